What follows belongs to an exercise in optimizing a design on an open flow for small area; a production flow would make more cautious choices.
Where RTL was checked, it was by simulation tests only, not by an equivalence proof against the original.
Order is by start time. A run may have started before the one above it ended, and the first run may already hold edits.
Not every run is shown, and edits may drop behaviour that the tests do not exercise.
No functional check of the RTL was part of run 1.
Power is estimated from default activity; no workload was simulated. The clock port is modelled as an ideal driver; clocking choices that lean on that would not hold on a real chip.

==> design/flow/design.v <==
module operand_fetch #(
    parameter int DATA_WIDTH = 32,
    parameter int ADDR_WIDTH = 5
) (
    input  logic                  clk,
    input  logic                  rst_n,
    input  logic                  in_valid,
    output logic                  in_ready,
    input  logic [ADDR_WIDTH-1:0] rs1,
    input  logic [ADDR_WIDTH-1:0] rs2,
    input  logic [DATA_WIDTH-1:0] imm,
    input  logic                  ALUsrc,
    input  logic                  ALUctrl_in,
    input  logic                  flush,
    input  logic                  we,
    input  logic [ADDR_WIDTH-1:0] wad,
    input  logic [DATA_WIDTH-1:0] wd,
    output logic                  out_valid,
    input  logic                  out_ready,
    output logic [DATA_WIDTH-1:0] ALUop1,
    output logic [DATA_WIDTH-1:0] ALUop2,
    output logic                  ALUctrl,
    output logic [DATA_WIDTH-1:0] a0
);
    localparam int NREGS  = 1 << ADDR_WIDTH;
    localparam int A0_IDX = 10;
    typedef enum logic {
        EMPTY = 1'b0,
        FULL  = 1'b1
    } state_t;
    logic [DATA_WIDTH-1:0] rf_q [NREGS];
    generate
        for (genvar gi = 0; gi < NREGS; gi++) begin : g_rf
            if (gi == 0) begin : g_zero
                assign rf_q[gi] = '0;
            end else begin : g_reg
                always_ff @(posedge clk or negedge rst_n) begin
                    if (!rst_n) begin
                        rf_q[gi] <= '0;
                    end else if (we && (wad == ADDR_WIDTH'(gi))) begin
                        rf_q[gi] <= wd;
                    end
                end
            end
        end
    endgenerate
    assign a0 = rf_q[A0_IDX];
    logic [DATA_WIDTH-1:0] rs1_val;
    logic [DATA_WIDTH-1:0] rs2_val;
    assign rs1_val = rf_q[rs1];
    assign rs2_val = rf_q[rs2];
    state_t state_q;
    state_t state_d;
    logic   accept;
    assign accept = in_valid && in_ready && !flush;
    always_ff @(posedge clk or negedge rst_n) begin
        if (!rst_n) begin
            state_q <= EMPTY;
        end else begin
            state_q <= state_d;
        end
    end
    always_comb begin
        state_d = state_q;
        case (state_q)
            EMPTY:   if (accept) state_d = FULL;
            FULL:    if (out_ready && !accept) state_d = EMPTY;
            default: state_d = EMPTY;
        endcase
        if (flush) begin
            state_d = EMPTY;
        end
    end
    always_comb begin
        out_valid = (state_q == FULL);
        in_ready  = !out_valid || out_ready;
    end
    logic [DATA_WIDTH-1:0] op1_q;
    logic [DATA_WIDTH-1:0] op1_d;
    logic [DATA_WIDTH-1:0] op2_q;
    logic [DATA_WIDTH-1:0] op2_d;
    logic                  ctrl_q;
    logic                  ctrl_d;
    always_comb begin
        op1_d  = op1_q;
        op2_d  = op2_q;
        ctrl_d = ctrl_q;
        if (accept) begin
            op1_d  = rs1_val;
            op2_d  = ALUsrc ? imm : rs2_val;
            ctrl_d = ALUctrl_in;
        end
    end
    always_ff @(posedge clk or negedge rst_n) begin
        if (!rst_n) begin
            op1_q  <= '0;
            op2_q  <= '0;
            ctrl_q <= 1'b0;
        end else begin
            op1_q  <= op1_d;
            op2_q  <= op2_d;
            ctrl_q <= ctrl_d;
        end
    end
    assign ALUop1  = op1_q;
    assign ALUop2  = op2_q;
    assign ALUctrl = ctrl_q;
endmodule
==> design/flow/run.sh <==
#!/bin/bash
# synth_recipe.tcl (not shown) runs the flow's synth.tcl, then flattens the netlist and writes it again
# the make line also repeats each setting of config.mk as NAME=value (left out here)
make -C /OpenROAD-flow-scripts/flow DESIGN_CONFIG=/design/flow/config.mk WORK_HOME=/design/flow/orfs CLKGATE_MAP_FILE= SYNTH_SCRIPT=/design/flow/synth_recipe.tcl finish
==> design/flow/config.mk <==
export PLATFORM = sky130hd
export DESIGN_NAME = operand_fetch
export DESIGN_NICKNAME = operand_fetch
export VERILOG_FILES = /design/flow/design.v
export SDC_FILE = /design/flow/constraint.sdc
export NUM_CORES = 4
export LEC_CHECK = 0
export CAP_MARGIN = 20
export CORE_MARGIN = 2
export CORE_UTILIZATION = 40
export SLEW_MARGIN = 20
==> design/flow/constraint.sdc <==
create_clock -name core_clock -period 5.0 [get_ports {clk}]
set_input_delay 1.0000 -clock core_clock [delete_from_list [all_inputs] [get_ports {clk}]]
set_output_delay 1.0000 -clock core_clock [all_outputs]
set_load 0.01 [all_outputs]
==> impl_results.md, run 1 <==
* Status: finished clean
* Placed cell area at 58,800 µm²
* Max_cap viols at 0
* Syn Inst Count at ~4,500
* Worst EP required at 5.70 ns
* Final worst path period need at 3.72 ns
* EDFF count, synth at 0
* First-pass GRT wire length at just under 400,000 µm
* Period utilisation layout at between 70 and 80%
* Post-CTS Setup Inserts at 0
* Place WS at between 0.7 and 0.8 ns
* Total CTS buffers at about 120
* Average routed wire per standard cell at 45.0 µm
* DRC viols at 0
* Ys async rst share at 100%
* Synth top area share at around half
* CP Capture Type: flip-flop
* Final WL at a little under 300,000 µm
* Top Ports at ~190
* Final Instance Area at between 60,000 and 70,000 µm²
* Worst setup SP type: input pin
* RSZ-0062 raised after global routing: false
* Largest net degree at the start of global routing at 110
* IR drop worst, VDD at roughly 0.3 mV
* Leakage at between 20 and 30 nW
* P per Cell Area at around 400 nW/µm²
* Max-slew violations at 0
* Area delta synth->final at 18.1%
* Root Buffer: clkbuf_16
* Total number of vias at between 40,000 and 50,000
* Initial DRC Count at ~10,000
* Post-synthesis cell area at ~53,000 µm²
* Crit path kind: input pin to flip-flop
* Core area at ~130,000 µm²
* CTS Sinks at between 1,000 and 1,500
* Number of port buffers at 185
* Setup ws final at ~1.3 ns
* CTS resizes at 0
* CTS tree: done
* Vias in the first global route at approximately 46,000
* Top-count cell post-synth: dfrtp_1
* Final ANT Viol Nets at 0
* DRT Pass-1 Iters at 10
* CTS clk-pin slew, worst paths at around 0.060 ns
* Post-Syn Nets at between 4,000 and 5,000
* Syn Area/Cell at 11.9 µm²
* Std cell rows at around 130
* CTS Buffer Depth at 3
* Setup tns final at 0 ns
* Crit path arrival time at between 4 and 5 ns
* Initial antenna violation count at 19
* Post-synth cell types at 71
* Starting Density at a little over 40%
* Critical Path Fanout Max at 15
* Final nets at about 4,700
* Worst relative slew slack at ~8%
* Max H-tree Level at 3
* Clk_skew at approximately 0.032 ns
* Die H at 369 µm
* Hold/Removal Path Class: input pin to asynchronous set/reset pin
* Residual overflow from global routing at 0
* Hold Vio Cnt, Final at 0
* Top achievable clock speed at between 0.2 and 0.3 GHz
* Fraction of layout cells with a size suffix above 1 at approximately a third
* Placed insts at 6,260
* Post-synthesis sequential area ratio at 49.8%
* Fin cells at around 6,500
* Post-synth top cells: 1,058 x dfrtp_1, 989 x mux2_2, 590 x a22oi_1, 230 x clkbuf_1, 167 x nand2_1
* Clock latency on the worst-skew pair at slightly below 0.8 ns
* Flops & latches, synth at approximately 1,100
* Cts hold-fix bufs at 0
* Main synth FF type: dfrtp_1
* Hpwl dp at ~180,000 µm
* Fillers at around 12,000
* Largest cells by area after synthesis: dfrtp_1 50%, mux2_2 21%, a22oi_1 8.3%
* Yosys warns at 2
* Die area at ~140,000 µm²
* Worst-Margin Slew at 1.38 ns
* Area leader, netlist: dfrtp_1
* Placer's final routability congestion estimate at between 1 and 1.5
* Gr usage total at roughly two fifths
* Chip width at about 370 µm
* DR vias/cell at 7.57
* Min Hold Slack at a little over 0.3 ns
* Finish-stage setup viols at 0
## metal layers
layer  share of wire, %  global-route usage, %
met1                 36                   53.2
met2                 39                   55.6
met3                 16                   20.1
met4                8.6                   28.0
met5               0.15                   1.71
## layout make-up
class	count	area, µm²	share of cell area [%]
diodes	30	75.1	0.120
clock buffers	158	3290	5.23
clock inverters	56	676	1.08
inverters	3	11.3	0.0179
multi-input cells	2976	25400	40.4
flip-flops and latches	1058	26500	42.2
well taps	1755	2200	3.50
repair buffers	469	4710	7.50
## cells by family (layout without fill, tap and decap cells)
kind of cell,count (synthesis),count (layout),synth area share [%]
AND/OR/NAND/NOR,816,816,8.32
other,0,30,0
flip-flops,1058,1058,49.8
AO/OA/AOI/OAI,1046,1046,14.8
buffers and inverters,440,686,3.66
multiplexers,1114,1114,23.4
## critical path: stages
cell and delay, ns:
clkdlybuf4s50_1 0.68, buf_4 0.33, or3b_1 0.53, nor2_4 1.03, buf_12 0.29, a22o_1 0.16
a221oi_1 0.04, and3_1 0.17, a31oi_1 0.15
## worst paths after layout
check                                         from                      to  slack [ns]  cells past startpoint
worst max-delay path                        rs2[2]   op2_q[22]$_DFFE_PN0P_        1.28                      9
worst min-delay path                         rst_n      ctrl_q$_DFFE_PN0P_        0.30                      1
worst max register to register   state_q$_DFF_PN0_    op1_q[6]$_DFFE_PN0P_        2.25                      8
worst min register to register  ctrl_q$_DFFE_PN0P_      ctrl_q$_DFFE_PN0P_        0.49                      2
max in group asynchronous                    rst_n  rf_q[5][9]$_DFFE_PN0P_        3.48                      2
min in group core_clock         ctrl_q$_DFFE_PN0P_      ctrl_q$_DFFE_PN0P_        0.49                      2
## flip-flops by register name, indices dropped and copies added (netlist names)
name and cells:
state_q 1, op1_q 32, rf_q 992, ctrl_q 1, op2_q 32
## power breakdown
part | leakage, nW | internal [W] | switching [W] | total (W)
logic | 11.7 | 0.00194 | 0.00189 | 0.00383
clock network | 1.95 | 0.00527 | 0.00391 | 0.00918
registers | 13.5 | 0.0102 | 0.00188 | 0.0121
## layout by cell type, fill, tap and decap left out, types with 89 or more instances in the layout
master,n
nand4_1,94
buf_4,225
mux2_2,989
a22oi_1,590
clkbuf_16,120
and3_1,138
nand2_1,156
clkdlybuf4s50_1,165
a21oi_1,89
mux2i_1,93
dfrtp_1,1058
## per-stage QoR
| step | total power, W | util, % |
|---|---|---|
| 2_1_floorplan | 0.0136 | - |
| 3_3_place_gp | 0.0157 | 44.5 |
| 3_5_place_dp | 0.0158 | 44.6 |
| 4_1_cts | 0.0248 | 47.6 |
| 5_1_grt | 0.0257 | 47.6 |
| 6_report | 0.0251 | 47.6 |
==> inputs of run 2 (changes only) <==
==> design/flow/design.v (replaced) <==
module operand_fetch #(
    parameter int DATA_WIDTH = 32,
    parameter int ADDR_WIDTH = 5
) (
    input  logic                  clk,
    input  logic                  rst_n,
    input  logic                  in_valid,
    output logic                  in_ready,
    input  logic [ADDR_WIDTH-1:0] rs1,
    input  logic [ADDR_WIDTH-1:0] rs2,
    input  logic [DATA_WIDTH-1:0] imm,
    input  logic                  ALUsrc,
    input  logic                  ALUctrl_in,
    input  logic                  flush,
    input  logic                  we,
    input  logic [ADDR_WIDTH-1:0] wad,
    input  logic [DATA_WIDTH-1:0] wd,
    output logic                  out_valid,
    input  logic                  out_ready,
    output logic [DATA_WIDTH-1:0] ALUop1,
    output logic [DATA_WIDTH-1:0] ALUop2,
    output logic                  ALUctrl,
    output logic [DATA_WIDTH-1:0] a0
);
    localparam int NREGS  = 1 << ADDR_WIDTH;
    localparam int A0_IDX = 10;
    logic [DATA_WIDTH-1:0] rf_q [NREGS];
    logic [NREGS-1:0]      vld;
    logic [NREGS-1:0]      wsel;
    always_comb begin
        for (int i = 0; i < NREGS; i++) begin
            wsel[i] = we && (wad == ADDR_WIDTH'(i)) && (i != 0);
        end
    end
    generate
        for (genvar gi = 0; gi < NREGS; gi++) begin : g_rf
            if (gi == 0) begin : g_zero
                assign rf_q[gi] = '0;
                assign vld[gi]  = 1'b0;
            end else if (gi == A0_IDX) begin : g_a0
                always_ff @(posedge clk or negedge rst_n) begin
                    if (!rst_n) begin
                        rf_q[gi] <= '0;
                    end else if (wsel[gi]) begin
                        rf_q[gi] <= wd;
                    end
                end
                assign vld[gi] = 1'b1;
            end else begin : g_reg
                logic vld_q;
                always_ff @(posedge clk) begin
                    if (wsel[gi]) begin
                        rf_q[gi] <= wd;
                    end
                end
                always_ff @(posedge clk or negedge rst_n) begin
                    if (!rst_n) begin
                        vld_q <= 1'b0;
                    end else if (wsel[gi]) begin
                        vld_q <= 1'b1;
                    end
                end
                assign vld[gi] = vld_q;
            end
        end
    endgenerate
    assign a0 = rf_q[A0_IDX];
    logic v_q;
    logic accept;
    assign in_ready  = !v_q || out_ready;
    assign out_valid = v_q;
    assign accept    = in_valid && in_ready && !flush;
    always_ff @(posedge clk or negedge rst_n) begin
        if (!rst_n) begin
            v_q <= 1'b0;
        end else begin
            v_q <= !flush && (accept || (v_q && !out_ready));
        end
    end
    logic [NREGS-1:0]      sel1;
    logic [NREGS-1:0]      sel2;
    logic                  hold;
    logic                  isel;
    logic [DATA_WIDTH-1:0] op1_q;
    logic [DATA_WIDTH-1:0] op2_q;
    logic [DATA_WIDTH-1:0] op1_d;
    logic [DATA_WIDTH-1:0] op2_d;
    logic                  ctrl_q;
    always_comb begin
        for (int i = 0; i < NREGS; i++) begin
            sel1[i] = accept && (rs1 == ADDR_WIDTH'(i)) && vld[i];
            sel2[i] = accept && !ALUsrc && (rs2 == ADDR_WIDTH'(i)) && vld[i];
        end
        hold = !accept;
        isel = accept && ALUsrc;
    end
    generate
        for (genvar b = 0; b < DATA_WIDTH; b++) begin : g_rd
            logic [NREGS-1:0] col;
            for (genvar i = 0; i < NREGS; i++) begin : g_col
                assign col[i] = rf_q[i][b];
            end
            of_sel32 u_rd1 (
                .s({hold, sel1[NREGS-1:1]}),
                .d({op1_q[b], col[NREGS-1:1]}),
                .y(op1_d[b])
            );
            of_sel33 u_rd2 (
                .s({hold, isel, sel2[NREGS-1:1]}),
                .d({op2_q[b], imm[b], col[NREGS-1:1]}),
                .y(op2_d[b])
            );
        end
    endgenerate
    always_ff @(posedge clk or negedge rst_n) begin
        if (!rst_n) begin
            op1_q  <= '0;
            op2_q  <= '0;
            ctrl_q <= 1'b0;
        end else begin
            op1_q <= op1_d;
            op2_q <= op2_d;
            if (accept) begin
                ctrl_q <= ALUctrl_in;
            end
        end
    end
    assign ALUop1  = op1_q;
    assign ALUop2  = op2_q;
    assign ALUctrl = ctrl_q;
endmodule
module of_aoi222 (
    input  logic a1, a2, b1, b2, c1, c2,
    output logic y
);
    assign y = !((a1 && a2) || (b1 && b2) || (c1 && c2));
endmodule
module of_aoi22 (
    input  logic a1, a2, b1, b2,
    output logic y
);
    assign y = !((a1 && a2) || (b1 && b2));
endmodule
module of_nand11 (
    input  logic [10:0] n,
    output logic        y
);
    assign y = !(&n);
endmodule
module of_sel33 (
    input  logic [32:0] s,
    input  logic [32:0] d,
    output logic        y
);
    logic [10:0] n;
    for (genvar k = 0; k < 11; k++) begin : g_t
        of_aoi222 u_t (
            .a1(s[3*k]),   .a2(d[3*k]),
            .b1(s[3*k+1]), .b2(d[3*k+1]),
            .c1(s[3*k+2]), .c2(d[3*k+2]),
            .y(n[k])
        );
    end
    of_nand11 u_or (.n(n), .y(y));
endmodule
module of_sel32 (
    input  logic [31:0] s,
    input  logic [31:0] d,
    output logic        y
);
    logic [10:0] n;
    for (genvar k = 0; k < 10; k++) begin : g_t
        of_aoi222 u_t (
            .a1(s[3*k]),   .a2(d[3*k]),
            .b1(s[3*k+1]), .b2(d[3*k+1]),
            .c1(s[3*k+2]), .c2(d[3*k+2]),
            .y(n[k])
        );
    end
    of_aoi22 u_t10 (.a1(s[30]), .a2(d[30]), .b1(s[31]), .b2(d[31]), .y(n[10]));
    of_nand11 u_or (.n(n), .y(y));
endmodule
--- a/design/flow/config.mk
+++ b/design/flow/config.mk
@@ -10,2 +10,4 @@
 export CORE_UTILIZATION = 40
 export SLEW_MARGIN = 20
+export SYNTH_HIERARCHICAL = 1
+export SYNTH_MINIMUM_KEEP_SIZE = 0
==> impl_results.md, run 2 <==
* Initial DRC Count at 8,145 (-21%)
* Die H at 330 µm (-10%)
* Residual overflow from global routing at 0 (unchanged)
* Core area at 105,000 µm² (-20%)
* CP Capture Type: flip-flop
* Placed insts at 3,952 (-37%)
* Area leader, netlist: edfxtp_1
* Syn Inst Count at 2,298 (-49%)
* Yosys warns at 8 (+6)
* Hpwl dp at 91,400 µm (-49%)
* Period utilisation layout at 71.7% (-2.8 points)
* Final nets at 2,760 (-41%)
* Critical Path Fanout Max at 32 (+17)
* Post-Syn Nets at 2,385 (-48%)
* Post-synthesis cell area at 42,600 µm² (-20%)
* Sw Share at 22.3% (-8.3 points)
* CTS tree: done
* Post-synth cell types at 33 (-54%)
* Reg power frac at 52.6% (+4.4 points)
* Top achievable clock speed at 0.279 GHz (+3.9%)
* Fraction of layout cells with a size suffix above 1 at 16.0% (-18 points)
* Int Power at 0.0157 W (-10%)
* Post-CTS Setup Inserts at 0 (unchanged)
* CTS Buffer Depth at 3 (unchanged)
* Main synth FF type: edfxtp_1
* Fin cells at 4,163 (-36%)
* Root Buffer: clkbuf_16
* Number of port buffers at 185 (unchanged)
* Biggest register: rf_q
* Total number of vias at 30,700 (-38%)
* Hold/Removal Path Class: input pin to asynchronous set/reset pin
* Max-slew violations at 0 (unchanged)
* DRC viols at 0 (unchanged)
* Crit path kind: input pin to flip-flop
* Placer's final routability congestion estimate at 0.943 (-9.4%)
* Clock latency on the worst-skew pair at 0.69 ns (-0.10 ns)
* Max H-tree Level at 3 (unchanged)
* Hold Vio Cnt, Final at 0 (unchanged)
* Final WL at 159,000 µm (-46%)
* Vias in the first global route at 29,500 (-35%)
* Top-count cell post-synth: edfxtp_1
* Final ANT Viol Nets at 0 (unchanged)
* Initial antenna violation count at 7 (-12)
* Worst-Margin Slew at 1.13 ns (-0.242 ns)
* CTS resizes at 0 (unchanged)
* Leakage at 16.7 nW (-39%)
* CTS Sinks at 1,088 (+2.8%)
* Status: finished clean
* Max_cap viols at 0 (unchanged)
* Ys async rst share at 11.8% (-88 points)
* Setup tns final at 0 ns (unchanged)
* Crit path arrival time at 4.14 ns (-0.28 ns)
* Clock share of power at 41.4% (+4.8 points)
* Regs by FF count: rf_q (992), op1_q (32), op2_q (32)
* DRT Pass-1 Iters at 22 (+12)
* P per Cell Area at 396 nW/µm² (-0.82%)
* Area delta synth->final at 19.4%
* Most common cell after layout, fill and taps aside: edfxtp_1
* Synth top area share at 67.7% (+18 points)
* Worst relative slew slack at 24.4% (+16 points)
* Finish-stage setup viols at 0 (unchanged)
* Gr usage total at 28.4% (-14 points)
* Max FFs per register at 992 (unchanged)
* Average routed wire per standard cell at 38.2 µm (-15%)
* Worst setup SP type: input pin
* Final worst path period need at 3.58 ns (-0.140 ns)
* Worst EP required at 5.55 ns (-0.15 ns)
* Std cell rows at 119 (-11%)
* Largest net degree at the start of global routing at 78 (-29%)
* Chip width at 330 µm (-10%)
* Syn Area/Cell at 18.5 µm² (+56%)
* Cts hold-fix bufs at 0 (unchanged)
* Clk_skew at 0.0196 ns (-0.0119 ns)
* Sw Pwr at 0.00450 W (-41%)
* Post-synthesis sequential area ratio at 75.2% (+25 points)
* Total CTS buffers at 110 (-6.0%)
* Fillers at 8,765 (-27%)
* DR vias/cell at 7.38 (-2.5%)
* Flops & latches, synth at 1,088 (+2.8%)
* Largest cells by area after synthesis: edfxtp_1 68%, a222oi_1 16%, dfrtp_1 7.5%
* Top Ports at 186 (unchanged)
* IR drop worst, VDD at 0.310 mV (+5.1%)
* First-pass GRT wire length at 219,000 µm (-44%)
* Most frequent cells in the layout: 960 x edfxtp_1, 672 x a222oi_1, 162 x clkdlybuf4s50_1
* Logic pwr share at 6.1% (-9.2 points)
* RSZ-0062 raised after global routing: false
* Starting Density at 40.4% (+0.042 points)
* Post-synth top cells: 960 x edfxtp_1, 672 x a222oi_1, 129 x nand4_1, 128 x dfrtp_1
* CTS clk-pin slew, worst paths at 0.06 ns (about the same)
* Die area at 109,000 µm² (-20%)
* EDFF count, synth at 960 (+960)
run 2: per-stage QoR:
step	cell area, µm²	worst slack (ns)	total power [W]	hold slack [ns]	utilization (%)
global route	50800	1.36	0.0207	0.432	48.2
floorplan	42600	1.61	0.0111	0.446	-
CTS	50900	1.54	0.0202	0.423	48.3
global placement	47300	0.850	0.0119	0.458	44.9
finish	50800	1.42	0.0202	0.391	48.2
detailed placement	47300	0.841	0.0120	0.461	44.9
run 2: final timing paths:
kind | depth (start not counted) | start | slack (ns) | to
max reg2reg | 8 | v_q$_DFF_PN0_ | 1.98 | op1_q[0]$_DFF_PN0_
max in group asynchronous | 2 | rst_n | 3.54 | v_q$_DFF_PN0_
min in group core_clock | 1 | g_rf[31].genblk1.g_reg.vld_q$_DFFE_PN0P_ | 0.47 | g_rf[31].genblk1.g_reg.vld_q$_DFFE_PN0P_
min | 1 | rst_n | 0.39 | rf_q[10][7]$_DFFE_PN0P_
max | 8 | flush | 1.42 | op1_q[0]$_DFF_PN0_
min reg2reg | 1 | g_rf[31].genblk1.g_reg.vld_q$_DFFE_PN0P_ | 0.47 | g_rf[31].genblk1.g_reg.vld_q$_DFFE_PN0P_
run 2: modules after synthesis, one instance, submodules excluded, a selection:
| module | copies in the design | flip-flops and latches | cells |
|---|---|---|---|
| of_nand11 | 64 | 0 | 4 |
| of_aoi22 | 32 | 0 | 1 |
| operand_fetch | 1 | 1088 | 1338 |
| of_aoi222 | 672 | 0 | 1 |
run 2: cell families after synthesis:
group                  count (synthesis)  synth area share [%]
AO/OA/AOI/OAI                        715                  16.9
buffers and inverters                 44                 0.805
flip-flops                          1088                  75.2
multiplexers                          33                  1.14
AND/OR/NAND/NOR                      418                  5.92
run 2: critical path, stage by stage:
cell and delay, ns:
clkdlybuf4s50_1 0.48, nand2b_1 0.38, and4bb_2 0.40, and3_1 0.21, buf_4 0.27, a222oi_1 0.38, nand4_1 0.46, or3_1 0.50
run 2: layer usage:
metal / vias to the layer above / share of wire [%] / global-route usage (%)
met5: - / 0.030 / 0
met4: 4 / 5.9 / 14.0
met3: 415 / 15 / 7.16
met2: 2931 / 43 / 42.5
met1: 15400 / 36 / 38.7
li1: 12000 / - / -
run 2: final cells by class:
| cell class | instances | area [µm²] | share of cell area [%] |
|---|---|---|---|
| inverter | 2 | 8.76 | 0.0172 |
| clock buffer | 146 | 3060 | 6.02 |
| antenna | 4 | 10.0 | 0.0197 |
| clock inverter | 61 | 593 | 1.17 |
| tap | 1391 | 1740 | 3.42 |
| multi-input combinational | 1166 | 10500 | 20.6 |
| timing repair buffer | 305 | 2940 | 5.79 |
| sequential | 1088 | 32000 | 63.0 |
run 2: power by group through the flow:
stage,clock (W),sequential (W),combinational [W]
after floorplan,0,0.0106,0.000490
after global placement,0,0.0108,0.00119
after detailed placement,0,0.0108,0.00122
after CTS,0.00839,0.0106,0.00123
after global routing,0.00876,0.0106,0.00130
final,0.00833,0.0106,0.00122
==> inputs of run 3 (changes only) <==
--- a/design/flow/design.v
+++ b/design/flow/design.v
@@ -38,13 +38,4 @@
                 assign rf_q[gi] = '0;
                 assign vld[gi]  = 1'b0;
-            end else if (gi == A0_IDX) begin : g_a0
-                always_ff @(posedge clk or negedge rst_n) begin
-                    if (!rst_n) begin
-                        rf_q[gi] <= '0;
-                    end else if (wsel[gi]) begin
-                        rf_q[gi] <= wd;
-                    end
-                end
-                assign vld[gi] = 1'b1;
             end else begin : g_reg
                 logic vld_q;
@@ -54,9 +45,11 @@
                     end
                 end
+                logic vld_d;
+                of_or2 u_vld (.a(vld_q), .b(wsel[gi]), .y(vld_d));
                 always_ff @(posedge clk or negedge rst_n) begin
                     if (!rst_n) begin
                         vld_q <= 1'b0;
-                    end else if (wsel[gi]) begin
-                        vld_q <= 1'b1;
+                    end else begin
+                        vld_q <= vld_d;
                     end
                 end
@@ -65,5 +58,5 @@
         end
     endgenerate
-    assign a0 = rf_q[A0_IDX];
+    assign a0 = rf_q[A0_IDX] & {DATA_WIDTH{vld[A0_IDX]}};
     logic v_q;
     logic accept;
@@ -136,10 +129,4 @@
     assign y = !((a1 && a2) || (b1 && b2) || (c1 && c2));
 endmodule
-module of_aoi22 (
-    input  logic a1, a2, b1, b2,
-    output logic y
-);
-    assign y = !((a1 && a2) || (b1 && b2));
-endmodule
 module of_nand11 (
     input  logic [10:0] n,
@@ -169,5 +156,5 @@
     output logic        y
 );
-    logic [10:0] n;
+    logic [11:0] n;
     for (genvar k = 0; k < 10; k++) begin : g_t
         of_aoi222 u_t (
@@ -178,5 +165,24 @@
         );
     end
-    of_aoi22 u_t10 (.a1(s[30]), .a2(d[30]), .b1(s[31]), .b2(d[31]), .y(n[10]));
-    of_nand11 u_or (.n(n), .y(y));
+    of_nand2 u_t10 (.a(s[30]), .b(d[30]), .y(n[10]));
+    of_nand2 u_t11 (.a(s[31]), .b(d[31]), .y(n[11]));
+    of_nand12 u_or (.n(n), .y(y));
 endmodule
+module of_nand2 (
+    input  logic a, b,
+    output logic y
+);
+    assign y = !(a && b);
+endmodule
+module of_nand12 (
+    input  logic [11:0] n,
+    output logic        y
+);
+    assign y = !(&n);
+endmodule
+module of_or2 (
+    input  logic a, b,
+    output logic y
+);
+    assign y = a || b;
+endmodule
--- a/design/flow/config.mk
+++ b/design/flow/config.mk
@@ -8,5 +8,6 @@
 export CAP_MARGIN = 20
 export CORE_MARGIN = 2
-export CORE_UTILIZATION = 40
+export CORE_UTILIZATION = 65
+export PLACE_DENSITY = 0.75
 export SLEW_MARGIN = 20
 export SYNTH_HIERARCHICAL = 1
==> impl_results.md, run 3 <==
* Ys async rst share at 8.91% (-2.9 points)
* P per Cell Area at 391 nW/µm² (-1.2%)
* Worst relative slew slack at 14.7% (-9.7 points)
* CTS Buffer Depth at 3 (unchanged)
* CTS Sinks at 1,089 (+0.092%)
* EDFF count, synth at 992 (+3.3%)
* Worst path bufs/invs at 1 (-1)
* Post-synthesis sequential area ratio at 76.2% (+0.99 points)
* RR Endpoint: op2_q[21]$_DFF_PN0_
* Final Instance Area at 49,900 µm² (-1.8%)
* Reg2Reg Setup Slack at 1.62 ns (-0.36 ns)
* Top-count cell post-synth: edfxtp_1
* Post-Syn Nets at 2,397 (+0.50%)
* Main combinational cell family by area after synthesis: compound AO/OA/AOI/OAI gates
* Syn Inst Count at 2,310 (+0.52%)
* Crit. Startpoint: g_rf[10].g_reg.vld_q$_DFF_PN0_
* Setup ws final at 1.20 ns (-0.212 ns)
* Total CTS buffers at 103 (-6.4%)
* Clk_skew at 0.0353 ns (+0.0157 ns)
* Max_cap viols at 0 (unchanged)
* Simple logic cell fraction of the synthesized area at 7.62% (+1.7 points)
* Starting Density at 65.7% (+25 points)
* Compound-gate portion of the synthesized area at 15.9% (-1.0 points)
* Die area at 67,100 µm² (-38%)
* Synth top area share at 70.5% (+2.8 points)
* Leakage at 16.3 nW (-2.6%)
* CTS resizes at 0 (unchanged)
* Setup tns final at 0 ns (unchanged)
* Critical path's largest stage delay at 1.15 ns (+0.65 ns)
* Core area at 64,300 µm² (-39%)
* Place WS at 0.760 ns (-0.0811 ns)
* Most frequent cells in the layout: 992 x edfxtp_1, 672 x a222oi_1, 184 x clkdlybuf4s50_1
* Syn Area/Cell at 18.3 µm² (-1.3%)
* DR vias/cell at 8.99 (+22%)
* Top Ports at 186 (unchanged)
* Top achievable clock speed at 0.263 GHz (-5.6%)
* Hold/Removal Path Class: input pin to asynchronous set/reset pin
* Max-slew violations at 0 (unchanged)
* Critical Path Fanout Max at 35 (+9.4%)
* Final worst path period need at 3.80 ns (+0.212 ns)
* Die H at 259 µm (-22%)
* Gr usage total at 47.2% (+19 points)
* Root Buffer: clkbuf_16
* Hold Vio Cnt, Final at 0 (unchanged)
* Cts hold-fix bufs at 0 (unchanged)
* Final nets at 2,792 (+1.2%)
* IR drop worst, VDD at 0.324 mV (+4.4%)
* Total number of vias at 32,800 (+6.9%)
* Initial DRC Count at 9,715 (+19%)
* Finish-stage setup viols at 0 (unchanged)
* CP max-delay cell: dfrtp_2
* Post-CTS Setup Inserts at 0 (unchanged)
* CTS tree: done
* Hpwl dp at 88,000 µm (-3.7%)
* CTS clk-pin slew, worst paths at 0.06 ns (about the same)
* Worst r2r path cells at 7 (-1)
* Period utilisation layout at 75.9% (+4.2 points)
* Crit path kind: flip-flop to output pin
* Crit path arrival time at 2.80 ns (-1.34 ns)
* Residual overflow from global routing at 0 (unchanged)
* CP Cell Sequence: and2_1, clkdlybuf4s50_1
* First-pass GRT wire length at 224,000 µm (+1.9%)
* Max FFs per register at 992 (unchanged)
* Most common cell after layout, fill and taps aside: edfxtp_1
* Regs by FF count: rf_q (992), op1_q (32), op2_q (32)
* Largest cells by area after synthesis: edfxtp_1 70%, a222oi_1 16%, dfrtp_1 5.7%
* Flops & latches, synth at 1,089 (+0.092%)
* Final WL at 160,000 µm (+0.72%)
* CP endpoint: a0[2]
* Number of port buffers at 185 (unchanged)
* CP Capture Type: output pin
* Area leader, netlist: edfxtp_1
* Post-synth cell types at 31 (-6.1%)
* Yosys warns at 8 (unchanged)
* Worst setup SP type: flip-flop
* CP top delay family: flip-flops
* Post-synthesis mux area share at 0.0355% (-1.1 points)
* Clock latency on the worst-skew pair at 0.71 ns (+0.02 ns)
* Status: finished clean
* Area delta synth->final at 18.1%
* Main synth FF type: edfxtp_1
* Average routed wire per standard cell at 43.8 µm (+15%)
* Biggest register: rf_q
* Max H-tree Level at 3 (unchanged)
* Adder-cell share of the synthesized area at 0% (unchanged)
* Vias in the first global route at 32,800 (+11%)
* DRC viols at 0 (unchanged)
* WP depth at 2 (-6)
* Post-synthesis xor/xnor area fraction at 0% (unchanged)
* Initial antenna violation count at 2 (-5)
* Post-synth top cells: 992 x edfxtp_1, 672 x a222oi_1, 161 x nand4_1, 97 x dfrtp_1, 70 x nand2_1
* Largest net degree at the start of global routing at 65 (-17%)
* Post-synthesis cell area at 42,300 µm² (-0.73%)
* Placer's final routability congestion estimate at 0.927 (-1.7%)
* Reg2Reg Launch Point: v_q$_DFF_PN0_
* DRT Pass-1 Iters at 15 (-32%)
* Std cell rows at 93 (-22%)
* Worst EP required at 4.00 ns (-1.55 ns)
* Chip width at 259 µm (-22%)
* RSZ-0062 raised after global routing: false
* Final ANT Viol Nets at 0 (unchanged)
* Worst-Margin Slew at 1.28 ns (+0.145 ns)
* Placed cell area at 46,400 µm² (-1.9%)
* Fraction of layout cells with a size suffix above 1 at 12.1% (-3.9 points)
-- run 3: cell types whose count changed after synthesis, sizes merged, moves of 6 or more --
cell	delta
or2	+14
dfrtp	-31
nand2	+65
and2	+32
a22oi	-32
edfxtp	+32
o21bai	-11
buf	-31
nor3b	-6
nor2b	+8
nand4	+32
mux2	-32
nand3	-28
-- run 3: through the flow --
step	hold WS, ns	cells	utilization [%]	power, W
after detailed placement	0.460	3452	72.1	0.0117
after CTS	0.340	3647	77.5	0.0194
after global routing	0.350	3650	77.6	0.0199
after global placement	0.460	3452	72.1	0.0116
final	0.331	3653	77.6	0.0195
after floorplan	0.437	2310	-	0.0109
-- run 3: worst min path at each step --
stage / slack (ns) / from / to
global placement: 0.46 / g_rf[23].g_reg.vld_q$_DFF_PN0_ / g_rf[23].g_reg.vld_q$_DFF_PN0_
CTS: 0.34 / rst_n / op2_q[29]$_DFF_PN0_
floorplan: 0.44 / g_rf[11].g_reg.vld_q$_DFF_PN0_ / g_rf[11].g_reg.vld_q$_DFF_PN0_
global route: 0.35 / rst_n / op2_q[29]$_DFF_PN0_
detailed placement: 0.46 / g_rf[5].g_reg.vld_q$_DFF_PN0_ / g_rf[5].g_reg.vld_q$_DFF_PN0_
finish: 0.33 / rst_n / op2_q[29]$_DFF_PN0_
-- run 3: where the power goes --
group	switching (W)	total, W	internal (W)
Combinational	0.000594	0.00109	0.000492
Sequential	0.000231	0.0104	0.0102
Clock	0.00347	0.00801	0.00454
Total	0.00430	0.0195	0.0152
-- run 3: cell type report --
| class | instances | area [µm²] |
|---|---|---|
| flip-flops and latches | 1089 | 32200 |
| fillers | 3507 | 14400 |
| multi-input cells | 1207 | 10200 |
| repair buffers | 302 | 2960 |
| clock buffers | 144 | 2870 |
| well taps | 855 | 1070 |
| clock inverters | 51 | 558 |
| inverters | 2 | 7.51 |
| diodes | 3 | 7.51 |
-- run 3: cell families (layout without fill, tap and decap cells) --
kind of cell | count (synthesis) | after routing
other cells | 0 | 3
buf+inv | 14 | 499
flops | 1089 | 1089
simple gates | 534 | 534
mux | 1 | 1
compound gates | 672 | 672
-- run 3: modules after synthesis (local to each module, per instance), a selection --
module         times used  cells inside  flops+latches
of_aoi222             672             1              0
of_nand11              32             4              0
of_nand12              32             4              0
of_nand2               64             1              0
of_or2                 31             1              0
operand_fetch           1          1287           1089
-- run 3: per-layer routing --
layer	GRT usage, %	part of all wire (%)
met1	58.6	29
met2	69.2	43
met4	32.2	8.3
met3	18.1	19
met5	0.427	0.0062
==> inputs of run 4 (changes only) <==
==> design/flow/flow/run.sh (new file) <==
#!/bin/bash
# Standard ORFS layout with a leaner clock tree (no dummy loads, clkbuf_16 leaf
# clusters of up to 24 sinks) and minimum-size port buffers.
set -euo pipefail
export BUFFER_PORTS_ARGS="-buffer_cell sky130_fd_sc_hd__buf_1"
export CTS_ARGS="-sink_clustering_enable -repair_clock_nets -dont_use_dummy_load -buf_list sky130_fd_sc_hd__clkbuf_16 -sink_clustering_size 24 -sink_clustering_max_diameter 80"
bash standard.sh > standard.log 2>&1
==> design/flow/standard.sh (new file) <==
#!/bin/bash
# synth_recipe.tcl (not shown) runs the flow's synth.tcl, then flattens the netlist and writes it again
# the make line also repeats each setting of config.mk as NAME=value (left out here)
make -C /OpenROAD-flow-scripts/flow DESIGN_CONFIG=/design/flow/config.mk WORK_HOME=/design/flow/orfs CLKGATE_MAP_FILE= SYNTH_SCRIPT=/design/flow/synth_recipe.tcl "${@:-finish}"
--- a/design/flow/config.mk
+++ b/design/flow/config.mk
@@ -8,6 +8,6 @@
 export CAP_MARGIN = 20
 export CORE_MARGIN = 2
-export CORE_UTILIZATION = 65
-export PLACE_DENSITY = 0.75
+export CORE_UTILIZATION = 55
+export PLACE_DENSITY = 0.7
 export SLEW_MARGIN = 20
 export SYNTH_HIERARCHICAL = 1
removed: design/flow/run.sh
==> impl_results.md, run 4 <==
* Status: finished clean
* Clock latency on the worst-skew pair at 0.66 ns (-0.05 ns)
* Reg power frac at 65.7% (+12 points)
* Residual overflow from global routing at 0 (unchanged)
* Main synth FF type: edfxtp_1
* Fraction of layout cells with a size suffix above 1 at 9.73% (-2.3 points)
* Post-synth cell types at 31 (unchanged)
* Cts hold-fix bufs at 0 (unchanged)
* Sw Pwr at 0.00354 W (-18%)
* Synth top area share at 70.5% (unchanged)
* CP max-delay cell: a222oi_1
* GR Util met3 at 13.0% (-5.1 points)
* P per Cell Area at 340 nW/µm² (-13%)
* Critical Path Fanout Max at 19 (-46%)
* Number of port buffers at 185 (unchanged)
* Adder-cell share of the synthesized area at 0% (unchanged)
* Most common cell after layout, fill and taps aside: edfxtp_1
* Finish-stage setup viols at 0 (unchanged)
* Root Buffer: clkbuf_16
* Largest cells by area after synthesis: edfxtp_1 70%, a222oi_1 16%, dfrtp_1 5.7%
* CTS resizes at 0 (unchanged)
* Post-synthesis mux area share at 0.0355% (unchanged)
* Worst EP required at 5.54 ns (+1.54 ns)
* EDFF count, synth at 992 (unchanged)
* Main combinational cell family by area after synthesis: compound AO/OA/AOI/OAI gates
* Syn Area/Cell at 18.3 µm² (unchanged)
* CTS Buffer Depth at 3 (unchanged)
* Initial DRC Count at 9,681 (-0.35%)
* Flops & latches, synth at 1,089 (unchanged)
* Simple logic cell fraction of the synthesized area at 7.62% (unchanged)
* IR drop worst, VDD at 0.261 mV (-20%)
* Placed insts at 3,618 (+4.8%)
* Initial antenna violation count at 10 (+8)
* Area delta synth->final at 10.3%
* Fillers at 5,572 (+59%)
* Met2 Resource Use GR at 58.7% (-10 points)
* Most used cell, CP: buf_4
* Max FFs per register at 992 (unchanged)
* Fin cells at 3,671 (+0.49%)
* Logic pwr share at 5.6% (about the same)
* Final nets at 2,729 (-2.3%)
* Final ANT Viol Nets at 0 (unchanged)
* DRT Pass-1 Iters at 13 (-2)
* Worst-Margin Slew at 1.32 ns (+0.0358 ns)
* CTS tree: done
* Ys async rst share at 8.91% (unchanged)
* First-pass GRT wire length at 220,000 µm (-1.7%)
* Most frequent cells in the layout: 992 x edfxtp_1, 672 x a222oi_1, 161 x nand4_1
* Hold/Removal Path Class: input pin to asynchronous set/reset pin
* Vias in the first global route at 31,000 (-5.4%)
* Regs by FF count: rf_q (992), op1_q (32), op2_q (32)
* Starting Density at 55.6% (-10 points)
* Average routed wire per standard cell at 43.5 µm (-0.84%)
* Clock share of power at 28.7% (-12 points)
* CTS Sinks at 1,089 (unchanged)
* Gr usage total at 39.7% (-7.5 points)
* Hpwl dp at 92,600 µm (+5.2%)
* Crit path kind: input pin to flip-flop
* Core area at 76,100 µm² (+18%)
* Final core occ at 61.3% (-16 points)
* Crit path arrival time at 4.04 ns (+1.24 ns)
* Setup tns final at 0 ns (unchanged)
* Max-slew violations at 0 (unchanged)
* Post-synthesis sequential area ratio at 76.2% (unchanged)
* Leakage at 14.7 nW (-9.5%)
* Compound-gate portion of the synthesized area at 15.9% (unchanged)
* Final worst path period need at 3.49 ns (-0.301 ns)
* Worst setup SP type: input pin
* Critical path's largest stage delay at 0.53 ns (-0.62 ns)
* Post-CTS Setup Inserts at 0 (unchanged)
* Chip width at 281 µm (+8.6%)
* Placer's final routability congestion estimate at 0.939 (+1.3%)
* CP Cell Sequence: buf_1, nor2b_4, buf_4, nor4_4, and3_1, buf_4, a222oi_1, nand4_1, or3_1
* DR vias/cell at 8.63 (-4.0%)
* Post-synthesis xor/xnor area fraction at 0% (unchanged)
* Hold Vio Cnt, Final at 0 (unchanged)
* Met1 Use GR at 52.0% (-6.5 points)
* Top achievable clock speed at 0.286 GHz (+8.6%)
* Period utilisation layout at 69.9% (-6.0 points)
* Area leader, netlist: edfxtp_1
* Total number of vias at 31,700 (-3.6%)
* Final WL at 160,000 µm (-0.35%)
* Post-synthesis cell area at 42,300 µm² (unchanged)
* RSZ-0062 raised after global routing: false
* Std cell rows at 101 (+8.6%)
* Sw Share at 22.3% (+0.35 points)
* Int Power at 0.0123 W (-19%)
* CP Capture Type: flip-flop
* Largest net degree at the start of global routing at 57 (-12%)
* DRC viols at 0 (unchanged)
* Post-Syn Nets at 2,397 (unchanged)
* Total CTS buffers at 52 (-50%)
* Syn Inst Count at 2,310 (unchanged)
* Yosys warns at 8 (unchanged)
* Die H at 281 µm (+8.6%)
* Top-count cell post-synth: edfxtp_1
* Top Ports at 186 (unchanged)
* Worst relative slew slack at 12.3% (-2.4 points)
* Clk_skew at 0.0506 ns (+0.0152 ns)
* GRT Max-Usage Layer: met2
* Biggest register: rf_q
* Die area at 79,100 µm² (+18%)
* Post-synth top cells: 992 x edfxtp_1, 672 x a222oi_1, 161 x nand4_1, 97 x dfrtp_1, 70 x nand2_1
* CTS clk-pin slew, worst paths at 0.10 ns (+0.04 ns)
* Max H-tree Level at 2 (-1)
* Max_cap viols at 0 (unchanged)
## run 4: critical path, delay by kind of cell
kind,cells,cell delay [ns]
AND/OR/NAND/NOR,5,1.69
buffers and inverters,3,0.80
AO/OA/AOI/OAI,1,0.53
## run 4: cells by family (layout without fill, tap and decap cells)
| logic type | after synthesis | after routing |
|---|---|---|
| AND/OR/NAND/NOR | 534 | 534 |
| AO/OA/AOI/OAI | 672 | 672 |
| multiplexers | 1 | 1 |
| flip-flops | 1089 | 1089 |
| other | 0 | 1 |
| buffers and inverters | 14 | 344 |
## run 4: modules after synthesis (local to each module, per instance), a selection
module	times used	cells	area [µm²]
of_aoi222	672	1	10.0
operand_fetch	1	1287	33600
of_nand2	64	1	3.75
of_nand12	32	4	25.0
of_nand11	32	4	23.8
of_or2	31	1	6.26
## run 4: per-layer routing
| layer | wire, µm | vias to the layer above | share of wire [%] |
|---|---|---|---|
| li1 | - | 11800 | - |
| met1 | 50200 | 15400 | 31 |
| met2 | 69200 | 3714 | 43 |
| met3 | 29200 | 736 | 18 |
| met4 | 10800 | 12 | 6.8 |
| met5 | 90 | - | 0.056 |
## run 4: worst paths after layout
path | end | slack (ns) | cells past startpoint | startpoint
setup / recovery | op2_q[2]$_DFF_PN0_ | 1.51 | 9 | out_ready
hold / removal | v_q$_DFF_PN0_ | 0.49 | 1 | rst_n
setup reg to reg | op2_q[2]$_DFF_PN0_ | 1.59 | 8 | v_q$_DFF_PN0_
hold reg to reg | g_rf[14].g_reg.vld_q$_DFF_PN0_ | 0.49 | 1 | g_rf[14].g_reg.vld_q$_DFF_PN0_
max in group asynchronous | op1_q[19]$_DFF_PN0_ | 3.65 | 2 | rst_n
min in group core_clock | g_rf[14].g_reg.vld_q$_DFF_PN0_ | 0.49 | 1 | g_rf[14].g_reg.vld_q$_DFF_PN0_
## run 4: stage by stage
step | area (µm²) | total power (W) | setup WS, ns | hold WS (ns)
final | 46600 | 0.0159 | 1.51 | 0.485
after global routing | 46600 | 0.0162 | 1.44 | 0.505
after CTS | 46600 | 0.0158 | 1.45 | 0.486
after detailed placement | 45300 | 0.0115 | 0.760 | 0.463
after global placement | 45200 | 0.0114 | 0.789 | 0.456
after floorplan | 42300 | 0.0109 | 1.31 | 0.437
## run 4: area by class of cell
type | instances | area [µm²] | share of cell area [%]
sequential | 1089 | 32200 | 69.1
multi-input combinational | 1207 | 10200 | 22.0
timing repair buffer | 290 | 1550 | 3.32
clock buffer | 52 | 1300 | 2.79
tap | 1030 | 1290 | 2.76
inverter | 2 | 7.51 | 0.0161
antenna | 1 | 2.50 | 0.00537
## run 4: power groups by stage
stage / Combinational, W / Sequential (W) / Clock (W)
2_1_floorplan: 0.000348 / 0.0106 / 0
3_3_place_gp: 0.000834 / 0.0106 / 0
3_5_place_dp: 0.000864 / 0.0106 / 0
4_1_cts: 0.000864 / 0.0104 / 0.00452
5_1_grt: 0.000941 / 0.0104 / 0.00482
6_report: 0.000886 / 0.0104 / 0.00456
==> inputs of run 5 (changes only) <==
==> design/flow/flow/run.sh (replaced) <==
#!/bin/bash
# Standard ORFS layout with a leaner clock tree (no dummy loads, clkbuf_16 leaf
# clusters of up to 28 sinks) and minimum-size port buffers.
set -euo pipefail
export BUFFER_PORTS_ARGS="-buffer_cell sky130_fd_sc_hd__buf_1"
export CTS_ARGS="-sink_clustering_enable -repair_clock_nets -dont_use_dummy_load -buf_list sky130_fd_sc_hd__clkbuf_16 -sink_clustering_size 28 -sink_clustering_max_diameter 90"
bash standard.sh > standard.log 2>&1
==> impl_results.md, run 5 <==
* Status: finished clean
* CTS clk-pin slew, worst paths at 0.10 ns (about the same)
* Syn Inst Count at 2,310 (unchanged)
* Crit. Startpoint: out_ready
* DRC viols at 0 (unchanged)
* DRT Pass-1 Iters at 15 (+2)
* Largest cells by area after synthesis: edfxtp_1 70%, a222oi_1 16%, dfrtp_1 5.7%
* Core area at 76,100 µm² (unchanged)
* Hpwl dp at 92,600 µm (unchanged)
* Critical Path Fanout Max at 17 (-2)
* RR Endpoint: op2_q[2]$_DFF_PN0_
* Yosys warns at 8 (unchanged)
* Initial antenna violation count at 8 (-2)
* Final nets at 2,722 (-0.26%)
* Number of port buffers at 185 (unchanged)
* Final WL at 159,000 µm (-0.29%)
* Final ANT Viol Nets at 0 (unchanged)
* Worst r2r path cells at 8 (unchanged)
* Flops & latches, synth at 1,089 (unchanged)
* Post-Syn Nets at 2,397 (unchanged)
* Top Ports at 186 (unchanged)
* Period utilisation layout at 74.6% (+4.7 points)
* Worst setup SP type: input pin
* Die H at 281 µm (unchanged)
* Leakage at 14.6 nW (-0.58%)
* Area leader, netlist: edfxtp_1
* Reg2Reg Launch Point: v_q$_DFF_PN0_
* Post-synthesis sequential area ratio at 76.2% (unchanged)
* CP Capture Type: flip-flop
* Initial DRC Count at 9,569 (-1.2%)
* Syn Area/Cell at 18.3 µm² (unchanged)
* Max H-tree Level at 2 (unchanged)
* Worst relative slew slack at 12.7% (+0.44 points)
* Worst EP required at 5.52 ns (-0.02 ns)
* Total CTS buffers at 45 (-13%)
* Biggest register: rf_q
* Fin cells at 3,667 (-0.11%)
* Vias in the first global route at 31,000 (-0.27%)
* Root Buffer: clkbuf_16
* CTS Buffer Depth at 3 (unchanged)
* Setup tns final at 0 ns (unchanged)
* Hold/Removal Path Class: flip-flop to flip-flop
* Top-count cell post-synth: edfxtp_1
* CTS tree: done
* Std cell rows at 101 (unchanged)
* EDFF count, synth at 992 (unchanged)
* Post-synth top cells: 992 x edfxtp_1, 672 x a222oi_1, 161 x nand4_1, 97 x dfrtp_1, 70 x nand2_1
* DR vias/cell at 8.64 (+0.13%)
* Average routed wire per standard cell at 43.4 µm (-0.18%)
* Crit path kind: input pin to flip-flop
* Clk_skew at 0.0455 ns (-0.00507 ns)
* Regs by FF count: rf_q (992), op1_q (32), op2_q (32)
* Hold Vio Cnt, Final at 0 (unchanged)
* CP endpoint: op2_q[2]$_DFF_PN0_
* Finish-stage setup viols at 0 (unchanged)
* P per Cell Area at 335 nW/µm² (-1.5%)
* Max-slew violations at 0 (unchanged)
* Cts hold-fix bufs at 0 (unchanged)
* First-pass GRT wire length at 220,000 µm (-0.11%)
* CTS Sinks at 1,089 (unchanged)
* CTS resizes at 0 (unchanged)
* Worst-Margin Slew at 1.31 ns (-0.00656 ns)
* Most common cell after layout, fill and taps aside: edfxtp_1
* Main synth FF type: edfxtp_1
* Placer's final routability congestion estimate at 0.939 (unchanged)
* Area delta synth->final at 9.86%
* Residual overflow from global routing at 0 (unchanged)
* Top achievable clock speed at 0.268 GHz (-6.3%)
* Ys async rst share at 8.91% (unchanged)
* Chip width at 281 µm (unchanged)
* Starting Density at 55.6% (unchanged)
* Post-synth cell types at 31 (unchanged)
* Die area at 79,100 µm² (unchanged)
* Largest net degree at the start of global routing at 57 (unchanged)
* Total number of vias at 31,700 (+0.022%)
* Post-CTS Setup Inserts at 0 (unchanged)
* RSZ-0062 raised after global routing: false
* Max_cap viols at 0 (unchanged)
* Gr usage total at 39.7% (-0.052 points)
* Crit path arrival time at 4.25 ns (+0.21 ns)
* Fraction of layout cells with a size suffix above 1 at 9.42% (-0.32 points)
* IR drop worst, VDD at 0.221 mV (-15%)
* Post-synthesis cell area at 42,300 µm² (unchanged)
* Most frequent cells in the layout: 992 x edfxtp_1, 672 x a222oi_1, 161 x nand4_1
* Placed insts at 3,618 (unchanged)
* Fillers at 5,580 (+0.14%)
* Reg2Reg Setup Slack at 1.39 ns (-0.20 ns)
* Max FFs per register at 992 (unchanged)
* Synth top area share at 70.5% (unchanged)
* Final worst path period need at 3.73 ns (+0.237 ns)
* Critical hold path startpoint: g_rf[14].g_reg.vld_q$_DFF_PN0_
* Clock latency on the worst-skew pair at 0.64 ns (-0.02 ns)
## run 5: cell types whose count changed in the layout (fill, tap and decap cells not counted), sizes merged
cell	change
clkbuf	-7
diode	+3
## run 5: worst min path at each step
stage / to / slack, ns / depth (start not counted)
final: g_rf[14].g_reg.vld_q$_DFF_PN0_ / 0.49 / 1
after global routing: g_rf[13].g_reg.vld_q$_DFF_PN0_ / 0.51 / 1
after CTS: g_rf[14].g_reg.vld_q$_DFF_PN0_ / 0.49 / 1
after detailed placement: g_rf[14].g_reg.vld_q$_DFF_PN0_ / 0.46 / 1
after global placement: g_rf[13].g_reg.vld_q$_DFF_PN0_ / 0.46 / 1
after floorplan: g_rf[11].g_reg.vld_q$_DFF_PN0_ / 0.44 / 1
## run 5: per-stage QoR
| stage | total power, W | utilization (%) | setup slack, ns | hold WS (ns) | cell area [µm²] |
|---|---|---|---|---|---|
| global route | 0.0159 | 61.0 | 1.32 | 0.508 | 46400 |
| detailed placement | 0.0115 | 59.5 | 0.760 | 0.463 | 45300 |
| CTS | 0.0155 | 61.0 | 1.44 | 0.489 | 46400 |
| floorplan | 0.0109 | - | 1.31 | 0.437 | 42300 |
| finish | 0.0156 | 61.1 | 1.27 | 0.494 | 46400 |
| global placement | 0.0114 | 59.5 | 0.789 | 0.456 | 45200 |
## run 5: routing by layer
layer  up-vias  wire (µm)  global-route usage (%)
met5         -         30                       0
met4         4      10700                    22.3
li1      11800          -                       -
met2      3734      68600                    58.5
met1     15400      50600                    51.9
met3       722      29100                    13.4
## run 5: report_power, final
group          internal [W]  switching (W)  leakage (nW)  total (W)
registers            0.0102       0.000229          10.1     0.0104
logic              0.000273       0.000613          3.93   0.000886
clock network       0.00162        0.00263         0.555    0.00426
## run 5: layout make-up
class | instances | area, µm² | share of cell area (%)
flip-flops and latches | 1089 | 32200 | 69.4
multi-input cells | 1207 | 10200 | 22.1
repair buffers | 290 | 1550 | 3.33
well taps | 1030 | 1290 | 2.77
clock buffers | 45 | 1130 | 2.42
diodes | 4 | 10.0 | 0.0216
inverters | 2 | 7.51 | 0.0162
## run 5: Yosys stat by module, one instance, submodules excluded, a selection
module,times used,cells inside,cell area [µm²]
of_aoi222,672,1,10.0
of_nand11,32,4,23.8
of_nand12,32,4,25.0
of_nand2,64,1,3.75
of_or2,31,1,6.26
operand_fetch,1,1287,33600
## run 5: critical path, cell delays in order
cell and delay (ns):
buf_1 0.10, nor2b_4 0.51, buf_4 0.28, nor4_4 0.07, and3_1 0.64, buf_4 0.46
a222oi_1 0.59, nand4_1 0.17, or3_1 0.41
## run 5: cell families (layout without fill, tap and decap cells)
group / Yosys count / in the layout / synth area share, %
AND/OR/NAND/NOR: 534 / 534 / 7.62
flip-flops: 1089 / 1089 / 76.2
buffers and inverters: 14 / 337 / 0.225
other: 0 / 4 / 0
multiplexers: 1 / 1 / 0.0355
AO/OA/AOI/OAI: 672 / 672 / 15.9
==> inputs of run 6 (changes only) <==
--- a/design/flow/config.mk
+++ b/design/flow/config.mk
@@ -8,6 +8,6 @@
 export CAP_MARGIN = 20
 export CORE_MARGIN = 2
-export CORE_UTILIZATION = 55
-export PLACE_DENSITY = 0.7
+export CORE_UTILIZATION = 70
+export PLACE_DENSITY = 0.8
 export SLEW_MARGIN = 20
 export SYNTH_HIERARCHICAL = 1
==> impl_results.md, run 6 <==
* Clock latency on the worst-skew pair at 0.66 ns (+0.02 ns)
* Yosys warns at 8 (unchanged)
* Ys async rst share at 8.91% (unchanged)
* Total CTS buffers at 45 (unchanged)
* Finish-stage setup viols at 0 (unchanged)
* Final ANT Viol Nets at 0 (unchanged)
* Most frequent cells in the layout: 992 x edfxtp_1, 672 x a222oi_1, 161 x nand4_1
* Max-slew violations at 0 (unchanged)
* Biggest register: rf_q
* Fillers at 3,353 (-40%)
* Post-synth top cells: 992 x edfxtp_1, 672 x a222oi_1, 161 x nand4_1, 97 x dfrtp_1, 70 x nand2_1
* Worst setup SP type: input pin
* Top achievable clock speed at 0.284 GHz (+5.8%)
* Number of port buffers at 185 (unchanged)
* Critical path's largest stage delay at 0.63 ns (about the same)
* Area delta synth->final at 9.07%
* Synth top area share at 70.5% (unchanged)
* Post-synthesis cell area at 42,300 µm² (unchanged)
* IR drop worst, VDD at 0.282 mV (+28%)
* Reg2Reg Setup Slack at 1.59 ns (+0.20 ns)
* Residual overflow from global routing at 0 (unchanged)
* Top-count cell post-synth: edfxtp_1
* Status: finished clean
* Initial antenna violation count at 9 (+1)
* Initial DRC Count at 10,500 (+9.5%)
* Top Ports at 186 (unchanged)
* Fraction of layout cells with a size suffix above 1 at 9.13% (-0.29 points)
* CP Cell Sequence: buf_1, nor2b_4, nor3_1, and4_1, buf_4, a222oi_1, nand4_1, or3_1
* Final Instance Area at 46,100 µm² (-0.72%)
* Placer's final routability congestion estimate at 0.942 (+0.35%)
* RR Endpoint: op1_q[27]$_DFF_PN0_
* Placed insts at 3,365 (-7.0%)
* Final worst path period need at 3.53 ns (-0.206 ns)
* Most common cell after layout, fill and taps aside: edfxtp_1
* Max_cap viols at 0 (unchanged)
* Std cell rows at 90 (-11%)
* DRT Pass-1 Iters at 17 (+2)
* CP max-delay cell: and4_1
* Largest net degree at the start of global routing at 59 (+3.5%)
* Cts hold-fix bufs at 0 (unchanged)
* Hold Vio Cnt, Final at 0 (unchanged)
* Tot Pwr at 0.0155 W (-0.20%)
* Final WL at 158,000 µm (-0.93%)
* Post-Syn Nets at 2,397 (unchanged)
* Post-synth cell types at 31 (unchanged)
* Root Buffer: clkbuf_16
* CTS resizes at 0 (unchanged)
* Hold/Removal Path Class: input pin to asynchronous set/reset pin
* CTS tree: done
* RSZ-0062 raised after global routing: false
* Worst-Margin Slew at 1.30 ns (-0.0129 ns)
* Area of the multi-input gates at 10,200 µm² (about the same)
* Largest cells by area after synthesis: edfxtp_1 70%, a222oi_1 16%, dfrtp_1 5.7%
* Vias in the first global route at 31,500 (+1.7%)
* Critical Path Fanout Max at 18 (+1)
* Die H at 250 µm (-11%)
* Syn Inst Count at 2,310 (unchanged)
* Fin cells at 3,416 (-6.8%)
* Reg2Reg Launch Point: v_q$_DFF_PN0_
* Placed cell area at 44,900 µm² (-0.76%)
* Hpwl dp at 86,100 µm (-7.1%)
* Final nets at 2,718 (-0.15%)
* Syn Area/Cell at 18.3 µm² (unchanged)
* Worst relative slew slack at 13.6% (+0.86 points)
* Final core occ at 76.8% (+16 points)
* Worst EP required at 5.50 ns (-0.02 ns)
* Max H-tree Level at 2 (unchanged)
* EDFF count, synth at 992 (unchanged)
* Regs by FF count: rf_q (992), op1_q (32), op2_q (32)
* Die area at 62,400 µm² (-21%)
* Total number of vias at 32,700 (+3.1%)
* CTS Buffer Depth at 3 (unchanged)
* Crit path kind: input pin to flip-flop
* Post-CTS Setup Inserts at 0 (unchanged)
* Max FFs per register at 992 (unchanged)
* Average routed wire per standard cell at 46.1 µm (+6.3%)
* Gr usage total at 49.6% (+9.9 points)
* First-pass GRT wire length at 217,000 µm (-1.4%)
* Starting Density at 70.4% (+15 points)
* Flops & latches, synth at 1,089 (unchanged)
* Storage cell area at 32,200 µm² (about the same)
* Clk_skew at 0.0601 ns (+0.0146 ns)
* Chip width at 250 µm (-11%)
* CTS Sinks at 1,089 (unchanged)
* Setup tns final at 0 ns (unchanged)
* Crit path arrival time at 4.03 ns (-0.22 ns)
* CP Capture Type: flip-flop
* Worst r2r path cells at 7 (-1)
* DR vias/cell at 9.56 (+11%)
* Post-synthesis sequential area ratio at 76.2% (unchanged)
* CTS clk-pin slew, worst paths at 0.11 ns (about the same)
* Core area at 60,000 µm² (-21%)
* P per Cell Area at 337 nW/µm² (+0.53%)
* Main synth FF type: edfxtp_1
* Leakage at 14.6 nW (-0.13%)
* DRC viols at 0 (unchanged)
* Period utilisation layout at 70.5% (-4.1 points)
* Area leader, netlist: edfxtp_1
-- run 6: changes by cell type in the layout (fill, tap and decap cells not counted), moves of 2 or more --
cell / previous run / this run
buf_4: 103 / 98
and3_1: 47 / 49
and3_2: 7 / 5
buf_6: 0 / 2
buf_12: 2 / 0
-- run 6: Yosys stat by module (local to each module, per instance), a selection --
module	area [µm²]	cells inside	flops+latches
operand_fetch	33600	1287	1089
of_nand11	23.8	4	0
of_or2	6.26	1	0
of_aoi222	10.0	1	0
of_nand2	3.75	1	0
of_nand12	25.0	4	0
-- run 6: worst max-delay path by stage --
stage | startpoint | endpoint | slack [ns] | depth (start not counted)
6_report | out_ready | op1_q[27]$_DFF_PN0_ | 1.47 | 8
4_1_cts | g_rf[10].g_reg.vld_q$_DFF_PN0_ | a0[6] | 1.65 | 3
3_5_place_dp | out_ready | op1_q[27]$_DFF_PN0_ | 1.00 | 8
2_1_floorplan | flush | op1_q[0]$_DFF_PN0_ | 1.31 | 8
5_1_grt | out_ready | op1_q[27]$_DFF_PN0_ | 1.53 | 8
3_3_place_gp | out_ready | op1_q[27]$_DFF_PN0_ | 1.02 | 8
-- run 6: metal layers --
metal / wire length, µm / global-route usage [%] / vias up / part of all wire (%)
li1: - / - / 11800 / -
met1: 44300 / 62.5 / 15300 / 28
met2: 64900 / 69.6 / 4449 / 41
met3: 34300 / 22.6 / 1086 / 22
met4: 14000 / 32.9 / 10 / 8.9
met5: 90 / 0 / - / 0.057
-- run 6: kinds of logic (layout without fill, tap and decap cells) --
family	count (synthesis)	after routing	synth area share, %
and+or+nand+nor	534	534	7.62
AOI/OAI and AO/OA	672	672	15.9
DFF	1089	1089	76.2
muxes	1	1	0.0355
other	0	5	0
buffers and inverters	14	333	0.225
-- run 6: metrics by stage --
step | hold slack, ns | worst slack [ns]
finish | 0.376 | 1.47
global route | 0.399 | 1.53
CTS | 0.414 | 1.65
detailed placement | 0.458 | 1.00
global placement | 0.453 | 1.02
floorplan | 0.437 | 1.31
-- run 6: critical path: cells and delay by family --
kind / cells / cell delay [ns]
and+or+nand+nor: 5 / 2.07
buffers and inverters: 2 / 0.56
AOI/OAI and AO/OA: 1 / 0.38
-- run 6: where the power goes --
group / internal, W / total [W] / switching (W)
registers: 0.0102 / 0.0104 / 0.000212
logic: 0.000275 / 0.000897 / 0.000621
clock network: 0.00162 / 0.00423 / 0.00261
-- run 6: area by class of cell --
| cell class | count | share of cell area (%) |
|---|---|---|
| tap | 782 | 2.12 |
| sequential | 1089 | 69.9 |
| timing repair buffer | 286 | 3.31 |
| inverter | 2 | 0.0163 |
| clock buffer | 45 | 2.44 |
| antenna | 5 | 0.0271 |
| multi-input combinational | 1207 | 22.2 |
==> inputs of run 7 (changes only) <==
==> design/flow/flow/run.sh (replaced) <==
#!/bin/bash
# Standard ORFS layout with a leaner clock tree (no dummy loads, clkbuf_16 leaf
# clusters of up to 30 sinks) and minimum-size port buffers.
set -euo pipefail
export BUFFER_PORTS_ARGS="-buffer_cell sky130_fd_sc_hd__buf_1"
export CTS_ARGS="-sink_clustering_enable -repair_clock_nets -dont_use_dummy_load -buf_list sky130_fd_sc_hd__clkbuf_16 -sink_clustering_size 30 -sink_clustering_max_diameter 95"
bash standard.sh > standard.log 2>&1
==> impl_results.md, run 7 <==
* Post-synth cell types at 31 (unchanged)
* Final ANT Viol Nets at 0 (unchanged)
* CP Cell Sequence: buf_1, nor2b_4, nor3_1, and4_1, buf_4, a222oi_1, nand4_1, or3_1
* Most common cell after layout, fill and taps aside: edfxtp_1
* Synth top area share at 70.5% (unchanged)
* Root Buffer: clkbuf_16
* Placed cell area at 44,900 µm² (unchanged)
* DRT Pass-1 Iters at 15 (-2)
* Top Ports at 186 (unchanged)
* Final WL at 157,000 µm (-0.61%)
* Worst EP required at 5.48 ns (-0.02 ns)
* Max_cap viols at 0 (unchanged)
* DR vias/cell at 9.57 (about the same)
* Gr usage total at 49.4% (-0.21 points)
* Post-Syn Nets at 2,397 (unchanged)
* DRC viols at 0 (unchanged)
* Fin cells at 3,413 (-0.088%)
* Fillers at 3,366 (+0.39%)
* Syn Inst Count at 2,310 (unchanged)
* Fraction of layout cells with a size suffix above 1 at 8.99% (-0.14 points)
* Placer's final routability congestion estimate at 0.942 (unchanged)
* Critical Path Fanout Max at 18 (unchanged)
* Regs by FF count: rf_q (992), op1_q (32), op2_q (32)
* Post-synthesis cell area at 42,300 µm² (unchanged)
* CP max-delay cell: and4_1
* RSZ-0062 raised after global routing: false
* Die H at 250 µm (unchanged)
* Residual overflow from global routing at 0 (unchanged)
* Area leader, netlist: edfxtp_1
* Initial DRC Count at 10,600 (+1.5%)
* Tot Pwr at 0.0154 W (-1.1%)
* Max H-tree Level at 2 (unchanged)
* Period utilisation layout at 71.8% (+1.3 points)
* Number of port buffers at 185 (unchanged)
* Place WS at 1.00 ns (unchanged)
* Initial antenna violation count at 5 (-4)
* P per Cell Area at 334 nW/µm² (-0.92%)
* Final worst path period need at 3.59 ns (+0.0639 ns)
* Worst-Margin Slew at 1.32 ns (+0.0246 ns)
* Biggest register: rf_q
* Area delta synth->final at 8.89%
* Final nets at 2,715 (-0.11%)
* CTS tree: done
* Worst relative slew slack at 12.0% (-1.6 points)
* CTS resizes at 0 (unchanged)
* Crit. Startpoint: out_ready
* Starting Density at 70.4% (unchanged)
* Die area at 62,400 µm² (unchanged)
* Max-slew violations at 0 (unchanged)
* Top achievable clock speed at 0.279 GHz (-1.8%)
* Post-synthesis sequential area ratio at 76.2% (unchanged)
* Total CTS buffers at 42 (-6.7%)
* CTS Buffer Depth at 3 (unchanged)
* Crit path kind: input pin to flip-flop
* Most frequent cells in the layout: 992 x edfxtp_1, 672 x a222oi_1, 161 x nand4_1
* CTS clk-pin slew, worst paths at 0.11 ns (about the same)
* Hold/Removal Path Class: input pin to asynchronous set/reset pin
* Leakage at 14.6 nW (-0.25%)
* Setup tns final at 0 ns (unchanged)
* Setup ws final at 1.41 ns (-0.0639 ns)
* IR drop worst, VDD at 0.378 mV (+34%)
* Flops & latches, synth at 1,089 (unchanged)
* CTS Sinks at 1,089 (unchanged)
* CP Capture Type: flip-flop
* Cts hold-fix bufs at 0 (unchanged)
* Core area at 60,000 µm² (unchanged)
* Clk_skew at 0.0419 ns (-0.0182 ns)
* Syn Area/Cell at 18.3 µm² (unchanged)
* Std cell rows at 90 (unchanged)
* Post-CTS Setup Inserts at 0 (unchanged)
* Crit path arrival time at 4.07 ns (+0.04 ns)
* Average routed wire per standard cell at 45.9 µm (-0.52%)
* Finish-stage setup viols at 0 (unchanged)
* First-pass GRT wire length at 216,000 µm (-0.44%)
* Main synth FF type: edfxtp_1
* Yosys warns at 8 (unchanged)
* Final Instance Area at 46,000 µm² (-0.17%)
* Status: finished clean
* Top-count cell post-synth: edfxtp_1
* Post-synth top cells: 992 x edfxtp_1, 672 x a222oi_1, 161 x nand4_1, 97 x dfrtp_1, 70 x nand2_1
* Worst setup SP type: input pin
* Largest net degree at the start of global routing at 59 (unchanged)
* Hpwl dp at 86,100 µm (unchanged)
* Largest cells by area after synthesis: edfxtp_1 70%, a222oi_1 16%, dfrtp_1 5.7%
* Placed insts at 3,365 (unchanged)
* Chip width at 250 µm (unchanged)
* Reg2Reg Launch Point: v_q$_DFF_PN0_
* Max FFs per register at 992 (unchanged)
* Ys async rst share at 8.91% (unchanged)
* EDFF count, synth at 992 (unchanged)
* Hold Vio Cnt, Final at 0 (unchanged)
* Critical path's largest stage delay at 0.64 ns (about the same)
* Clock latency on the worst-skew pair at 0.64 ns (-0.02 ns)
* Total number of vias at 32,700 (-0.034%)
* Vias in the first global route at 31,300 (-0.60%)
run 7: metal layers:
| metal | routed length, µm | GRT usage [%] | vias up |
|---|---|---|---|
| li1 | - | - | 11800 |
| met1 | 43800 | 61.7 | 15400 |
| met2 | 64900 | 69.6 | 4363 |
| met3 | 33600 | 22.3 | 1108 |
| met4 | 14100 | 33.9 | 13 |
| met5 | 137 | 0.463 | - |
run 7: critical path: cells and delay by family:
family | cells | cell delay, ns
buffers and inverters | 2 | 0.56
AO/OA/AOI/OAI | 1 | 0.36
AND/OR/NAND/NOR | 5 | 2.14
run 7: cell families (layout without fill, tap and decap cells):
family	Yosys count	after routing	share of synthesized area, %
other cells	0	5	0
flops	1089	1089	76.2
simple gates	534	534	7.62
compound gates	672	672	15.9
mux	1	1	0.0355
buf+inv	14	330	0.225
run 7: layout make-up:
class,instances,area [µm²],area share [%]
Clock buffer,42,1050,2.28
Tap cell,782,978,2.13
Inverter,2,7.51,0.0163
Multi-Input combinational cell,1207,10200,22.2
Timing Repair Buffer,286,1530,3.32
Sequential cell,1089,32200,70.0
Antenna cell,5,12.5,0.0272
run 7: stage by stage:
step | hold WS [ns] | util, %
6_report | 0.390 | 76.7
5_1_grt | 0.420 | 76.7
4_1_cts | 0.445 | 76.6
3_5_place_dp | 0.458 | 74.8
3_3_place_gp | 0.453 | 74.7
2_1_floorplan | 0.437 | -
run 7: worst paths after layout:
kind | to | slack (ns) | cells past startpoint
worst max-delay path | op1_q[27]$_DFF_PN0_ | 1.41 | 8
worst min-delay path | v_q$_DFF_PN0_ | 0.39 | 1
worst max register to register | op1_q[27]$_DFF_PN0_ | 1.51 | 7
worst min register to register | g_rf[21].g_reg.vld_q$_DFF_PN0_ | 0.49 | 1
max in group asynchronous | g_rf[31].g_reg.vld_q$_DFF_PN0_ | 3.37 | 2
min in group core_clock | g_rf[21].g_reg.vld_q$_DFF_PN0_ | 0.49 | 1
run 7: Yosys stat by module (local to each module, per instance), a selection:
module	times used	flops+latches	cell area, µm²
of_aoi222	672	0	10.0
of_nand11	32	0	23.8
of_nand12	32	0	25.0
of_nand2	64	0	3.75
of_or2	31	0	6.26
operand_fetch	1	1089	33600
run 7: report_power, final:
| part | internal, W | total, W | leakage (nW) | switching (W) |
|---|---|---|---|---|
| clock network | 0.00152 | 0.00407 | 0.518 | 0.00255 |
| registers | 0.0102 | 0.0104 | 10.1 | 0.000212 |
| logic | 0.000275 | 0.000895 | 3.91 | 0.000620 |
| total | 0.0120 | 0.0154 | 14.6 | 0.00338 |

what the ideal ports hide:
The results above use ideal ports. As a check the final layouts listed here were re-extracted and re-timed, cells and wires unchanged.
Step 1: set_driving_cell puts a clkbuf_16 on clk and a buf_2 on each other input, an assumption about the parent block.
Step 2 also shifts input and output timing later by t, the mid clock arrival at the registers, as if the neighbouring blocks saw the same clock.
a / b / c = ideal ports / drivers / drivers and shift; a / b = the first two.
run | shift t [ns] | slack for setup (ns) | worst setup path after step 2 | latest minus earliest clock arrival (ns)
run 1 | 0.854 | 1.276 / 1.334 / 0.480 | input to register | 0.038 / 0.038
run 2 | 0.748 | 1.416 / 1.457 / 0.710 | input to register | 0.024 / 0.023
run 3 | 0.754 | 1.204 / 1.145 / 0.501 | input to register | 0.046 / 0.046
run 4 | 0.704 | 1.505 / 1.551 / 0.847 | input to register | 0.058 / 0.059
run 5 | 0.684 | 1.269 / 1.313 / 0.629 | input to register | 0.047 / 0.048
run 6 | 0.695 | 1.475 / 1.514 / 0.824 | input to register | 0.061 / 0.061
run 7 | 0.681 | 1.411 / 1.449 / 0.768 | input to register | 0.050 / 0.050
After both steps setup and hold are still met in every run listed. For run 1, which loses most, drivers alone change the setup slack by +0.058 ns; drivers and shift together by -0.796 ns.
